Background: an optimization exercise with open tools, aiming at small area. Do not read the settings as production practice.
RTL that was checked went through simulation tests only; none was proved equivalent to the original.
The runs stand in the order in which they began. Some may have run side by side, so a run need not build on the results above it, and the first need not be the original design.
Not every run is shown, and edits may drop behaviour that the tests do not exercise.
Only the layout flow was run in runs 1 and 2; the RTL was not checked for function there.
No activity file was given, so power comes from the tool's default toggle rates.

==> flow/design.v <==
package ncgr_pkg;
  localparam int WINDOW_POSITIONS = 36;
  localparam int LABEL_BITS       = 20;
  typedef enum logic [2:0] {
    ST_IDLE,    
    ST_WAIT,    
    ST_MUL,     
    ST_DIV,     
    ST_RES      
  } state_t;
endpackage
import ncgr_pkg::*;
module neighborhood_crowding_growth_rate_unit (
  input  logic                   clk,
  input  logic                   rst,
  input  logic                   cfg_we,
  input  logic [2:0]             cfg_index,
  input  logic [19:0]            cfg_data,
  input  logic                   item_valid,
  output logic                   item_ready,
  input  logic [19:0]            item_density_code,
  input  logic [19:0]            item_occupant_label,
  input  logic [1:0]             item_position_stage,
  input  logic [1:0]             item_center_type,
  input  logic signed [23:0]     item_inherent_rate,
  input  logic                   item_last_position,
  output logic                   result_valid,
  input  logic                   result_ready,
  output logic signed [31:0]     result_adjusted_rate,
  output logic [5:0]             result_r_neighbors,
  output logic [6:0]             result_k_neighbors,
  output logic [6:0]             result_total_neighbors
);
  logic [19:0] group_a;
  logic [19:1] group_b;
  logic [14:0] r_limit;
  logic [14:0] k_limit;
  logic [15:0] alpha;
  logic [15:0] beta;
  logic [15:0] cap_r;
  logic [15:0] cap_k;
  logic [19:0] cfg_wd;
  logic [7:0]  cfg_ld;
  assign cfg_wd = rst ? 20'd256 : cfg_data;
  always_comb begin
    for (int k = 0; k < 8; k++) cfg_ld[k] = rst || (cfg_we && cfg_index == 3'(k));
  end
  always_ff @(posedge clk) begin
    if (cfg_ld[0]) group_a <= cfg_wd[19:0] & {11'h7FF, ~rst, 8'hFF};
    if (cfg_ld[1]) group_b <= cfg_wd[19:1] & {11'h7FF, ~rst, 7'h7F};
    if (cfg_ld[2]) r_limit <= cfg_wd[14:0] & {6'h3F, ~rst, 8'hFF};
    if (cfg_ld[3]) k_limit <= cfg_wd[14:0] & {6'h3F, ~rst, 8'hFF};
    if (cfg_ld[4]) alpha   <= cfg_wd[15:0] & {7'h7F, ~rst, 8'hFF};
    if (cfg_ld[5]) beta    <= cfg_wd[15:0] & {7'h7F, ~rst, 8'hFF};
    if (cfg_ld[6]) cap_r   <= cfg_wd[15:0];
    if (cfg_ld[7]) cap_k   <= cfg_wd[15:0];
  end
  ncgr_pkg::state_t state;
  logic       half;
  logic [5:0] low6;
  logic [5:0] low6_inc;
  always_comb begin
    logic c;
    c = 1'b1;
    for (int i = 0; i < 6; i++) begin
      low6_inc[i] = low6[i] ^ c;
      c           = low6[i] & c;
    end
  end
  always_ff @(posedge clk) begin
    if (rst) begin
      half <= 1'b0;
      low6 <= '0;
    end else if (low6 == 6'd35) begin
      half <= ~half;
      low6 <= '0;
    end else begin
      low6 <= low6_inc;
    end
  end
  logic [LABEL_BITS-1:0] ring [72];
  logic                  insert;
  always_ff @(posedge clk) begin
    for (int i = 0; i < 71; i++) ring[i] <= ring[i+1];
    ring[71] <= insert ? item_occupant_label : ring[0];
  end
  logic [5:0] r_cnt;
  logic [5:0] k_cnt;
  logic [5:0] s2_cnt;
  logic [6:0] kc;
  logic [6:0] n;
  always_comb begin
    logic c;
    c = 1'b0;
    for (int i = 0; i < 6; i++) begin
      kc[i] = k_cnt[i] ^ s2_cnt[i] ^ c;
      c     = (k_cnt[i] & s2_cnt[i]) | (c & (k_cnt[i] ^ s2_cnt[i]));
    end
    kc[6] = c;
    c = 1'b0;
    for (int i = 0; i < 6; i++) begin
      n[i] = r_cnt[i] ^ kc[i] ^ c;
      c    = (r_cnt[i] & kc[i]) | (c & (r_cnt[i] ^ kc[i]));
    end
    n[6] = kc[6] ^ c;
  end
  logic        sel_r;
  logic        sel_q;
  logic        d_nz;
  logic        le_half_a;    
  logic        gt_a;         
  logic        le_top;       
  always_comb begin
    logic c;
    logic [20:0] cs_s;
    logic [21:0] cs_c;
    c = 1'b0;
    for (int i = 0; i < 20; i++) begin
      logic ai;
      ai = (i < 19) ? group_a[i+1] : 1'b0;
      c  = (ai ^ item_density_code[i]) ? item_density_code[i] : c;
    end
    le_half_a = ~c;
    c = 1'b0;
    for (int i = 0; i < 20; i++)
      c = (group_a[i] ^ item_density_code[i]) ? item_density_code[i] : c;
    gt_a = c;
    cs_c[0] = 1'b1;
    for (int i = 0; i < 21; i++) begin
      logic ai, bi, di;
      ai = (i < 20) ? group_a[i] : 1'b0;
      bi = (i < 19) ? group_b[i+1] : 1'b0;
      di = (i < 20) ? ~item_density_code[i] : 1'b1;
      cs_s[i]   = ai ^ bi ^ di;
      cs_c[i+1] = (ai & bi) | (di & (ai ^ bi));
    end
    c = 1'b0;
    for (int i = 0; i < 21; i++)
      c = (cs_s[i] ^ cs_c[i]) ? c : cs_s[i];
    le_top = c | cs_c[21];
  end
  assign d_nz  = |item_density_code;
  assign sel_r = (d_nz && le_half_a) || (gt_a && le_top);
  logic       [5:0] cnt;
  logic       [5:0] cnt_inc;
  logic             in_sel;
  logic             skip;
  logic             at_start;
  logic             armed;
  logic             found;
  logic             armed_eff;
  logic             match;
  logic             decide;
  logic             seen;
  logic [1:0]       ctype_q;
  logic             s2_add;
  logic       [5:0] s2_inc;
  assign cnt = sel_q ? r_cnt : k_cnt;
  always_comb begin
    logic c;
    c = 1'b1;
    for (int i = 0; i < 6; i++) begin
      cnt_inc[i] = cnt[i] ^ c;
      c          = cnt[i] & c;
    end
    c = 1'b1;
    for (int i = 0; i < 6; i++) begin
      s2_inc[i] = s2_cnt[i] ^ c;
      c         = s2_cnt[i] & c;
    end
  end
  assign in_sel    = half == ~sel_q;
  assign skip      = item_occupant_label == '0 || cnt == 6'd36;
  assign at_start  = in_sel && low6 == 6'd0;
  assign armed_eff = armed || at_start;
  assign match     = in_sel && low6 < cnt && ring[0] == item_occupant_label;
  assign decide    = state == ST_IDLE && item_valid && seen &&
                     (skip || (armed_eff && in_sel && low6 == cnt));
  assign insert    = decide && !skip && !(found && !at_start);
  assign s2_add    = item_position_stage == 2'd2 && s2_cnt != 6'd36;
  always_ff @(posedge clk) begin
    sel_q   <= sel_r;
    ctype_q <= item_center_type;
    seen    <= !rst && state == ST_IDLE && item_valid && !decide;
  end
  always_ff @(posedge clk) begin
    if (rst || state != ST_IDLE || !item_valid || decide) begin
      armed <= 1'b0;
      found <= 1'b0;
    end else begin
      armed <= armed_eff;
      found <= at_start ? match : (found || match);
    end
  end
  always_ff @(posedge clk) begin
    if (rst || (state == ST_RES && result_ready)) begin
      r_cnt  <= '0;
      k_cnt  <= '0;
      s2_cnt <= '0;
    end else if (decide) begin
      if (insert && sel_q)  r_cnt <= cnt_inc;
      if (insert && !sel_q) k_cnt <= cnt_inc;
      if (s2_add)           s2_cnt <= s2_inc;
    end
  end
  logic [46:0] p;
  logic [15:0] rem;
  logic        q0;
  logic        sat_hi;
  logic        pos;
  logic        sel1;
  logic [14:0] lim;
  logic [15:0] mult;
  logic [6:0]  kbits;
  logic [15:0] cap;
  logic [15:0] capx;
  logic        n_ge_lim;
  logic        crowded;
  logic        sgn;
  logic        cpl;
  logic        st_mul;
  logic        st_div;
  logic        ph_fin;
  logic        ph_last;
  logic        mul_b;
  logic [23:0] op;
  logic        cin;
  logic        sx;
  logic        lsb;
  logic [33:0] lo;
  logic        lo_c;
  logic [12:0] up;
  logic [16:0] t;
  logic [15:0] diff;
  logic        ge;
  logic        hold;
  assign sel1  = ctype_q[0];
  assign lim   = sel1 ? r_limit : k_limit;
  assign mult  = sel1 ? alpha : beta;
  assign kbits = sel1 ? kc : {1'b0, r_cnt};
  assign cap   = sel1 ? cap_r : cap_k;
  assign capx  = {cap[15:1], cap[0] | (cap == '0)};
  assign sgn   = item_inherent_rate[23];
  assign cpl   = ~sgn;
  always_comb begin
    logic c;
    c = ~|lim[7:0];
    for (int i = 0; i < 7; i++)
      c = (n[i] ^ lim[8+i]) ? n[i] : c;
    n_ge_lim = c;
  end
  assign crowded = (ctype_q[0] ^ ctype_q[1]) && n_ge_lim;
  assign st_mul  = state == ST_MUL;
  assign st_div  = state == ST_DIV;
  assign ph_last = half && low6 == 6'd10;
  assign ph_fin  = half && low6 == 6'd11;
  assign mul_b   = p[46];
  always_comb begin
    op  = '0;
    cin = 1'b0;
    sx  = 1'b0;
    lsb = 1'b0;
    if (st_mul) begin
      if (!half) begin
        if (low6 == 6'd15 && crowded) op = {17'b0, n};
        if (low6 >= 6'd17 && low6 <= 6'd23 && crowded && kbits[5'd23 - low6[4:0]])
          op = {8'b0, mult};
        if (low6 == 6'd24 && crowded) begin
          op  = {8'hFF, ~lim, 1'b1};
          cin = 1'b1;
        end
      end else if (low6 >= 6'd12) begin
        if (mul_b) op = item_inherent_rate ^ {24{sgn}};
        cin = mul_b & sgn;
      end
    end else if (st_div && ph_fin) begin
      op  = item_inherent_rate;
      sx  = sgn;
      cin = cpl;
      lsb = q0;
    end
  end
  assign {lo_c, lo} = {1'b0, p[32:0], lsb} + {1'b0, {10{sx}}, op} + {34'b0, cin};
  assign up         = p[45:33] + {12'b0, lo_c};
  assign t = {rem, p[46]};
  always_comb begin
    logic c;
    logic b;
    c = 1'b0;
    for (int i = 0; i < 17; i++) begin
      b = (i < 16) ? capx[i] : 1'b0;
      if (i < 16) diff[i] = t[i] ^ b ^ c;
      c = (~t[i] & b) | (~(t[i] ^ b) & c);
    end
    ge = ~c;
  end
  assign hold = state == ST_RES || (st_div && ph_last);
  always_ff @(posedge clk) begin
    p[46:34] <= up;
    if (!hold) begin
      p[33:1] <= lo[33:1];
      p[0]    <= st_div && !ph_fin ? ge ^ cpl : lo[0];
    end
  end
  always_ff @(posedge clk) begin
    if (st_div) rem <= ge ? diff : t[15:0];
    else        rem <= '0;
    if (st_mul)                        sat_hi <= 1'b0;
    else if (st_div && !half && low6 < 6'd15) sat_hi <= sat_hi | ge;
    if (st_div && ph_last) q0  <= ge ^ cpl;
    if (st_div && ph_fin)  pos <= cpl;
  end
  always_ff @(posedge clk) begin
    if (rst) begin
      state <= ST_IDLE;
    end else begin
      unique case (state)
        ST_IDLE: if (decide && item_last_position) state <= ST_WAIT;
        ST_WAIT: if (half && low6 == 6'd35) state <= ST_MUL;
        ST_MUL:  if (half && low6 == 6'd35) state <= ST_DIV;
        ST_DIV:  if (ph_fin) state <= ST_RES;
        ST_RES:  if (result_ready) state <= ST_IDLE;
        default: state <= ST_IDLE;
      endcase
    end
  end
  assign item_ready = (decide && !item_last_position) || (st_div && ph_fin);
  logic sat;
  assign sat = sat_hi || p[33] != p[32] || p[32] != p[31];
  assign result_valid           = state == ST_RES;
  assign result_adjusted_rate   = sat ? {pos, {31{~pos}}} : p[31:0];
  assign result_r_neighbors     = r_cnt;
  assign result_k_neighbors     = kc;
  assign result_total_neighbors = n;
endmodule
==> flow/run.sh <==
#!/bin/bash
# synth_recipe.tcl (not shown) runs the flow's synth.tcl, then flattens the netlist and writes it again
# the make line also repeats each setting of config.mk as NAME=value (left out here)
make -C /OpenROAD-flow-scripts/flow DESIGN_CONFIG=/design/flow/config.mk WORK_HOME=/design/flow/orfs CLKGATE_MAP_FILE= SYNTH_SCRIPT=/design/flow/synth_recipe.tcl finish
==> flow/config.mk <==
export PLATFORM = sky130hd
export DESIGN_NAME = neighborhood_crowding_growth_rate_unit
export DESIGN_NICKNAME = neighborhood_crowding_growth_rate_unit
export VERILOG_FILES = /design/flow/design.v
export SDC_FILE = /design/flow/constraint.sdc
export NUM_CORES = 4
export LEC_CHECK = 0
export CAP_MARGIN = 20
export CORE_MARGIN = 2
export CORE_UTILIZATION = 80
export CTS_BUF_LIST = sky130_fd_sc_hd__clkbuf_16
export CTS_CLUSTER_DIAMETER = 60
export CTS_CLUSTER_SIZE = 30
export PLACE_DENSITY = 0.86
export SLEW_MARGIN = 20
==> flow/constraint.sdc <==
create_clock -name core_clock -period 11.0 [get_ports {clk}]
set_input_delay 2.2000 -clock core_clock [delete_from_list [all_inputs] [get_ports {clk}]]
set_output_delay 2.2000 -clock core_clock [all_outputs]
set_load 0.01 [all_outputs]
==> run summary, run 1 <==
Fail Step 5_1_grt; Clock Path Buffers 3; CTS Hold Bufs 0; Mapped Avg Cell Area between 15 and 20 sq um; CTS root buffer clkbuf_16; Distinct cells, synth 79; post-synthesis sequential area ratio between 80% and 90%; synthesized flop and latch total between 1500 and 2000; pin type at the end of the worst path register input; number of placement rows 85; hpwl dp 66.9 mm; asr flop ratio synth 0%; PortBufs 150; Die Y 237 um; share of the synthesized area in the top cell type ~70%; Synthesized Nets 2989; tool error [ERROR DPL-0033] detailed placement checks failed during check placement.; most instantiated library cell after synthesis dfxtp_1; Area contributors post-synth dfxtp_1 70%, edfxtp_1 12%, fa_1 2.1%; Synth top cells by count 1504 x dfxtp_1, 169 x edfxtp_1, 95 x inv_1; final estimated routing congestion in global placement between 0.9 and 1; Cell Area, Synth 43300 sq um; Yosys warning count 2; DP Cell Count 3589; H-Tree Depth 3; post-cts sizing count 0; DIE WIDTH roughly 240 um; Initial Util 80.6%; largest area contributor in the netlist dfxtp_1; IO Pins between 150 and 200; last worst endpoint in the global-route repair_timing p[46]$_DFF_P_/D; largest net degree at the start of global routing 45; pre-CTS WS around 1.8 ns; Post-Synthesis Cells approximately 2800; clk sink count about 1700; outcome did not finish; number of CTS-inserted buffers 68; initial antenna violation count 41; ys flop type dfxtp_1; Cell Area, Placed around 46000 sq um; Post-synth EDFFs ~170; total setup buffers inserted after CTS 0
-- how the worst max path moves through the flow --
stage / to / cells past startpoint / from
floorplan: rem[5] / 30 / ctype_q[0]
global placement: p[46] / 33 / k_cnt[0]
detailed placement: p[46] / 33 / s2_cnt[0]
CTS: p[46] / 33 / s2_cnt[0]
-- cell families after synthesis --
| group | Yosys count | synth area share [%] |
|---|---|---|
| xor gates and xnor gates | 84 | 1.70 |
| DFF | 1673 | 81.3 |
| buffers and inverters | 144 | 1.30 |
| muxes | 83 | 2.15 |
| AOI/OAI and AO/OA | 328 | 5.20 |
| adders and majority gates | 123 | 4.28 |
| and+or+nand+nor | 348 | 4.12 |
-- power by group through the flow --
stage                     logic, mW  clock network (mW)  registers [mW]
after floorplan               0.224                   0            6.44
after global placement        0.345                   0            6.46
after detailed placement      0.386                   0            6.48
after CTS                     0.424                3.11            6.36
==> run 2: changes to the inputs <==
--- a/flow/design.v
+++ b/flow/design.v
@@ -104,43 +104,37 @@
     end
     n[6] = kc[6] ^ c;
   end
-  logic        sel_r;
   logic        sel_q;
+  logic        sel_ok;
+  logic        pend;
+  logic        d_i;
+  logic        a_i;
+  logic        b_i;
+  logic        t_s;
+  logic        ev_start;
+  logic        d1;
+  logic        a1;
+  logic        t_c;
+  logic        gt_h;
+  logic        gt_a;
+  logic        gt_t;
   logic        d_nz;
-  logic        le_half_a;    
-  logic        gt_a;         
-  logic        le_top;       
-  always_comb begin
-    logic c;
-    logic [20:0] cs_s;
-    logic [21:0] cs_c;
-    c = 1'b0;
-    for (int i = 0; i < 20; i++) begin
-      logic ai;
-      ai = (i < 19) ? group_a[i+1] : 1'b0;
-      c  = (ai ^ item_density_code[i]) ? item_density_code[i] : c;
-    end
-    le_half_a = ~c;
-    c = 1'b0;
-    for (int i = 0; i < 20; i++)
-      c = (group_a[i] ^ item_density_code[i]) ? item_density_code[i] : c;
-    gt_a = c;
-    cs_c[0] = 1'b1;
-    for (int i = 0; i < 21; i++) begin
-      logic ai, bi, di;
-      ai = (i < 20) ? group_a[i] : 1'b0;
-      bi = (i < 19) ? group_b[i+1] : 1'b0;
-      di = (i < 20) ? ~item_density_code[i] : 1'b1;
-      cs_s[i]   = ai ^ bi ^ di;
-      cs_c[i+1] = (ai & bi) | (di & (ai ^ bi));
-    end
-    c = 1'b0;
-    for (int i = 0; i < 21; i++)
-      c = (cs_s[i] ^ cs_c[i]) ? c : cs_s[i];
-    le_top = c | cs_c[21];
+  logic [19:0] b_vec;
+  assign b_vec    = {group_b, 1'b0};
+  assign d_i      = low6 < 6'd20 && item_density_code[low6[4:0]];
+  assign a_i      = low6 < 6'd20 && group_a[low6[4:0]];
+  assign b_i      = low6 < 6'd20 && b_vec[low6[4:0]];
+  assign t_s      = a1 ^ b_i ^ t_c;
+  assign ev_start = low6 == 6'd0;
+  always_ff @(posedge clk) begin
+    d1   <= d_i;
+    a1   <= a_i;
+    t_c  <= !ev_start && ((a1 & b_i) | (t_c & (a1 ^ b_i)));
+    gt_a <= (d_i ^ a_i) ? d_i : (!ev_start && gt_a);
+    gt_h <= !ev_start && ((d1 ^ a_i) ? d1 : gt_h);
+    gt_t <= !ev_start && ((d1 ^ t_s) ? d1 : gt_t);
+    d_nz <= d_i || (!ev_start && d_nz);
   end
-  assign d_nz  = |item_density_code;
-  assign sel_r = (d_nz && le_half_a) || (gt_a && le_top);
   logic       [5:0] cnt;
   logic       [5:0] cnt_inc;
   logic             in_sel;
@@ -151,7 +145,7 @@
   logic             armed_eff;
   logic             match;
   logic             decide;
-  logic             seen;
+  logic             lab_zero;
   logic [1:0]       ctype_q;
   logic             s2_add;
   logic       [5:0] s2_inc;
@@ -170,21 +164,28 @@
     end
   end
   assign in_sel    = half == ~sel_q;
-  assign skip      = item_occupant_label == '0 || cnt == 6'd36;
-  assign at_start  = in_sel && low6 == 6'd0;
+  assign lab_zero  = item_occupant_label == '0;
+  assign skip      = lab_zero || cnt == 6'd36;
+  assign at_start  = sel_ok && in_sel && low6 == 6'd0;
   assign armed_eff = armed || at_start;
   assign match     = in_sel && low6 < cnt && ring[0] == item_occupant_label;
-  assign decide    = state == ST_IDLE && item_valid && seen &&
-                     (skip || (armed_eff && in_sel && low6 == cnt));
+  assign decide    = state == ST_IDLE && item_valid &&
+                     (lab_zero || (sel_ok && (skip || (armed_eff && in_sel && low6 == cnt))));
   assign insert    = decide && !skip && !(found && !at_start);
   assign s2_add    = item_position_stage == 2'd2 && s2_cnt != 6'd36;
   always_ff @(posedge clk) begin
-    sel_q   <= sel_r;
     ctype_q <= item_center_type;
-    seen    <= !rst && state == ST_IDLE && item_valid && !decide;
+    if (low6 == 6'd21) sel_q <= (d_nz && !gt_h) || (gt_a && (t_c || !gt_t));
+    if (rst || decide) begin
+      pend   <= 1'b0;
+      sel_ok <= 1'b0;
+    end else begin
+      if (ev_start)      pend   <= state == ST_IDLE && item_valid;
+      if (low6 == 6'd21) sel_ok <= pend;
+    end
   end
   always_ff @(posedge clk) begin
-    if (rst || state != ST_IDLE || !item_valid || decide) begin
+    if (rst || state != ST_IDLE || !item_valid || decide || !sel_ok) begin
       armed <= 1'b0;
       found <= 1'b0;
     end else begin
@@ -280,8 +281,35 @@
       lsb = q0;
     end
   end
-  assign {lo_c, lo} = {1'b0, p[32:0], lsb} + {1'b0, {10{sx}}, op} + {34'b0, cin};
-  assign up         = p[45:33] + {12'b0, lo_c};
+  always_comb begin
+    logic [46:0] aa;
+    logic [46:0] bb;
+    logic [46:0] pp;
+    logic [46:0] gg;
+    logic [46:0] pr;
+    logic [46:0] gr;
+    aa = {p[45:0], lsb};
+    bb = {13'b0, {10{sx}}, op};
+    pp = aa ^ bb;
+    gg = aa & bb;
+    pr = pp;
+    gr = gg;
+    gr[0] = gg[0] | (pp[0] & cin);
+    for (int i = 1; i <= 6; i++)
+      for (int j = 2**i - 1; j < 47; j = j + 2**i) begin
+        gr[j] = gr[j] | (pr[j] & gr[j - 2**(i-1)]);
+        pr[j] = pr[j] & pr[j - 2**(i-1)];
+      end
+    for (int i = 6; i > 0; i--)
+      for (int j = 2**i + 2**(i-1) - 1; j < 47; j = j + 2**i) begin
+        gr[j] = gr[j] | (pr[j] & gr[j - 2**(i-1)]);
+        pr[j] = pr[j] & pr[j - 2**(i-1)];
+      end
+    lo[0] = pp[0] ^ cin;
+    for (int i = 1; i < 34; i++) lo[i] = pp[i] ^ gr[i-1];
+    for (int i = 34; i < 47; i++) up[i-34] = pp[i] ^ gr[i-1];
+    lo_c = gr[33];
+  end
   assign t = {rem, p[46]};
   always_comb begin
     logic c;
==> flow/flow/run.sh (new file) <==
#!/bin/bash
# The standard ORFS layout (standard.sh, unchanged synthesis), with two settings passed
# to make: port buffers use the smallest buffer cell, and the clock tree is built from
# clkbuf_16 sink clusters without dummy loads. make's full output goes to make_finish.log here;
# each ORFS step also keeps its own log under orfs/logs/.
set -euo pipefail
cd "$(dirname "${BASH_SOURCE[0]}")/.."
bash standard.sh \
  BUFFER_PORTS_ARGS="-buffer_cell sky130_fd_sc_hd__buf_1" \
  CTS_ARGS="-sink_clustering_enable -repair_clock_nets -dont_use_dummy_load -sink_clustering_size 24 -sink_clustering_max_diameter 50 -buf_list sky130_fd_sc_hd__clkbuf_16" \
  finish > make_finish.log 2>&1
==> flow/standard.sh (new file) <==
#!/bin/bash
# synth_recipe.tcl (not shown) runs the flow's synth.tcl, then flattens the netlist and writes it again
# the make line also repeats each setting of config.mk as NAME=value (left out here)
make -C /OpenROAD-flow-scripts/flow DESIGN_CONFIG=/design/flow/config.mk WORK_HOME=/design/flow/orfs CLKGATE_MAP_FILE= SYNTH_SCRIPT=/design/flow/synth_recipe.tcl "${@:-finish}"
--- a/flow/config.mk
+++ b/flow/config.mk
@@ -7,9 +7,6 @@
 export LEC_CHECK = 0
 export CAP_MARGIN = 20
 export CORE_MARGIN = 2
-export CORE_UTILIZATION = 80
-export CTS_BUF_LIST = sky130_fd_sc_hd__clkbuf_16
-export CTS_CLUSTER_DIAMETER = 60
-export CTS_CLUSTER_SIZE = 30
-export PLACE_DENSITY = 0.86
+export CORE_UTILIZATION = 72
+export PLACE_DENSITY = 0.8
 export SLEW_MARGIN = 20
removed: flow/run.sh
==> run summary, run 2 <==
Clock Path Buffers 3; Avg WL per Cell around 26 um; CTS root buffer clkbuf_16; die area 61300 sq um; Seq pwr share 63.4%; number of placement rows 89; busiest grt layer met2; worst hold path class reg2reg; post-layout min period around 9.6 ns; Power Total 9.89 mW; clk sink count 1681; final estimated routing congestion in global placement about 0.9; nature of the critical path startpoint flip-flop; Mapped Avg Cell Area between 15 and 20 sq um; cell area after layout ~47000 sq um; critical path peak fanout 33; H-Tree Depth 3; via/cell ratio ~5.7; MaxCap Viol Count 0; largest net degree at the start of global routing roughly 40; FF/Latch Area about 35000 sq um; Critical Path Sink p[0]; net count reported at finish 3031; Area contributors post-synth dfxtp_1 71%, edfxtp_1 12%, fa_1 2.1%; Final Hold Vio Count 0; RSZ-0062 raised after global routing no; DIE WIDTH about 250 um; Worst EP arrival about 9.9 ns; final max-slew violation count 0; worst r2r dst p[0]; synthesized flop and latch total 1681; GR Util met2 52.7%; share of the synthesized area in the top cell type a little over two thirds; Post-synth EDFFs between 150 and 200; Largest register FFs between 1000 and 1500; Cell Area, Placed between 40000 and 50000 sq um; critical path endpoint category flip-flop; Initial Util around 73%; hpwl dp 49.2 mm; clock network fraction of total power between 30% and 40%; most frequent cells in the layout 1510 x dfxtp_1, 170 x edfxtp_1, 149 x buf_1; commonest non-fill, non-tap cell in the layout dfxtp_1; ys flop type dfxtp_1; Final ANT Viol Nets 0; # setup viols final 0; outcome complete, no violations; number of CTS-inserted buffers between 90 and 100; Setup Crit Path Kind reg2reg; Post-Synthesis Cells 2619; Residual DRC 0; Int Power between 7 and 8 mW; Yosys warning count 2; GRT Util Overall a little under a third; part of the power in combinational logic 2.0%; Regs by FF count ring: 1440 flops, p: 47 flops, group_a: 20 flops; Most flops, register ring; initial antenna violation count 5; fill count 2775; Max Freq between 100 and 150 MHz; Psw 2.03 mW; setup TNS 0 ns; share of layout cells above drive strength 1 a little over 7%; Worst Max-Slew Pin Slew between 1 and 1.5 ns; CTS clk-pin slew, worst paths roughly 0.11 ns; area occupied by multi-input gates 6840 sq um; Post-Route WL between 90 and 100 mm; asr flop ratio synth 0%; Core ar. between 50000 and 60000 sq um; Reg2Reg Launch Point ctype_q[0]; Critical path origin ctype_q[0]; grt ovf 0; post-cts sizing count 0; total setup buffers inserted after CTS 0; Iter 0 DRT Violations ~2100; Final Cycle Share roughly 87%; CTS Hold Bufs 0; worst hold slack around 0.29 ns; via count slightly above 20000; M3 GR Usage 7.05%; Cell Area, Synth approximately 43000 sq um; R2R cell count 24; reg-to-reg setup timing slack between 1 and 1.5 ns; drt first pass iters 5; met1 global-route usage 38.8%; post-synthesis sequential area ratio between 80% and 90%; CTS tree built; IO Pins around 150; Area growth syn-to-layout 8.86%; vias in the first global route 21969; power per cell area 213 nW/um^2; largest area contributor in the netlist dfxtp_1; Distinct cells, synth 78; Pleak 18.7 nW; Synth top cells by count 1511 x dfxtp_1, 170 x edfxtp_1, 83 x inv_1; global-route wire length before repair approximately 140 mm; Worst EP required approximately 11 ns; clock network latency to the later pin of the worst-skew pair between 0.6 and 0.7 ns; PortBufs 150; maximum vdd drop 0.195 mV; Clock Skews between 0.08 and 0.09 ns; relative slew slack 26.6%; Die Y roughly 250 um; Sw Ratio about a fifth; Synthesized Nets roughly 2800; most instantiated library cell after synthesis dfxtp_1
[run 2: cell count changes after synthesis, moves of 11 or more]
cell     previous run  this run
nand3_1            34        15
mux2i_1            25        41
mux4_2              2        19
nand2_1            73        56
xnor2_1            68        38
inv_1              95        83
a21oi_1            69        44
maj3_1             12         1
nor2_1             88        65
xor2_1             16        32
a22oi_1            20         8
[run 2: power groups by stage]
stage	registers (mW)	clock network, mW	logic (mW)
3_5_place_dp	6.40	0	0.176
3_3_place_gp	6.40	0	0.166
4_1_cts	6.27	3.47	0.193
6_report	6.27	3.42	0.199
5_1_grt	6.27	3.65	0.205
2_1_floorplan	6.39	0	0.109
[run 2: layer usage]
metal	vias to the layer above	part of all wire, %
met3	333	8.0
met2	1041	49
li1	9057	-
met1	9953	38
met5	-	0.027
met4	4	4.5
[run 2: per-stage QoR]
| stage | util, % | instances | setup WS [ns] |
|---|---|---|---|
| 6_report | 79.0 | 3600 | 1.43 |
| 4_1_cts | 79.0 | 3596 | 1.61 |
| 2_1_floorplan | - | 2619 | 2.30 |
| 3_5_place_dp | 74.9 | 3500 | 2.05 |
| 5_1_grt | 79.0 | 3597 | 1.26 |
| 3_3_place_gp | 74.9 | 3500 | 2.14 |
[run 2: worst min-delay path by stage]
stage                       startpoint           end  slack (ns)  cells after the start
after floorplan             ring[1][0]    ring[0][0]        0.31                      0
after global placement    ring[10][16]   ring[9][16]        0.31                      0
after detailed placement  ring[18][11]  ring[17][11]        0.31                      0
after CTS                  ring[47][8]   ring[46][8]        0.28                      0
after global routing       ring[24][6]   ring[23][6]        0.28                      0
final                      ring[49][0]   ring[48][0]        0.29                      0
[run 2: worst max-delay path, cell delays in order, from the launching register on]
cell      delay, ns
dfxtp_2        0.71
mux2_2         0.34
nor4_1         0.09
nand4b_1       0.14
o21ai_0        0.14
ha_1           0.23
fa_1           0.44
fa_1           0.46
fa_1           0.45
fa_1           0.43
fa_1           0.46
fa_1           0.44
fa_1           0.46
fa_1           0.46
fa_1           0.49
fa_1           0.48
fa_1           0.47
fa_1           0.44
fa_1           0.44
fa_1           0.41
inv_1          0.10
fa_1           0.19
or2_2          0.55
xnor2_1        0.16
mux2_2         0.28
[run 2: area by class of cell]
cell class | count | share of cell area [%]
clock buffers | 96 | 5.16
flip-flops and latches | 1681 | 76.0
inverters | 83 | 0.670
multi-input cells | 802 | 14.7
repair buffers | 161 | 1.39
well taps | 773 | 2.08
diodes | 4 | 0.0215
[run 2: kinds of logic after synthesis]
| family | after synthesis | synth area share [%] |
|---|---|---|
| AND/OR/NAND/NOR | 254 | 3.12 |
| AO/OA/AOI/OAI | 262 | 4.24 |
| XOR/XNOR | 70 | 1.43 |
| multiplexers | 105 | 3.15 |
| adder cells (fa/ha/maj) | 111 | 4.01 |
| buffers and inverters | 136 | 1.34 |
| flip-flops | 1681 | 82.7 |
==> run 3: changes to the inputs <==
--- a/flow/design.v
+++ b/flow/design.v
@@ -1,11 +1,10 @@
 package ncgr_pkg;
   localparam int WINDOW_POSITIONS = 36;
   localparam int LABEL_BITS       = 20;
-  typedef enum logic [2:0] {
+  typedef enum logic [1:0] {
     ST_IDLE,    
     ST_WAIT,    
-    ST_MUL,     
-    ST_DIV,     
+    ST_COMP,    
     ST_RES      
   } state_t;
 endpackage
@@ -67,10 +66,14 @@
       c           = low6[i] & c;
     end
   end
+  logic ring_empty;
   always_ff @(posedge clk) begin
     if (rst) begin
       half <= 1'b0;
       low6 <= '0;
+    end else if (cfg_we && ring_empty) begin
+      half <= 1'b0;
+      low6 <= 6'd14;
     end else if (low6 == 6'd35) begin
       half <= ~half;
       low6 <= '0;
@@ -80,9 +83,12 @@
   end
   logic [LABEL_BITS-1:0] ring [72];
   logic                  insert;
+  logic                  ring_alu;
+  logic [15:0]           ring_wd;
   always_ff @(posedge clk) begin
     for (int i = 0; i < 71; i++) ring[i] <= ring[i+1];
-    ring[71] <= insert ? item_occupant_label : ring[0];
+    ring[71][19:16] <= insert ? item_occupant_label[19:16] : ring[0][19:16];
+    ring[71][15:0]  <= insert ? item_occupant_label[15:0] : ring_alu ? ring_wd : ring[0][15:0];
   end
   logic [5:0] r_cnt;
   logic [5:0] k_cnt;
@@ -150,6 +156,7 @@
   logic             s2_add;
   logic       [5:0] s2_inc;
   assign cnt = sel_q ? r_cnt : k_cnt;
+  assign ring_empty = state == ST_IDLE && r_cnt == '0 && k_cnt == '0;
   always_comb begin
     logic c;
     c = 1'b1;
@@ -170,7 +177,7 @@
   assign armed_eff = armed || at_start;
   assign match     = in_sel && low6 < cnt && ring[0] == item_occupant_label;
   assign decide    = state == ST_IDLE && item_valid &&
-                     (lab_zero || (sel_ok && (skip || (armed_eff && in_sel && low6 == cnt))));
+                     sel_ok && (skip || (armed_eff && in_sel && low6 == cnt));
   assign insert    = decide && !skip && !(found && !at_start);
   assign s2_add    = item_position_stage == 2'd2 && s2_cnt != 6'd36;
   always_ff @(posedge clk) begin
@@ -204,11 +211,6 @@
       if (s2_add)           s2_cnt <= s2_inc;
     end
   end
-  logic [46:0] p;
-  logic [15:0] rem;
-  logic        q0;
-  logic        sat_hi;
-  logic        pos;
   logic        sel1;
   logic [14:0] lim;
   logic [15:0] mult;
@@ -219,22 +221,6 @@
   logic        crowded;
   logic        sgn;
   logic        cpl;
-  logic        st_mul;
-  logic        st_div;
-  logic        ph_fin;
-  logic        ph_last;
-  logic        mul_b;
-  logic [23:0] op;
-  logic        cin;
-  logic        sx;
-  logic        lsb;
-  logic [33:0] lo;
-  logic        lo_c;
-  logic [12:0] up;
-  logic [16:0] t;
-  logic [15:0] diff;
-  logic        ge;
-  logic        hold;
   assign sel1  = ctype_q[0];
   assign lim   = sel1 ? r_limit : k_limit;
   assign mult  = sel1 ? alpha : beta;
@@ -251,112 +237,131 @@
     n_ge_lim = c;
   end
   assign crowded = (ctype_q[0] ^ ctype_q[1]) && n_ge_lim;
-  assign st_mul  = state == ST_MUL;
-  assign st_div  = state == ST_DIV;
-  assign ph_last = half && low6 == 6'd10;
-  assign ph_fin  = half && low6 == 6'd11;
-  assign mul_b   = p[46];
+  logic [6:0]  rev;         
+  logic [6:0]  rev_inc;
+  logic        comp;
+  logic        wslot;       
+  logic        rslot;       
+  logic [1:0]  wi;
+  logic        r_cp;
+  logic        r_clr;
+  logic        r_mul;
+  logic        r_div;
+  logic        r_fin;
+  logic        mul_b;       
+  logic        c_q;         
+  logic        s_q;         
+  logic        q_q;         
+  logic [15:0] w;
+  logic [15:0] a_in;
+  logic [15:0] opw;
+  logic        cin0;
+  logic        ci;
+  logic [15:0] sum;
+  logic        co;
+  logic [16:0] t;
+  logic        ge;
+  logic [15:0] r_new;
+  logic [31:0] out;
+  logic        sat;
+  logic        pos;
   always_comb begin
-    op  = '0;
-    cin = 1'b0;
-    sx  = 1'b0;
-    lsb = 1'b0;
-    if (st_mul) begin
-      if (!half) begin
-        if (low6 == 6'd15 && crowded) op = {17'b0, n};
-        if (low6 >= 6'd17 && low6 <= 6'd23 && crowded && kbits[5'd23 - low6[4:0]])
-          op = {8'b0, mult};
-        if (low6 == 6'd24 && crowded) begin
-          op  = {8'hFF, ~lim, 1'b1};
-          cin = 1'b1;
-        end
-      end else if (low6 >= 6'd12) begin
-        if (mul_b) op = item_inherent_rate ^ {24{sgn}};
-        cin = mul_b & sgn;
-      end
-    end else if (st_div && ph_fin) begin
-      op  = item_inherent_rate;
-      sx  = sgn;
-      cin = cpl;
-      lsb = q0;
+    logic c;
+    c = 1'b1;
+    for (int i = 0; i < 7; i++) begin
+      rev_inc[i] = rev[i] ^ c;
+      c          = rev[i] & c;
     end
   end
+  assign comp  = state == ST_COMP;
+  assign wi    = low6[1:0];
+  assign wslot = comp && !half && low6 < 6'd3;
+  assign rslot = comp && !half && low6 == 6'd3;
+  assign r_cp  = rev < 7'd10;
+  assign r_clr = rev == 7'd0;
+  assign r_mul = rev >= 7'd34 && rev < 7'd58;
+  assign r_div = rev >= 7'd58 && rev < 7'd106;
+  assign r_fin = rev == 7'd106;
+  assign w     = ring[0][15:0];
   always_comb begin
-    logic [46:0] aa;
-    logic [46:0] bb;
-    logic [46:0] pp;
-    logic [46:0] gg;
-    logic [46:0] pr;
-    logic [46:0] gr;
-    aa = {p[45:0], lsb};
-    bb = {13'b0, {10{sx}}, op};
-    pp = aa ^ bb;
-    gg = aa & bb;
-    pr = pp;
-    gr = gg;
-    gr[0] = gg[0] | (pp[0] & cin);
-    for (int i = 1; i <= 6; i++)
-      for (int j = 2**i - 1; j < 47; j = j + 2**i) begin
-        gr[j] = gr[j] | (pr[j] & gr[j - 2**(i-1)]);
-        pr[j] = pr[j] & pr[j - 2**(i-1)];
+    opw  = '0;
+    cin0 = 1'b0;
+    if (r_cp && crowded && wi == 2'd0) begin
+      if (rev == 7'd0) opw = {9'b0, n};
+      if (rev >= 7'd2 && rev <= 7'd8 && kbits[3'd0 - rev[2:0]]) opw = mult;
+      if (rev == 7'd9) begin
+        opw  = {~lim, 1'b1};
+        cin0 = 1'b1;
       end
-    for (int i = 6; i > 0; i--)
-      for (int j = 2**i + 2**(i-1) - 1; j < 47; j = j + 2**i) begin
-        gr[j] = gr[j] | (pr[j] & gr[j - 2**(i-1)]);
-        pr[j] = pr[j] & pr[j - 2**(i-1)];
-      end
-    lo[0] = pp[0] ^ cin;
-    for (int i = 1; i < 34; i++) lo[i] = pp[i] ^ gr[i-1];
-    for (int i = 34; i < 47; i++) up[i-34] = pp[i] ^ gr[i-1];
-    lo_c = gr[33];
-  end
-  assign t = {rem, p[46]};
-  always_comb begin
-    logic c;
-    logic b;
-    c = 1'b0;
-    for (int i = 0; i < 17; i++) begin
-      b = (i < 16) ? capx[i] : 1'b0;
-      if (i < 16) diff[i] = t[i] ^ b ^ c;
-      c = (~t[i] & b) | (~(t[i] ^ b) & c);
     end
-    ge = ~c;
-  end
-  assign hold = state == ST_RES || (st_div && ph_last);
-  always_ff @(posedge clk) begin
-    p[46:34] <= up;
-    if (!hold) begin
-      p[33:1] <= lo[33:1];
-      p[0]    <= st_div && !ph_fin ? ge ^ cpl : lo[0];
+    if (r_cp && crowded && wi == 2'd1 && rev == 7'd9) opw = 16'h00FF;
+    if (r_mul && mul_b) begin
+      if (wi == 2'd0) opw = item_inherent_rate[15:0] ^ {16{sgn}};
+      if (wi == 2'd1) opw = {8'b0, item_inherent_rate[23:16] ^ {8{sgn}}};
+      cin0 = sgn;
+    end
+    if (rslot) begin
+      opw  = ~capx;
+      cin0 = 1'b1;
+    end
+    if (r_fin) begin
+      if (wi == 2'd0) opw = item_inherent_rate[15:0];
+      if (wi == 2'd1) opw = {{8{sgn}}, item_inherent_rate[23:16]};
+      if (wi == 2'd2) opw = {16{sgn}};
+      cin0 = cpl;
     end
   end
+  assign a_in = r_clr ? 16'b0 : {w[14:0], wi == 2'd0 ? ((r_div || r_fin) && q_q) : s_q};
+  assign ci   = wi == 2'd0 || wi == 2'd3 ? cin0 : c_q;
+  always_comb begin
+    logic c;
+    c = ci;
+    for (int i = 0; i < 16; i++) begin
+      sum[i] = a_in[i] ^ opw[i] ^ c;
+      c      = (a_in[i] & opw[i]) | (c & (a_in[i] ^ opw[i]));
+    end
+    co = c;
+  end
+  assign t  = {w, s_q};
+  assign ge = t[16] || co;
+  assign r_new = !r_div ? 16'b0 : ge ? sum : t[15:0];
   always_ff @(posedge clk) begin
-    if (st_div) rem <= ge ? diff : t[15:0];
-    else        rem <= '0;
-    if (st_mul)                        sat_hi <= 1'b0;
-    else if (st_div && !half && low6 < 6'd15) sat_hi <= sat_hi | ge;
-    if (st_div && ph_last) q0  <= ge ^ cpl;
-    if (st_div && ph_fin)  pos <= cpl;
-  end
+    if (wslot) begin
+      c_q <= co;
+      s_q <= w[15];
+    end
+    if (wslot && wi == 2'd2) mul_b <= w[14];
+    if (!r_div)     q_q <= 1'b0;
+    else if (rslot) q_q <= ge ^ cpl;
+    if (wslot && r_fin && wi == 2'd0) out[15:0]  <= sum;
+    if (wslot && r_fin && wi == 2'd1) out[31:16] <= sum;
+    if (wslot && r_fin && wi == 2'd2) begin
+      sat <= !(&{sum, out[31]} || !(|{sum, out[31]}));
+      pos <= cpl;
+    end
+    if (!comp)                            rev <= '0;
+    else if (half && low6 == 6'd35)       rev <= rev_inc;
+  end
+  assign ring_alu = wslot || rslot;
+  assign ring_wd  = rslot ? r_new : sum;
+  logic fin_acc;
+  assign fin_acc = wslot && r_fin && wi == 2'd2;
   always_ff @(posedge clk) begin
     if (rst) begin
       state <= ST_IDLE;
     end else begin
       unique case (state)
         ST_IDLE: if (decide && item_last_position) state <= ST_WAIT;
-        ST_WAIT: if (half && low6 == 6'd35) state <= ST_MUL;
-        ST_MUL:  if (half && low6 == 6'd35) state <= ST_DIV;
-        ST_DIV:  if (ph_fin) state <= ST_RES;
+        ST_WAIT: if (half && low6 == 6'd35) state <= ST_COMP;
+        ST_COMP: if (fin_acc) state <= ST_RES;
         ST_RES:  if (result_ready) state <= ST_IDLE;
         default: state <= ST_IDLE;
       endcase
     end
   end
-  assign item_ready = (decide && !item_last_position) || (st_div && ph_fin);
-  logic sat;
-  assign sat = sat_hi || p[33] != p[32] || p[32] != p[31];
+  assign item_ready = (decide && !item_last_position) || fin_acc;
   assign result_valid           = state == ST_RES;
-  assign result_adjusted_rate   = sat ? {pos, {31{~pos}}} : p[31:0];
+  assign result_adjusted_rate   = sat ? {pos, {31{~pos}}} : out;
   assign result_r_neighbors     = r_cnt;
   assign result_k_neighbors     = kc;
   assign result_total_neighbors = n;
==> run summary, run 3 <==
outcome failed layout checks; Layout Check Failures setup timing; number of placement rows slightly below 90; slowest CP cell fa_1; maximum vdd drop ~0.19 mV; CTS tree built; via count 22385; final max-slew violation count 0; Core ar. between 50000 and 60000 sq um; post-synthesis sequential area ratio ~84%; hpwl dp approximately 60 mm; post-synthesis adder-cell area fraction 2.44%; number of CTS-inserted buffers 93; Worst Max-Slew Pin Slew around 1.3 ns; Distinct cells, synth between 70 and 80; Final Hold Vio Count 0; Yosys warning count 2; Post-Synthesis Cells ~2600; IO Pins between 150 and 200; Simple-Gate Fraction of Synth Area 3.72%; nature of the critical path startpoint flip-flop; relative slew slack between 10% and 20%; Largest delay share family, worst path adder cells; global-route wire length before repair ~160 mm; commonest non-fill, non-tap cell in the layout dfxtp_1; Residual DRC 0; Max Freq ~87 MHz; Clock Skews between 0.07 and 0.08 ns; worst hold path class reg2reg; Regs by FF count ring: 1440 flops, out: 32 flops, group_a: 20 flops; Worst EP arrival about 12 ns; Synth top cells by count 1488 x dfxtp_1, 171 x edfxtp_1, 87 x inv_1; die area around 60000 sq um; # setup viols final 17; Final WS setup -0.491 ns; Most flops, register ring; Final Cycle Share 104%; Sw Ratio 21.7%; ys flop type dfxtp_1; Area contributors post-synth dfxtp_1 72%, edfxtp_1 12%, fa_1 1.3%; Final ANT Viol Nets 0; Mapped Avg Cell Area approximately 16 sq um; critical path endpoint category flip-flop; grt ovf 0; Iter 0 DRT Violations between 3000 and 4000; power per cell area 216 nW/um^2; Reg2Reg Launch Point k_cnt[0]; GRT Util Overall roughly two fifths; Final Core Density 80.8%; post-layout min period around 11 ns; Int Power ~7.7 mW; H-Tree Depth 3; Area growth syn-to-layout 10.5%; Hold Startpoint ring[53][17]; pre-CTS WS -0.306 ns; Post-synth EDFFs 171; CTS clk-pin slew, worst paths approximately 0.090 ns; MaxCap Viol Count 0; Critical path origin k_cnt[0]; drt first pass iters 7; synthesized flop and latch total between 1500 and 2000; Worst EP required roughly 12 ns; share of layout cells above drive strength 1 under 10%; Clock Path Buffers 3; initial antenna violation count 27; Post-Route WL ~120 mm; Die Y 244 um; largest area contributor in the netlist dfxtp_1; XOR/XNOR Fraction of Synth Area ~1.2%; most frequent cells in the layout 1485 x dfxtp_1, 171 x edfxtp_1, 149 x buf_1; DIE WIDTH roughly 240 um; net count reported at finish just under 3000; Setup Crit Path Kind reg2reg; Synthesized Nets ~2700; clock network fraction of total power roughly a third; RSZ-0062 raised after global routing yes; vias in the first global route between 20000 and 25000; Initial Util approximately three quarters; critical path peak fanout 8; Pleak approximately 18 nW; via/cell ratio ~6.2; Cell Area, Synth about 41000 sq um; Top cell by count, worst path fa_2; asr flop ratio synth 0%; Seq pwr share roughly 63%; setup TNS -6.23 ns; final estimated routing congestion in global placement 0.900; CTS Hold Bufs 0; PortBufs 150; CTS root buffer clkbuf_16; Psw ~2.2 mW; largest net degree at the start of global routing 39; largest family of logic cells by synthesized area compound AO/OA/AOI/OAI gates; worst path bufs/invs 8; share of the synthesized area in the top cell type about 72%; Largest register FFs about 1400; Avg WL per Cell approximately 33 um; most instantiated library cell after synthesis dfxtp_1; clock network latency to the later pin of the worst-skew pair around 0.71 ns; mux cell area share after synthesis under 10%; part of the power in combinational logic around 2.5%; clk sink count approximately 1700; Power Total 9.90 mW; CP max stage delay between 0.5 and 0.6 ns; complex-gate fraction of the synthesized area 4.22%
[run 3: area by class of cell]
| class | instances | area, sq um |
|---|---|---|
| Tap cell | 756 | 946 |
| Inverter | 89 | 334 |
| Fill cell | 2496 | 10900 |
| Antenna cell | 20 | 50.0 |
| Multi-Input combinational cell | 769 | 6260 |
| Sequential cell | 1659 | 34900 |
| Clock buffer | 93 | 2330 |
| Timing Repair Buffer | 203 | 986 |
[run 3: cell families (layout without fill, tap and decap cells)]
kind of cell / Yosys count / after routing
buffers and inverters: 155 / 385
DFF: 1659 / 1659
adders and majority gates: 65 / 65
xor gates and xnor gates: 57 / 57
and+or+nand+nor: 296 / 297
AOI/OAI and AO/OA: 259 / 259
muxes: 91 / 91
other: 0 / 20
[run 3: worst paths after layout]
path	to	slack [ns]	depth (start not counted)
max reg2reg	ring[71][14]	-0.49	43
max	ring[71][14]	-0.49	43
min	ring[52][17]	0.28	0
min reg2reg	ring[52][17]	0.28	0
[run 3: power by group through the flow]
| stage | combinational (mW) | sequential, mW | clock, mW |
|---|---|---|---|
| 2_1_floorplan | 0.125 | 6.32 | 0 |
| 3_3_place_gp | 0.194 | 6.33 | 0 |
| 3_5_place_dp | 0.214 | 6.34 | 0 |
| 4_1_cts | 0.227 | 6.20 | 3.37 |
| 5_1_grt | 0.253 | 6.21 | 3.61 |
| 6_report | 0.249 | 6.21 | 3.44 |
[run 3: metal layers]
| metal | wire length (um) | GRT usage, % |
|---|---|---|
| met1 | 38900 | 43.8 |
| met2 | 54300 | 61.0 |
| met3 | 12800 | 13.4 |
| met4 | 10500 | 25.3 |
| met5 | 188 | 1.23 |
[run 3: timing repair]
action,in CTS,in global routing
setup endpoints to repair,21,17
pin swaps,25,16
setup buffers,7,6
resized for setup,41,23
gates cloned,1,0
[run 3: worst register-to-register path, delay by kind of cell, from the launching register on]
family / cells / cell delay (ns)
buffers and inverters: 8 / 0.76
XOR/XNOR: 1 / 0.18
flip-flops: 1 / 0.39
AND/OR/NAND/NOR: 2 / 0.27
adder cells (fa/ha/maj): 23 / 8.02
AO/OA/AOI/OAI: 9 / 1.79
[run 3: metrics by stage]
stage | instances | cell area, sq um | hold WS [ns]
after CTS | 3563 | 45700 | 0.280
final | 3589 | 45800 | 0.280
after global placement | 3462 | 43100 | 0.310
after global routing | 3574 | 45800 | 0.276
after floorplan | 2582 | 41600 | 0.310
after detailed placement | 3462 | 43100 | 0.312
==> run 4: changes to the inputs <==
--- a/flow/flow/run.sh
+++ b/flow/flow/run.sh
@@ -7,5 +7,5 @@
 cd "$(dirname "${BASH_SOURCE[0]}")/.."
 bash standard.sh \
   BUFFER_PORTS_ARGS="-buffer_cell sky130_fd_sc_hd__buf_1" \
-  CTS_ARGS="-sink_clustering_enable -repair_clock_nets -dont_use_dummy_load -sink_clustering_size 24 -sink_clustering_max_diameter 50 -buf_list sky130_fd_sc_hd__clkbuf_16" \
+  CTS_ARGS="-sink_clustering_enable -repair_clock_nets -dont_use_dummy_load -sink_clustering_size 30 -sink_clustering_max_diameter 60 -buf_list sky130_fd_sc_hd__clkbuf_16" \
   finish > make_finish.log 2>&1
==> run summary, run 4 <==
outcome failed layout checks; Layout Check Failures setup timing; fill count around 2600; maximum vdd drop between 0.15 and 0.2 mV; Die Y between 200 and 250 um; Synth top cells by count 1488 x dfxtp_1, 171 x edfxtp_1, 87 x inv_1; Reg2Reg Launch Point k_cnt[0]; Worst EP arrival approximately 12 ns; part of the power in combinational logic between 2 and 3%; Distinct cells, synth between 70 and 80; IO Pins 151; CTS tree built; Largest delay share family, worst path adder cells; vias in the first global route 21627; Worst EP required between 10 and 15 ns; Clock Skews 0.0997 ns; Final ANT Viol Nets 0; Final WS setup -0.270 ns; via/cell ratio 6.04; Hold Startpoint ring[1][14]; post-synthesis sequential area ratio roughly 84%; die area between 50000 and 60000 sq um; Largest register FFs roughly 1400; via count roughly 21000; final estimated routing congestion in global placement approximately 0.9; Post-Route WL approximately 100 mm; Setup Crit Path Kind reg2reg; Simple-Gate Fraction of Synth Area 3.72%; Int Power between 7 and 8 mW; FF/Latch Area 34900 sq um; cell area after layout 45100 sq um; Post-Synthesis Cells 2582; Sw Ratio 21.0%; CTS root buffer clkbuf_16; Mapped Avg Cell Area between 15 and 20 sq um; clock network fraction of total power a little under a third; MaxCap Viol Count 0; Worst Max-Slew Pin Slew ~1.0 ns; Clock Path Buffers 3; Final Hold Vio Count 0; post-layout min period between 10 and 15 ns; GRT Util Overall about a third; Area contributors post-synth dfxtp_1 72%, edfxtp_1 12%, fa_1 1.3%; post-synthesis adder-cell area fraction under 10%; largest area contributor in the netlist dfxtp_1; worst path bufs/invs 7; RSZ-0062 raised after global routing yes; CP max stage delay 0.53 ns; clk sink count about 1700; Avg WL per Cell about 29 um; number of CTS-inserted buffers slightly below 70; net count reported at finish around 2900; WHS Path Cells 0; pre-CTS WS -0.306 ns; PortBufs 150; drt first pass iters 8; asr flop ratio synth 0%; Top cell by count, worst path fa_2; Psw approximately 2 mW; area occupied by multi-input gates 6200 sq um; largest net degree at the start of global routing 39; Iter 0 DRT Violations 2662; worst hold path class reg2reg; commonest non-fill, non-tap cell in the layout dfxtp_1; critical path endpoint category flip-flop; clock network latency to the later pin of the worst-skew pair about 0.66 ns; DIE WIDTH 244 um; Max Freq roughly 89 MHz; hpwl dp around 60 mm; Area growth syn-to-layout 8.71%; critical path peak fanout 8; initial antenna violation count 23; Initial Util 73.2%; most frequent cells in the layout 1485 x dfxtp_1, 171 x edfxtp_1, 149 x buf_1; hold endpoint ring[0][14]; complex-gate fraction of the synthesized area under 10%; ys flop type dfxtp_1; Synthesized Nets between 2000 and 3000; Final Cycle Share 102%; Regs by FF count ring: 1440 flops, out: 32 flops, group_a: 20 flops; R2R cell count 42; Residual DRC 0; # setup viols final 16; reg-to-reg setup timing slack -0.27 ns; share of the synthesized area in the top cell type 71.8%; nature of the critical path startpoint flip-flop; final max-slew violation count 0; Cell Area, Synth 41500 sq um; Pleak around 18 nW; Core ar. around 57000 sq um; most instantiated library cell after synthesis dfxtp_1; slowest CP cell fa_1; Post-synth EDFFs about 170; Most flops, register ring; synthesized flop and latch total 1659; grt ovf 0; CTS clk-pin slew, worst paths 0.12 ns; H-Tree Depth 3; worst hold slack ~0.27 ns; worst r2r dst ring[71][9]; largest family of logic cells by synthesized area compound AO/OA/AOI/OAI gates; number of placement rows 87; mux cell area share after synthesis under 10%; share of layout cells above drive strength 1 about 8.4%; Yosys warning count 2; XOR/XNOR Fraction of Synth Area 1.20%; global-route wire length before repair 144 mm; Cell Area, Placed about 43000 sq um; relative slew slack between 30% and 40%; power per cell area 207 nW/um^2; setup TNS -1.82 ns; Seq pwr share between 60% and 70%
[run 4: cell counts after synthesis]
No cell type changed its count.
[run 4: metrics by stage]
step                util [%]  power, mW  instances
floorplan                  -       6.44       2582
global placement        76.0       6.52       3462
detailed placement      76.0       6.55       3462
CTS                     79.2       9.31       3537
global route            79.5       9.54       3541
finish                  79.5       9.35       3553
[run 4: logic make-up after synthesis]
group,count (synthesis)
DFF,1659
and+or+nand+nor,296
AOI/OAI and AO/OA,259
buffers and inverters,155
muxes,91
adders and majority gates,65
xor gates and xnor gates,57
[run 4: repair_timing]
action / 4_1_cts / 5_1_grt
resized for setup: 15 / 36
setup endpoints to repair: 18 / 17
hold buffers: 0 / 0
pin swaps: 15 / 25
gates cloned: 1 / 0
setup buffers: 5 / 3
[run 4: how the worst max path moves through the flow]
stage,start,to,slack [ns],depth (start not counted)
after floorplan,k_cnt[0],ring[71][13],0.004,41
after global placement,k_cnt[0],sat,-0.14,39
after detailed placement,s2_cnt[0],sat,-0.31,39
after CTS,s2_cnt[0],ring[71][15],-0.0002,42
after global routing,k_cnt[0],ring[71][9],-0.44,44
final,k_cnt[0],ring[71][9],-0.27,42
[run 4: area by class of cell]
class	count	share of cell area, %
inverters	89	0.741
repair buffers	198	2.10
flip-flops and latches	1659	77.4
clock buffers	69	3.83
well taps	756	2.10
multi-input cells	769	13.7
diodes	13	0.0721
[run 4: routing by layer]
layer | global-route usage [%] | vias to the layer above | routed length, um
met2 | 55.5 | 1599 | 50100
met4 | 18.9 | 16 | 7550
met3 | 7.67 | 546 | 10500
li1 | - | 8976 | -
met1 | 41.5 | 10325 | 36300
met5 | 0 | - | 117
[run 4: power by group through the flow]
stage / registers, mW / logic [mW] / clock network (mW)
after floorplan: 6.32 / 0.125 / 0
after global placement: 6.33 / 0.194 / 0
after detailed placement: 6.34 / 0.214 / 0
after CTS: 6.20 / 0.226 / 2.88
after global routing: 6.21 / 0.248 / 3.08
final: 6.21 / 0.243 / 2.90
==> run 5: changes to the inputs <==
--- a/flow/design.v
+++ b/flow/design.v
@@ -183,7 +183,7 @@
   always_ff @(posedge clk) begin
     ctype_q <= item_center_type;
     if (low6 == 6'd21) sel_q <= (d_nz && !gt_h) || (gt_a && (t_c || !gt_t));
-    if (rst || decide) begin
+    if (rst || decide || cfg_we) begin
       pend   <= 1'b0;
       sel_ok <= 1'b0;
     end else begin
@@ -237,6 +237,8 @@
     n_ge_lim = c;
   end
   assign crowded = (ctype_q[0] ^ ctype_q[1]) && n_ge_lim;
+  logic crowded_q;
+  always_ff @(posedge clk) crowded_q <= crowded;
   logic [6:0]  rev;         
   logic [6:0]  rev_inc;
   logic        comp;
@@ -265,6 +267,8 @@
   logic [31:0] out;
   logic        sat;
   logic        pos;
+  logic kb_q;
+  always_ff @(posedge clk) kb_q <= kbits[~rev[2:0]];
   always_comb begin
     logic c;
     c = 1'b1;
@@ -286,15 +290,14 @@
   always_comb begin
     opw  = '0;
     cin0 = 1'b0;
-    if (r_cp && crowded && wi == 2'd0) begin
-      if (rev == 7'd0) opw = {9'b0, n};
-      if (rev >= 7'd2 && rev <= 7'd8 && kbits[3'd0 - rev[2:0]]) opw = mult;
+    if (r_cp && crowded_q && wi == 2'd0) begin
+      if (rev >= 7'd2 && rev <= 7'd8 && kb_q) opw = mult;
       if (rev == 7'd9) begin
         opw  = {~lim, 1'b1};
         cin0 = 1'b1;
       end
     end
-    if (r_cp && crowded && wi == 2'd1 && rev == 7'd9) opw = 16'h00FF;
+    if (r_cp && crowded_q && wi == 2'd1 && rev == 7'd9) opw = 16'h00FF;
     if (r_mul && mul_b) begin
       if (wi == 2'd0) opw = item_inherent_rate[15:0] ^ {16{sgn}};
       if (wi == 2'd1) opw = {8'b0, item_inherent_rate[23:16] ^ {8{sgn}}};
@@ -311,7 +314,7 @@
       cin0 = cpl;
     end
   end
-  assign a_in = r_clr ? 16'b0 : {w[14:0], wi == 2'd0 ? ((r_div || r_fin) && q_q) : s_q};
+  assign a_in = {w[14:0], wi == 2'd0 ? ((r_div || r_fin) && q_q) : s_q};
   assign ci   = wi == 2'd0 || wi == 2'd3 ? cin0 : c_q;
   always_comb begin
     logic c;
@@ -343,7 +346,8 @@
     else if (half && low6 == 6'd35)       rev <= rev_inc;
   end
   assign ring_alu = wslot || rslot;
-  assign ring_wd  = rslot ? r_new : sum;
+  assign ring_wd  = rslot ? r_new :
+                    r_clr ? {9'b0, n & {7{crowded_q && wi == 2'd0}}} : sum;
   logic fin_acc;
   assign fin_acc = wslot && r_fin && wi == 2'd2;
   always_ff @(posedge clk) begin
--- a/flow/flow/run.sh
+++ b/flow/flow/run.sh
@@ -7,5 +7,5 @@
 cd "$(dirname "${BASH_SOURCE[0]}")/.."
 bash standard.sh \
   BUFFER_PORTS_ARGS="-buffer_cell sky130_fd_sc_hd__buf_1" \
-  CTS_ARGS="-sink_clustering_enable -repair_clock_nets -dont_use_dummy_load -sink_clustering_size 30 -sink_clustering_max_diameter 60 -buf_list sky130_fd_sc_hd__clkbuf_16" \
+  CTS_ARGS="-sink_clustering_enable -repair_clock_nets -dont_use_dummy_load -sink_clustering_size 24 -sink_clustering_max_diameter 50 -buf_list sky130_fd_sc_hd__clkbuf_16" \
   finish > make_finish.log 2>&1
==> run summary, run 5 <==
final max-slew violation count 0; number of placement rows 88; # setup viols final 9; Worst EP arrival around 12 ns; worst hold path class reg2reg; Avg WL per Cell 29.6 um; vias in the first global route ~23000; Clock Skews slightly above 0.09 ns; slowest CP cell fa_1; worst path bufs/invs 5; relative slew slack about 18%; share of layout cells above drive strength 1 under 10%; CP max stage delay around 0.55 ns; synthesized flop and latch total between 1500 and 2000; maximum vdd drop roughly 0.19 mV; Post-Synthesis Cells approximately 2600; PortBufs 150; IO Pins 151; outcome failed layout checks; Area contributors post-synth dfxtp_1 72%, edfxtp_1 12%, fa_1 1.3%; GRT Util Overall between 30 and 40%; net count reported at finish ~3000; Yosys warning count 2; H-Tree Depth 3; MaxCap Viol Count 0; clk sink count ~1700; largest net degree at the start of global routing 37; Worst Max-Slew Pin Slew 1.22 ns; pre-CTS WS -0.416 ns; Cell Area, Synth roughly 42000 sq um; post-layout min period roughly 11 ns; fin cells around 3600; Synth top cells by count 1490 x dfxtp_1, 171 x edfxtp_1, 81 x nand2_1; critical path endpoint category flip-flop; via/cell ratio ~6.1; Regs by FF count ring: 1440 flops, out: 32 flops, group_a: 20 flops; Core ar. between 50000 and 60000 sq um; Largest delay share family, worst path adder cells; Setup Crit Path Kind in2reg; most instantiated library cell after synthesis dfxtp_1; Final Core Density 79.4%; Final Hold Vio Count 0; initial antenna violation count 12; grt ovf 0; Largest register FFs between 1000 and 1500; largest area contributor in the netlist dfxtp_1; Area growth syn-to-layout 9.63%; Max Freq between 80 and 90 MHz; drt first pass iters 6; die area roughly 60000 sq um; Mapped Avg Cell Area roughly 16 sq um; Final Cycle Share 101%; CTS root buffer clkbuf_16; Post-Route WL 106 mm; most frequent cells in the layout 1489 x dfxtp_1, 171 x edfxtp_1, 149 x buf_1; CTS tree built; DIE WIDTH between 200 and 250 um; Synthesized Nets between 2000 and 3000; Final ANT Viol Nets 0; Pleak approximately 18 nW; worst hold slack approximately 0.28 ns; asr flop ratio synth 0%; CTS clk-pin slew, worst paths 0.09 ns; Worst EP required 11.46 ns; hpwl dp approximately 63 mm; Most flops, register ring; clock network latency to the later pin of the worst-skew pair 0.69 ns; via count 21924; ys flop type dfxtp_1; share of the synthesized area in the top cell type 71.6%; Initial Util between 70 and 80%; final estimated routing congestion in global placement slightly below 0.9; Distinct cells, synth 72; power per cell area about 220 nW/um^2; DP Cell Count roughly 3500; fill count between 2000 and 3000; nature of the critical path startpoint primary input; Clock Path Buffers 3; Post-synth EDFFs 171; number of CTS-inserted buffers 97; Iter 0 DRT Violations between 2000 and 3000; Top cell by count, worst path fa_1; critical path peak fanout 8; commonest non-fill, non-tap cell in the layout dfxtp_1; Layout Check Failures setup timing; Final WS setup -0.133 ns; global-route wire length before repair 153 mm; Residual DRC 0; post-synthesis sequential area ratio about 84%; Die Y about 240 um; Power Total just under 10 mW
run 5: cell types whose count changed after synthesis, moves of 11 or more:
| cell | before | now |
|---|---|---|
| a21oi_1 | 43 | 55 |
| a2bb2oi_1 | 15 | 0 |
| and2_1 | 20 | 9 |
| inv_1 | 87 | 60 |
| nand2_1 | 48 | 81 |
| nand2b_1 | 13 | 1 |
| nand3_1 | 25 | 39 |
| nor3_1 | 11 | 25 |
| o21a_1 | 3 | 42 |
| o21ai_0 | 65 | 53 |
| o31ai_1 | 3 | 25 |
run 5: layout make-up:
cell class                 instances  area, sq um  share of cell area [%]
antenna                           10         25.0                  0.0548
timing repair buffer             177          774                    1.70
multi-input combinational        817         6290                    13.8
tap                              765          957                    2.10
clock buffer                      97         2430                    5.32
sequential                      1661        35000                    76.6
inverter                          61          229                   0.501
run 5: final timing paths:
check                                    end  cells after the start  slack [ns]                    from
worst min register to register  ring[70][13]                      0        0.28            ring[71][13]
worst min-delay path            ring[70][13]                      0        0.28            ring[71][13]
worst max register to register  ring[71][14]                     33        0.05                state[0]
worst max-delay path            ring[71][14]                     31       -0.13  item_inherent_rate[23]
run 5: cell families (layout without fill, tap and decap cells):
kind of cell / Yosys count / in the layout / share of synthesized area (%)
other cells: 0 / 10 / 0
compound gates: 279 / 279 / 4.52
buf+inv: 129 / 335 / 1.22
fa+ha+maj: 67 / 67 / 2.48
simple gates: 329 / 329 / 4.05
xor+xnor: 55 / 55 / 1.16
mux: 87 / 87 / 2.64
flops: 1661 / 1661 / 83.9
run 5: metrics by stage:
step,instance area (sq um),TNS [ns]
final,45700,-0.536
after global routing,45600,-2.39
after global placement,43100,0
after detailed placement,43100,-3.88
after floorplan,41700,0
after CTS,45500,0
run 5: timing repair:
item	in CTS	in global routing
setup buffers	0	2
resized for setup	1	22
pin swaps	0	3
hold buffers	0	0
endpoints found under the setup margin	4	16
run 5: report_power, final:
part           switching (mW)  total (mW)  internal, mW
registers              0.0314        6.21          6.17
logic                   0.141       0.216        0.0750
clock network            1.87        3.44          1.56
run 5: per-layer routing:
layer  global-route usage, %  share of wire (%)
met1                    41.2                 33
met2                    58.1                 47
met3                    12.0                 11
met4                    22.7                8.2
met5                    2.04               0.19
==> run 6: changes to the inputs <==
--- a/flow/design.v
+++ b/flow/design.v
@@ -220,6 +220,7 @@
   logic        n_ge_lim;
   logic        crowded;
   logic        sgn;
+  logic [23:0] rate_q;      
   logic        cpl;
   assign sel1  = ctype_q[0];
   assign lim   = sel1 ? r_limit : k_limit;
@@ -227,7 +228,7 @@
   assign kbits = sel1 ? kc : {1'b0, r_cnt};
   assign cap   = sel1 ? cap_r : cap_k;
   assign capx  = {cap[15:1], cap[0] | (cap == '0)};
-  assign sgn   = item_inherent_rate[23];
+  assign sgn   = rate_q[23];
   assign cpl   = ~sgn;
   always_comb begin
     logic c;
@@ -239,6 +240,7 @@
   assign crowded = (ctype_q[0] ^ ctype_q[1]) && n_ge_lim;
   logic crowded_q;
   always_ff @(posedge clk) crowded_q <= crowded;
+  always_ff @(posedge clk) rate_q    <= item_inherent_rate;
   logic [6:0]  rev;         
   logic [6:0]  rev_inc;
   logic        comp;
@@ -299,8 +301,8 @@
     end
     if (r_cp && crowded_q && wi == 2'd1 && rev == 7'd9) opw = 16'h00FF;
     if (r_mul && mul_b) begin
-      if (wi == 2'd0) opw = item_inherent_rate[15:0] ^ {16{sgn}};
-      if (wi == 2'd1) opw = {8'b0, item_inherent_rate[23:16] ^ {8{sgn}}};
+      if (wi == 2'd0) opw = rate_q[15:0] ^ {16{sgn}};
+      if (wi == 2'd1) opw = {8'b0, rate_q[23:16] ^ {8{sgn}}};
       cin0 = sgn;
     end
     if (rslot) begin
@@ -308,8 +310,8 @@
       cin0 = 1'b1;
     end
     if (r_fin) begin
-      if (wi == 2'd0) opw = item_inherent_rate[15:0];
-      if (wi == 2'd1) opw = {{8{sgn}}, item_inherent_rate[23:16]};
+      if (wi == 2'd0) opw = rate_q[15:0];
+      if (wi == 2'd1) opw = {{8{sgn}}, rate_q[23:16]};
       if (wi == 2'd2) opw = {16{sgn}};
       cin0 = cpl;
     end
==> run summary, run 6 <==
total setup buffers inserted after CTS 0; MaxCap Viol Count 0; asr flop ratio synth 0%; WHS Path Cells 0; Synthesized Nets between 2000 and 3000; critical path endpoint category flip-flop; via/cell ratio approximately 6.0; Post-synth EDFFs about 170; net count reported at finish roughly 3000; Die Y approximately 250 um; PortBufs 150; Mapped Avg Cell Area approximately 16 sq um; largest area contributor in the netlist dfxtp_1; CP max stage delay 0.65 ns; Initial Util approximately 73%; Regs by FF count ring: 1440 flops, out: 32 flops, rate_q: 24 flops; CTS tree built; hpwl dp between 50 and 60 mm; vias in the first global route roughly 23000; post-cts sizing count 0; Worst EP arrival 11.55 ns; H-Tree Depth 3; GRT Util Overall between 30% and 40%; fin cells about 3600; CTS clk-pin slew, worst paths roughly 0.09 ns; Cell Area, Placed 43500 sq um; Core ar. approximately 58000 sq um; die area between 60000 and 70000 sq um; relative slew slack between 20% and 30%; ys flop type dfxtp_1; grt ovf 0; Area growth syn-to-layout 9.00%; slowest CP cell o31ai_1; Avg WL per Cell between 20 and 30 um; Max Freq about 90 MHz; share of the synthesized area in the top cell type approximately 72%; R2R cell count 36; DIE WIDTH approximately 250 um; Setup Crit Path Kind reg2reg; Clock Skews slightly below 0.09 ns; commonest non-fill, non-tap cell in the layout dfxtp_1; Clock Path Buffers 3; Distinct cells, synth 72; Residual DRC 0; Synth top cells by count 1514 x dfxtp_1, 171 x edfxtp_1, 81 x nand2_1; Worst Max-Slew Pin Slew approximately 1.1 ns; Final WS setup -0.0985 ns; Worst EP required between 10 and 15 ns; cell area after layout 45900 sq um; largest net degree at the start of global routing 37; final max-slew violation count 0; Final Hold Vio Count 0; Cell Area, Synth 42100 sq um; IO Pins around 150; share of layout cells above drive strength 1 6.34%; Yosys warning count 2; number of CTS-inserted buffers 93; Pleak roughly 18 nW; initial antenna violation count 16; Iter 0 DRT Violations between 2000 and 3000; Final ANT Viol Nets 0; Top cell by count, worst path fa_1; nature of the critical path startpoint flip-flop; Largest register FFs between 1000 and 1500; most instantiated library cell after synthesis dfxtp_1; via count between 20000 and 25000; pre-CTS WS around 0.8 ns; post-layout min period 11.10 ns; number of placement rows 88; # setup viols final 1; final estimated routing congestion in global placement around 0.87; clock network latency to the later pin of the worst-skew pair between 0.6 and 0.7 ns; Layout Check Failures setup timing; clk sink count around 1700; Power Total approximately 9.9 mW; Most flops, register ring; synthesized flop and latch total roughly 1700; maximum vdd drop ~0.18 mV; Area contributors post-synth dfxtp_1 72%, edfxtp_1 12%, fa_1 1.3%; global-route wire length before repair roughly 150 mm; Final Cycle Share 101%; worst hold path class reg2reg; CTS Hold Bufs 0; post-synthesis sequential area ratio between 80% and 90%; drt first pass iters 10; critical path peak fanout 17; Post-Route WL about 100 mm; setup TNS -0.0985 ns; DP Cell Count roughly 3500; Final Core Density 79.4%; worst hold slack around 0.27 ns; most frequent cells in the layout 1513 x dfxtp_1, 171 x edfxtp_1, 149 x buf_1; Post-Synthesis Cells about 2600; CTS root buffer clkbuf_16; outcome failed layout checks; power per cell area about 220 nW/um^2
## run 6: changes by cell type in the layout (fill, tap and decap cells not counted), sizes merged
| cell | change |
|---|---|
| buf | -8 |
| clkbuf | -5 |
| clkinvlp | +1 |
| dfxtp | +24 |
| diode | -2 |
| inv | -1 |
## run 6: logic make-up (layout without fill, tap and decap cells)
logic type	Yosys count	in the layout	share of synthesized area, %
AND/OR/NAND/NOR	329	329	4.00
AO/OA/AOI/OAI	279	279	4.47
flip-flops	1685	1685	84.1
XOR/XNOR	55	55	1.14
buffers and inverters	129	322	1.21
adder cells (fa/ha/maj)	67	67	2.45
multiplexers	87	87	2.61
other	0	8	0
## run 6: critical path, delay by kind of cell, from the launching register on
family / cells / cell delay, ns
compound gates: 4 / 1.20
flops: 1 / 0.37
fa+ha+maj: 17 / 6.85
simple gates: 5 / 0.86
buf+inv: 9 / 1.48
mux: 1 / 0.12
## run 6: layout make-up
type	instances	area, sq um
Tap cell	765	957
Multi-Input combinational cell	817	6240
Clock buffer	93	2330
Fill cell	2709	11900
Antenna cell	8	20.0
Inverter	61	233
Timing Repair Buffer	168	707
Sequential cell	1685	35400
## run 6: final timing paths
path | from | slack [ns] | to
worst max-delay path | low6[1] | -0.1 | ring[71][5]
worst min-delay path | ring[2][17] | 0.27 | ring[1][17]
worst max register to register | low6[1] | -0.1 | ring[71][5]
worst min register to register | ring[2][17] | 0.27 | ring[1][17]
## run 6: where the power goes
group	internal (mW)	switching (mW)
Combinational	0.0733	0.127
Clock	1.51	1.88
Sequential	6.26	0.0335
Total	7.84	2.04
## run 6: metal layers
| layer | vias to the layer above | routed length [um] | GRT usage (%) |
|---|---|---|---|
| met5 | - | 171 | 0.572 |
| met4 | 20 | 7370 | 20.7 |
| met3 | 544 | 9560 | 10.8 |
| met2 | 1400 | 47900 | 55.8 |
| met1 | 10320 | 37200 | 42.4 |
| li1 | 9179 | - | - |
==> run 7: changes to the inputs <==
--- a/flow/config.mk
+++ b/flow/config.mk
@@ -9,4 +9,5 @@
 export CORE_MARGIN = 2
 export CORE_UTILIZATION = 72
 export PLACE_DENSITY = 0.8
+export SETUP_SLACK_MARGIN = 0.4
 export SLEW_MARGIN = 20
==> run summary, run 7 <==
outcome complete, no violations; GRT Util Overall around a third; Post-synth EDFFs around 170; Die Y ~250 um; CP max stage delay around 0.50 ns; Regs by FF count ring: 1440 flops, out: 32 flops, rate_q: 24 flops; RSZ-0062 raised after global routing no; CTS clk-pin slew, worst paths approximately 0.10 ns; Residual DRC 0; global-route wire length before repair between 150 and 200 mm; Final ANT Viol Nets 0; slowest CP cell o31ai_1; CTS tree built; most frequent cells in the layout 1513 x dfxtp_1, 171 x edfxtp_1, 149 x buf_1; Initial Util between 70 and 80%; reg-to-reg setup timing slack just under 0.3 ns; Distinct cells, synth slightly above 70; Iter 0 DRT Violations approximately 3000; PortBufs 150; Hold Startpoint ring[2][17]; via/cell ratio about 6; Worst EP arrival about 11 ns; net count reported at finish 2988; Max Freq between 90 and 100 MHz; Critical path origin low6[1]; power per cell area roughly 210 nW/um^2; Worst Max-Slew Pin Slew between 1 and 1.5 ns; WHS Path Cells 0; maximum vdd drop 0.185 mV; Final Hold Vio Count 0; relative slew slack between 20% and 30%; CTS root buffer clkbuf_16; most instantiated library cell after synthesis dfxtp_1; worst hold path class reg2reg; via count around 22000; number of placement rows approximately 90; fill count ~2700; post-synthesis sequential area ratio a little over four fifths; nature of the critical path startpoint flip-flop; final estimated routing congestion in global placement slightly below 0.9; Area growth syn-to-layout 9.29%; Setup Crit Path Kind reg2reg; largest area contributor in the netlist dfxtp_1; Mapped Avg Cell Area ~16 sq um; critical path endpoint category flip-flop; Final Cycle Share 97.4%; asr flop ratio synth 0%; Avg WL per Cell between 20 and 30 um; drt first pass iters 10; Area contributors post-synth dfxtp_1 72%, edfxtp_1 12%, fa_1 1.3%; DIE WIDTH between 200 and 250 um; largest net degree at the start of global routing 37; ys flop type dfxtp_1; Cell Area, Synth 42100 sq um; synthesized flop and latch total approximately 1700; Critical Path Sink ring[71][8]; clock network latency to the later pin of the worst-skew pair about 0.7 ns; worst r2r dst ring[71][8]; number of CTS-inserted buffers a little over 90; Clock Skews between 0.09 and 0.1 ns; H-Tree Depth 3; Yosys warning count 2; CTS Hold Bufs 0; MaxCap Viol Count 0; critical path peak fanout 17; post-layout min period approximately 11 ns; die area about 60000 sq um; Reg2Reg Launch Point low6[1]; Pleak 17.8 nW; Top cell by count, worst path fa_1; Largest register FFs 1440; vias in the first global route approximately 23000; Core ar. approximately 58000 sq um; share of the synthesized area in the top cell type between 70 and 80%; Post-Route WL 104 mm; Clock Path Buffers 3; R2R cell count 35; share of layout cells above drive strength 1 6.97%; initial antenna violation count 17; commonest non-fill, non-tap cell in the layout dfxtp_1; hpwl dp just under 60 mm; worst hold slack approximately 0.27 ns; setup TNS 0 ns; # setup viols final 0; Most flops, register ring; grt ovf 0; Post-Synthesis Cells between 2000 and 3000; IO Pins between 150 and 200; Synthesized Nets approximately 2800; Synth top cells by count 1514 x dfxtp_1, 171 x edfxtp_1, 81 x nand2_1; final max-slew violation count 0; Worst EP required around 12 ns; clk sink count around 1700
[run 7: cell counts after synthesis]
No cell type changed its count.
[run 7: final cells by class]
cell class	instances	area (sq um)	area share, %
Sequential cell	1685	35400	77.0
Multi-Input combinational cell	817	6330	13.7
Clock buffer	93	2330	5.05
Tap cell	765	957	2.08
Timing Repair Buffer	170	733	1.59
Inverter	61	233	0.505
Antenna cell	8	20.0	0.0435
[run 7: per-layer routing]
layer / GRT usage (%) / vias up / part of all wire (%)
met5: 0.572 / - / 0.17
met4: 20.7 / 20 / 7.6
met3: 10.8 / 585 / 9.5
met2: 55.8 / 1451 / 47
met1: 42.4 / 10363 / 36
li1: - / 9165 / -
[run 7: metrics by stage]
step / instance area (sq um) / utilization [%] / power (mW) / worst slack (ns) / cells
after floorplan: 42100 / - / 6.54 / 1.22 / 2631
after global placement: 43500 / 75.3 / 6.62 / 1.30 / 3495
after detailed placement: 43500 / 75.3 / 6.63 / 0.800 / 3495
after CTS: 45800 / 79.3 / 9.89 / 0.400 / 3588
after global routing: 46000 / 79.6 / 10.1 / 0.116 / 3593
final: 46000 / 79.7 / 9.90 / 0.291 / 3599
[run 7: logic make-up after synthesis]
group	synth area share [%]
fa+ha+maj	2.45
buf+inv	1.21
mux	2.61
compound gates	4.47
simple gates	4.00
flops	84.1
xor+xnor	1.14
[run 7: worst max-delay path, delay by kind of cell (launching register included)]
| family | cells | cell delay [ns] |
|---|---|---|
| and+or+nand+nor | 4 | 0.80 |
| DFF | 1 | 0.38 |
| buffers and inverters | 9 | 1.31 |
| AOI/OAI and AO/OA | 5 | 1.15 |
| adders and majority gates | 17 | 6.89 |
[run 7: repair_timing]
action | CTS | global route
setup buffers | 0 | 2
gates resized for setup | 0 | 30
setup endpoints to repair | 0 | 18
[run 7: worst min path at each step]
stage / to / slack, ns
3_3_place_gp: ring[64][5] / 0.31
5_1_grt: ring[1][17] / 0.27
2_1_floorplan: ring[0][0] / 0.31
3_5_place_dp: ring[43][14] / 0.31
4_1_cts: ring[1][17] / 0.27
6_report: ring[1][17] / 0.27
[run 7: power by group]
group | leakage [nW] | internal (mW) | total, mW | switching (mW)
Sequential | 13.9 | 6.26 | 6.30 | 0.0337
Combinational | 2.77 | 0.0741 | 0.202 | 0.128
Clock | 1.15 | 1.51 | 3.40 | 1.89
==> run 8: changes to the inputs <==
--- a/flow/flow/run.sh
+++ b/flow/flow/run.sh
@@ -7,5 +7,5 @@
 cd "$(dirname "${BASH_SOURCE[0]}")/.."
 bash standard.sh \
   BUFFER_PORTS_ARGS="-buffer_cell sky130_fd_sc_hd__buf_1" \
-  CTS_ARGS="-sink_clustering_enable -repair_clock_nets -dont_use_dummy_load -sink_clustering_size 24 -sink_clustering_max_diameter 50 -buf_list sky130_fd_sc_hd__clkbuf_16" \
+  CTS_ARGS="-sink_clustering_enable -repair_clock_nets -dont_use_dummy_load -sink_clustering_size 27 -sink_clustering_max_diameter 55 -buf_list sky130_fd_sc_hd__clkbuf_16" \
   finish > make_finish.log 2>&1
==> run summary, run 8 <==
share of layout cells above drive strength 1 under 10%; post-layout min period 10.62 ns; Clock Path Buffers 3; MaxCap Viol Count 0; Sw Ratio around a fifth; Synth top cells by count 1514 x dfxtp_1, 171 x edfxtp_1, 81 x nand2_1; slowest CP cell fa_1; Final Cycle Share between 90 and 100%; via count ~21000; post-synthesis sequential area ratio a little over four fifths; drt first pass iters 6; Iter 0 DRT Violations ~2600; Max Freq about 94 MHz; Mapped Avg Cell Area about 16 sq um; Initial Util ~73%; synthesized flop and latch total 1685; clk sink count approximately 1700; CTS clk-pin slew, worst paths 0.11 ns; Synthesized Nets around 2800; maximum vdd drop around 0.19 mV; Worst Max-Slew Pin Slew around 1.2 ns; final estimated routing congestion in global placement between 0.8 and 0.9; Psw around 2.0 mW; final max-slew violation count 0; relative slew slack between 20% and 30%; via/cell ratio between 5 and 6; net count reported at finish around 3000; DIE WIDTH 246 um; largest net degree at the start of global routing 37; Residual DRC 0; Final ANT Viol Nets 0; largest area contributor in the netlist dfxtp_1; # setup viols final 0; ys flop type dfxtp_1; Most flops, register ring; nature of the critical path startpoint flip-flop; Critical path origin low6[1]; Post-synth EDFFs ~170; PortBufs 150; critical path peak fanout 17; Int Power between 7 and 8 mW; setup TNS 0 ns; Area contributors post-synth dfxtp_1 72%, edfxtp_1 12%, fa_1 1.3%; Clock Skews between 0.09 and 0.1 ns; GRT Util Overall ~34%; Power Total 9.63 mW; Yosys warning count 2; Seq pwr share roughly two thirds; outcome complete, no violations; CTS root buffer clkbuf_16; fin cells 3592; commonest non-fill, non-tap cell in the layout dfxtp_1; Largest register FFs between 1000 and 1500; worst hold slack 0.277 ns; Post-Route WL 101 mm; RSZ-0062 raised after global routing no; Area growth syn-to-layout 8.50%; CTS tree built; Reg2Reg Launch Point low6[1]; clock network fraction of total power 32.5%; vias in the first global route around 22000; Core ar. approximately 58000 sq um; die area approximately 60000 sq um; power per cell area roughly 210 nW/um^2; most frequent cells in the layout 1512 x dfxtp_1, 171 x edfxtp_1, 149 x buf_1; Regs by FF count ring: 1440 flops, out: 32 flops, rate_q: 24 flops; Die Y between 200 and 250 um; critical path endpoint category flip-flop; Distinct cells, synth slightly above 70; DP Cell Count around 3500; number of placement rows roughly 90; part of the power in combinational logic between 2 and 2.5%; Final Hold Vio Count 0; Setup Crit Path Kind reg2reg; Cell Area, Synth 42100 sq um; H-Tree Depth 3; CP max stage delay ~0.54 ns; clock network latency to the later pin of the worst-skew pair 0.68 ns; Worst EP required about 12 ns; hpwl dp approximately 58 mm; Avg WL per Cell between 20 and 30 um; grt ovf 0; asr flop ratio synth 0%; Top cell by count, worst path fa_1; CTS Hold Bufs 0; Hold Startpoint ring[66][2]; IO Pins about 150; initial antenna violation count 13; worst hold path class reg2reg; Post-Synthesis Cells 2631; Worst EP arrival approximately 11 ns; fill count between 2000 and 3000; most instantiated library cell after synthesis dfxtp_1; Pleak between 15 and 20 nW; share of the synthesized area in the top cell type roughly 72%; number of CTS-inserted buffers 80; global-route wire length before repair 147 mm
==> run 8: changes by cell type in the layout (fill, tap and decap cells not counted), moves of 2 or more <==
cell / delta
buf_4: +5
mux2i_1: +2
nor3_1: +2
clkbuf_16: -13
a221oi_1: +2
nor3_2: -3
==> run 8: logic make-up after synthesis <==
logic type      count (synthesis)  share of synthesized area, %
compound gates                279                          4.47
buf+inv                       129                          1.21
simple gates                  329                          4.00
xor+xnor                       55                          1.14
fa+ha+maj                      67                          2.45
mux                            87                          2.61
flops                        1685                          84.1
==> run 8: cell type report <==
type / instances / area, sq um / area share [%]
diodes: 8 / 20.0 / 0.0438
clock buffers: 80 / 2000 / 4.38
inverters: 61 / 233 / 0.509
multi-input cells: 817 / 6280 / 13.7
flip-flops and latches: 1685 / 35400 / 77.5
well taps: 765 / 957 / 2.09
repair buffers: 176 / 778 / 1.70
==> run 8: metal layers <==
| metal | vias up | share of wire (%) | GRT usage (%) | routed length (um) |
|---|---|---|---|---|
| met3 | 463 | 8.6 | 8.37 | 8700 |
| met1 | 10305 | 37 | 41.7 | 37200 |
| li1 | 9163 | - | - | - |
| met5 | - | 0.089 | 0.245 | 90 |
| met2 | 1340 | 48 | 55.0 | 48400 |
| met4 | 14 | 6.8 | 18.8 | 6880 |
==> run 8: worst paths after layout <==
kind	endpoint	slack, ns	cells past startpoint
setup / recovery	ring[71][8]	0.38	36
hold / removal	ring[65][2]	0.28	0
setup reg to reg	ring[71][8]	0.38	36
hold reg to reg	ring[65][2]	0.28	0
==> run 8: what timing repair did <==
| item | in CTS | in global routing |
|---|---|---|
| endpoints found under the setup margin | 5 | 16 |
| gates resized for setup | 5 | 19 |
| setup buffers | 1 | 6 |
| pin swaps | 1 | 1 |
==> run 8: per-stage QoR <==
stage                     cell area, sq um  util (%)  setup WS [ns]
final                                45700      79.1          0.376
after global routing                 45700      79.1          0.180
after CTS                            45500      78.8          0.391
after detailed placement             43500      75.3          0.800
after global placement               43500      75.3           1.30
after floorplan                      42100         -           1.22
==> run 8: power groups by stage <==
stage / logic [mW] / clock network (mW) / registers (mW)
6_report: 0.202 / 3.13 / 6.30
5_1_grt: 0.214 / 3.33 / 6.31
4_1_cts: 0.194 / 3.14 / 6.30
3_5_place_dp: 0.189 / 0 / 6.44
3_3_place_gp: 0.187 / 0 / 6.43
2_1_floorplan: 0.122 / 0 / 6.42
==> run 8: worst max-delay path, delay by kind of cell (launching register included) <==
family	cells	cell delay [ns]
compound gates	6	1.12
fa+ha+maj	17	6.94
buf+inv	10	1.57
flops	1	0.34
simple gates	3	0.54

## port drivers added, routing unchanged
No port has a modelled driver above. Below, the same layouts with a new extraction and two added sets of constraints.
Step 1 (the two cells are an assumption about what drives the block):
set clk [get_ports {clk}]
set_driving_cell -lib_cell sky130_fd_sc_hd__clkbuf_16 $clk
set_driving_cell -lib_cell sky130_fd_sc_hd__buf_2 [delete_from_list [all_inputs] $clk]
Step 2 moves the port delays by t, midway between the first and last clock arrival at a register: inputs arrive t later, outputs are due t later. That takes back most of the time a late clock gives input paths.
a / b / c = ideal / step 1 / step 2; a / b = the first two.
run	shift t [ns]	slack for setup (ns)	latest minus earliest clock arrival (ns)	slew at the worst register clock pin (ns)	pins driven straight from the clock port
run 2	0.711	1.426 / 1.426 / 1.426	0.094 / 0.093	0.11 / 0.11	1
run 3	0.726	-0.491 / -0.491 / -0.491	0.106 / 0.107	0.12 / 0.12	1
run 4	0.680	-0.270 / -0.270 / -0.270	0.100 / 0.101	0.12 / 0.12	1
run 5	0.719	-0.133 / -0.085 / -0.803	0.095 / 0.095	0.10 / 0.10	1
run 6	0.708	-0.098 / -0.098 / -0.098	0.096 / 0.095	0.11 / 0.11	1
run 7	0.703	0.291 / 0.291 / 0.291	0.099 / 0.099	0.11 / 0.11	1
run 8	0.696	0.376 / 0.376 / 0.376	0.100 / 0.100	0.11 / 0.11	1
The setup slack of run 5, which loses most, moves by +0.048 ns with the drivers and by -0.670 ns with both steps.
